Background: an optimization exercise with open tools, aiming at small area. Do not read the settings as production practice. RTL that was checked went through simulation tests only; none was proved equivalent to the original. The runs stand in the order in which they began. Some may have run side by side, so a run need not build on the results above it, and the first need not be the original design. The series may have gaps, and a smaller design here may also do less where the tests do not look. The RTL of runs 1, 7 and 8 was laid out without a check of its function. Power figures rest on the tool's default switching activity, not on a simulated workload.

$ cat design.v
`default_nettype none
module srl_var_delay #(
   parameter int SRL_WIDTH     = 18,
   parameter int SRL_MAX_DEPTH = 32
) (
   input  wire logic                 clk,
   input  wire logic                 rst_n,
   input  wire logic                 en,
   input  wire logic                 flush,
   input  wire logic [$clog2(SRL_MAX_DEPTH+1)-1:0] delay,
   input  wire logic [SRL_WIDTH-1:0] din,
   input  wire logic                 din_valid,
   output      logic [SRL_WIDTH-1:0] dout,
   output      logic                 dout_valid,
   output      logic                 primed
);
   localparam int DW = $clog2(SRL_MAX_DEPTH + 1);
   localparam int IW = (SRL_MAX_DEPTH > 1) ? $clog2(SRL_MAX_DEPTH) : 1;
   logic [SRL_MAX_DEPTH-1:0][SRL_WIDTH-1:0] stage_q;
   logic [SRL_MAX_DEPTH-1:0][SRL_WIDTH-1:0] stage_d;
   logic [SRL_MAX_DEPTH-1:0] vld_q;
   logic [SRL_MAX_DEPTH-1:0] vld_d;
   logic [DW-1:0]            fill_cnt_q;
   logic [DW-1:0]            fill_cnt_d;
   logic [DW-1:0]            eff_delay;
   logic [IW-1:0]            tap_idx;
   logic                     shift;
   assign shift = en && !flush;
   always_comb begin
      eff_delay = delay;
      if (delay == '0) begin
         eff_delay = DW'(1);
      end else if (delay > DW'(SRL_MAX_DEPTH)) begin
         eff_delay = DW'(SRL_MAX_DEPTH);
      end
   end
   assign tap_idx = IW'(eff_delay - DW'(1));
   always_comb begin
      stage_d    = stage_q;
      vld_d      = vld_q;
      fill_cnt_d = fill_cnt_q;
      if (flush) begin
         vld_d      = '0;
         fill_cnt_d = '0;
      end else if (shift) begin
         stage_d[0] = din;
         for (int i = 1; i < SRL_MAX_DEPTH; i++) begin
            stage_d[i] = stage_q[i-1];
         end
         vld_d = {vld_q[SRL_MAX_DEPTH-2:0], din_valid};
         if (fill_cnt_q != DW'(SRL_MAX_DEPTH)) begin
            fill_cnt_d = fill_cnt_q + DW'(1);
         end
      end
   end
   always_ff @(posedge clk or negedge rst_n) begin
      if (!rst_n) begin
         stage_q    <= '0;
         vld_q      <= '0;
         fill_cnt_q <= '0;
      end else begin
         stage_q    <= stage_d;
         vld_q      <= vld_d;
         fill_cnt_q <= fill_cnt_d;
      end
   end
   assign dout       = stage_q[tap_idx];
   assign dout_valid = vld_q[tap_idx];
   assign primed     = (fill_cnt_q >= eff_delay);
endmodule
`default_nettype wire
$ cat config.mk
export PLATFORM = sky130hd
export DESIGN_NAME = srl_var_delay
export DESIGN_NICKNAME = srl_var_delay
export VERILOG_FILES = /design/flow/design.v
export SDC_FILE = /design/flow/constraint.sdc
export NUM_CORES = 4
export LEC_CHECK = 0
export CAP_MARGIN = 20
export CORE_MARGIN = 2
export CORE_UTILIZATION = 40
export SLEW_MARGIN = 20
$ cat run.sh
#!/bin/bash
# synth_recipe.tcl (not shown) runs the flow's synth.tcl, then flattens the netlist and writes it again
# the make line also repeats each setting of config.mk as NAME=value (left out here)
make -C /OpenROAD-flow-scripts/flow DESIGN_CONFIG=/design/flow/config.mk WORK_HOME=/design/flow/orfs CLKGATE_MAP_FILE= SYNTH_SCRIPT=/design/flow/synth_recipe.tcl finish
$ cat constraint.sdc
create_clock -name core_clock -period 10.0 [get_ports {clk}]
set_input_delay 2.0000 -clock core_clock [delete_from_list [all_inputs] [get_ports {clk}]]
set_output_delay 2.0000 -clock core_clock [all_outputs]
set_load 0.01 [all_outputs]
==> results of run 1 <==
stage by stage:
step / total power [mW] / instance area [um2]
global placement: 4.57 / 29300
global route: 7.46 / 31600
finish: 7.09 / 31600
detailed placement: 4.63 / 29300
floorplan: 4.20 / 28000
CTS: 7.18 / 31500
area by class of cell:
cell class	instances	area (um2)
fillers	6327	38100
flip-flops and latches	614	15400
multi-input cells	1488	12000
clock buffers	103	2060
well taps	940	1180
repair buffers	78	801
clock inverters	16	186
inverters	5	31.3
cell families after synthesis:
group                    synth area share [%]
multiplexers                             29.8
flip-flops                               54.9
AND/OR/NAND/NOR                          6.82
AO/OA/AOI/OAI                            5.35
buffers and inverters                    2.58
adder cells (fa/ha/maj)                 0.402
XOR/XNOR                                0.156
power by group through the flow:
stage	sequential [mW]	combinational, mW	clock, mW
final	3.39	1.19	2.51
after detailed placement	3.43	1.20	0
after CTS	3.39	1.21	2.58
after floorplan	3.31	0.892	0
after global placement	3.40	1.17	0
after global routing	3.47	1.31	2.68
cell usage in the layout, fill, tap and decap left out, drive strengths merged, types with 10 or more instances in the layout:
cell	n
clkdlybuf4s50	46
nor4	39
a21oi	153
buf	32
mux2	577
mux2i	185
or4	19
nand2	308
dfrtp	614
o22ai	68
clkbuf	103
o31ai	10
o21ai	23
nor2	40
nor3	20
clkinv	11
state kept, by name, indices dropped and copies added, names as in the netlist:
name / flops
stage_q: 576
vld_q: 32
fill_cnt_q: 6
worst max path at each step:
| stage | startpoint | end | slack, ns |
|---|---|---|---|
| after floorplan | delay[1] | dout[15] | 3.23 |
| after global placement | delay[4] | dout[16] | 0.93 |
| after detailed placement | delay[4] | dout[6] | 0.88 |
| after CTS | delay[4] | dout[6] | 0.87 |
| after global routing | delay[2] | dout[6] | 0.61 |
| final | delay[4] | dout[6] | 0.89 |
per-layer routing:
layer | global-route usage (%) | part of all wire, %
met5 | 0 | 0
met4 | 4.49 | 1.9
met3 | 2.50 | 3.7
met2 | 26.8 | 47
met1 | 23.6 | 47
==> results.txt, run 1 <==
Hold WS - 0.504 ns
Slowest stage cell, crit path - or2_4
Family with the most delay on the worst path - simple AND/OR/NAND/NOR gates
Hold Vio Cnt, Final - 0
Aggregate routed wire length - 59500 um
Final min period - 9.11 ns
Initial Util - 40.2%
Yosys top cell by area - dfrtp_1
Skew final - 0.0245 ns
Fin cells - 3244
Die X - 269 um
CP most frequent cell - clkdlybuf4s50_1
DR vias - 17400
Largest net degree at the start of global routing - 191
Clk buf depth - 3
First-pass GRT wire length - 96300 um
Post-CTS resize count - 0
# Max-Cap Violations - 0
Dominant synthesized flop cell - dfrtp_1
Worst Tran Pin Value - 1.12 ns
DR WL/cell - 18.4 um
Syn_nets - 2304
Standard-cell row count - 97
Fin. max-slew vios - 0
Cts hold-fix bufs - 0
Area grow syn2layout - 12.8%
Hold Path Depth - 1
Seq/Total Area, Yosys - 54.9%
Num CTS Buffers - 68
Combinational share of power - 16.8%
Hold Path End - stage_q[558]
F_max - 110 MHz
Post-synth cell types - 34
CP max stage delay - 0.90 ns
N_diodes - 0
Final TNS setup - 0 ns
RSZ-0062 raised after global routing - no
Clk slew on worst S/H paths - 0.06 ns
DR pass1 iterations - 5
Status - timing/DRC/antenna clean
CTS tree - built
Pwr dens - 224 nW/um2
Nets@finish - 2293
Synth top area share - 54.9%
Pre-CTS WS - 0.881 ns
IO Port Bufs - 48
Vias per std cell - 5.37
Clock Latency Late Sink - 0.59 ns
ANT nets after route - 0
CP Launch Type - input pin
Crit-path max FO - 86
Syn Inst Count - 2266
R2r worst-path depth - 7
DR DRC count - 0
Final core utilization - 45.3%
Initial antenna violation count - 3
Setup slack, reg-to-reg - 8.36 ns
Crit-path cells - clkdlybuf4s50_1 -> nor4_1 -> o21a_4 -> clkinv_8 -> ha_1 -> xor2_1 -> or2_4 -> buf_4 -> o22ai_1 -> or4_1 -> o41ai_1 -> nor3_1 -> clkdlybuf4s50_1
CP endpoint kind - output port
Final HPWL DP - 33400 um
GRT Util Overall - 16.7%
Synthesized area - 28000 um2
Core area - 69700 um2
Synth warn - 1
CP bufs+invs - 4
Fin worst setup slack - 0.890 ns
Global route overflow - 0
RR Endpoint - fill_cnt_q[5]
Post-synth ARST share - 100%
Sw frac - 26.9%
Final setup viols - 0
Die Height - 269 um
Io pins - 49
Min-delay src - stage_q[558]
Clock power frac - 35.4%
CP arrival - 7.11 ns
Worst flop-to-flop path startpoint - fill_cnt_q[2]
Reg power frac - 47.9%
Worst Path Required - 8.00 ns
P_sw - 1.90 mW
Placer Congestion - 0.771
Placed Cells - 3124
Number of global-route vias before repair - 17800
Maximum vdd ir drop - 0.144 mV
DR iter-0 viols - 1159
Largest cells by area after synthesis - dfrtp_1 55%, mux2_2 23%, mux2i_1 6.6%
Slew headroom - 25.6%
Min-Delay Path Class - register to register
Pleak - 14.8 nW
Crit share post-route - 91.1%
H-tree levels - 3
Clk root buf - clkbuf_16
Die area - 72100 um2
CP Class - input pin to output port
Synth top cells by count - 614 x dfrtp_1, 577 x mux2_2, 308 x nand2_1
Layout cell share with drive strength beyond 1 - 31.3%
Mean post-synth cell area - 12.4 um2
Sink Count - 614
Synth Register Bits - 614
EDFF count, synth - 0
Int Pwr - 5.18 mW
WP depth - 13
Most common cell in the netlist - dfrtp_1
Post-CTS setup buffer count - 0
==> run 2: changes to the inputs <==
==> design.v (replaced) <==
`default_nettype none
module srl_var_delay #(
   parameter int SRL_WIDTH     = 18,
   parameter int SRL_MAX_DEPTH = 32
) (
   input  wire logic                 clk,
   input  wire logic                 rst_n,
   input  wire logic                 en,
   input  wire logic                 flush,
   input  wire logic [$clog2(SRL_MAX_DEPTH+1)-1:0] delay,
   input  wire logic [SRL_WIDTH-1:0] din,
   input  wire logic                 din_valid,
   output      logic [SRL_WIDTH-1:0] dout,
   output      logic                 dout_valid,
   output      logic                 primed
);
   localparam int DW = $clog2(SRL_MAX_DEPTH + 1);
   localparam int IW = (SRL_MAX_DEPTH > 1) ? $clog2(SRL_MAX_DEPTH) : 1;
   logic [SRL_MAX_DEPTH-1:0][SRL_WIDTH-1:0] stage_q;
   logic [SRL_MAX_DEPTH-1:0] vld_q;
   logic [DW-1:0]            fill_cnt_q;
   logic [DW-1:0]            wr_cnt_q;
   logic [DW-1:0]            eff_delay;
   logic [IW-1:0]            tap_idx;
   logic                     shift;
   assign shift = en && !flush;
   always_comb begin
      eff_delay = delay;
      if (delay == '0) begin
         eff_delay = DW'(1);
      end else if (delay > DW'(SRL_MAX_DEPTH)) begin
         eff_delay = DW'(SRL_MAX_DEPTH);
      end
   end
   assign tap_idx = IW'(eff_delay - DW'(1));
   always_ff @(posedge clk) begin
      if (shift) begin
         stage_q <= {stage_q[SRL_MAX_DEPTH-2:0], din};
         vld_q   <= {vld_q[SRL_MAX_DEPTH-2:0], din_valid};
      end
   end
   always_ff @(posedge clk or negedge rst_n) begin
      if (!rst_n) begin
         fill_cnt_q <= '0;
         wr_cnt_q   <= '0;
      end else begin
         if (flush) begin
            fill_cnt_q <= '0;
         end else if (en && fill_cnt_q != DW'(SRL_MAX_DEPTH)) begin
            fill_cnt_q <= fill_cnt_q + DW'(1);
         end
         if (shift && wr_cnt_q != DW'(SRL_MAX_DEPTH)) begin
            wr_cnt_q <= wr_cnt_q + DW'(1);
         end
      end
   end
   logic written;
   logic [SRL_MAX_DEPTH-1:0] sel;
   assign written = (wr_cnt_q >= eff_delay);
   assign primed  = (fill_cnt_q >= eff_delay);
   always_comb begin
      for (int i = 0; i < SRL_MAX_DEPTH; i++) begin
         sel[i] = (tap_idx == IW'(i));
      end
   end
   for (genvar b = 0; b < SRL_WIDTH; b++) begin : g_rd
      logic [SRL_MAX_DEPTH-1:0] col;
      for (genvar i = 0; i < SRL_MAX_DEPTH; i++) begin : g_col
         assign col[i] = stage_q[i][b];
      end
      srl_rd_bit u_rd (.d(col), .sel(sel), .mask(written), .y(dout[b]));
   end
   srl_rd_bit u_rd_vld (.d(vld_q), .sel(sel), .mask(primed), .y(dout_valid));
endmodule
module srl_rd_bit (
   input  wire logic [31:0] d,
   input  wire logic [31:0] sel,
   input  wire logic        mask,
   output      logic        y
);
   logic [10:0] t_n;
   for (genvar g = 0; g < 10; g++) begin : g_aoi
      srl_aoi222 u_aoi (
         .a0(d[3*g]),   .b0(sel[3*g]),
         .a1(d[3*g+1]), .b1(sel[3*g+1]),
         .a2(d[3*g+2]), .b2(sel[3*g+2]),
         .y(t_n[g])
      );
   end
   srl_aoi22 u_aoi_last (.a0(d[30]), .b0(sel[30]), .a1(d[31]), .b1(sel[31]), .y(t_n[10]));
   assign y = mask & ~(&t_n);
endmodule
module srl_aoi222 (
   input  wire logic a0, b0, a1, b1, a2, b2,
   output      logic y
);
   assign y = ~((a0 & b0) | (a1 & b1) | (a2 & b2));
endmodule
module srl_aoi22 (
   input  wire logic a0, b0, a1, b1,
   output      logic y
);
   assign y = ~((a0 & b0) | (a1 & b1));
endmodule
`default_nettype wire
--- a/config.mk
+++ b/config.mk
@@ -11 +11,3 @@
 export SLEW_MARGIN = 20
+export SYNTH_HIERARCHICAL = 1
+export SYNTH_MINIMUM_KEEP_SIZE = 0
==> run 2 against run 1 <==
Net effect: setup slack better by 1.4 ns; hold slack got worse by 0.068 ns; cell count shrank 41%; clock skew increased by 0.0082 ns; clock power shrank about 10%; first-iteration DRC count is 130% higher; via count is 30% lower; global-route usage up 2.3 points.
==> results.txt, run 2 <==
Status - timing/DRC/antenna clean
Die X - 239 um (-11%)
Clk root buf - clkbuf_16
Final core utilization - 47.0% (+1.7 points)
Most common library cell in the layout ignoring fill and taps - edfxtp_1
Pwr dens - 218 nW/um2 (-3.1%)
N_diodes - 0 (unchanged)
First-pass GRT wire length - 80100 um (-17%)
RR Endpoint - fill_cnt_q[0]
Post-synth ARST share - 1.94% (-98 points)
Slew headroom - 27.5% (+1.9 points)
Final min period - 7.72 ns (-1.39 ns)
Crit share post-route - 77.2% (-14 points)
Largest Register - stage_q
Post-CTS setup buffer count - 0 (unchanged)
Clk buf depth - 3 (unchanged)
DR iter-0 viols - 2687 (+130%)
Area grow syn2layout - 16.7%
ANT nets after route - 0 (unchanged)
CP Class - input pin to output port
CP arrival - 5.72 ns (-1.39 ns)
Fin worst setup slack - 2.28 ns (+1.39 ns)
Clk slew on worst S/H paths - 0.06 ns (about the same)
H-tree levels - 2 (-1)
Synth top cells by count - 608 x edfxtp_1, 190 x a222oi_1, 43 x nand4_1
Yosys top cell by area - edfxtp_1
Hold Path Depth - 0 (-1)
DR WL/cell - 28.4 um (+54%)
Max reg flops - 576 (unchanged)
Mean post-synth cell area - 21.1 um2 (+71%)
Synth Register Bits - 620 (+0.98%)
Core area - 54900 um2 (-21%)
Final setup viols - 0 (unchanged)
Syn_nets - 1090 (-53%)
DR DRC count - 0 (unchanged)
Clock Latency Late Sink - 0.64 ns (+0.05 ns)
Setup slack, reg-to-reg - 8.36 ns (about the same)
Initial antenna violation count - 0 (-3)
Placed Cells - 1812 (-42%)
RSZ-0062 raised after global routing - no
F_max - 129 MHz (+18%)
DR pass1 iterations - 9 (+4)
Min-Delay Path Class - register to register
Aggregate routed wire length - 54600 um (-8.4%)
Top flop regs - stage_q x576, vld_q x32
Largest cells by area after synthesis - edfxtp_1 83%, a222oi_1 8.6%, dfrtp_1 1.4%
CP Launch Type - input pin
CP endpoint kind - output port
CTS tree - built
Number of global-route vias before repair - 11900 (-33%)
Worst Tran Pin Value - 1.09 ns (-0.0282 ns)
Final HPWL DP - 28200 um (-16%)
Sink Count - 620 (+0.98%)
Synth top area share - 82.6% (+28 points)
Min-delay src - stage_q[151]
Final Power - 5.61 mW (-21%)
IO Port Bufs - 48 (unchanged)
Seq/Total Area, Yosys - 84.0% (+29 points)
Dominant synthesized flop cell - edfxtp_1
Standard-cell row count - 86 (-11%)
Nets@finish - 1217 (-47%)
Crit-path cells - clkdlybuf4s50_1 -> nand2b_1 -> nand3b_1 -> nor2_4 -> a222oi_1 -> nand4_1 -> o31a_1 -> clkdlybuf4s50_1
DR vias - 12300 (-30%)
Post-CTS resize count - 0 (unchanged)
Io pins - 49 (unchanged)
Synthesized area - 22100 um2 (-21%)
EDFF count, synth - 608 (+608)
Pleak - 8.20 nW (-45%)
Synth warn - 7 (+6)
Fin. max-slew vios - 0 (unchanged)
Vias per std cell - 6.38 (+19%)
Largest net degree at the start of global routing - 198 (+3.7%)
Fin cells - 1924 (-41%)
Hold Path End - stage_q[169]
Syn Inst Count - 1045 (-54%)
Die area - 57100 um2 (-21%)
CP max stage delay - 0.84 ns (-0.06 ns)
Placer Congestion - 0.760 (-1.4%)
Worst Path Required - 8.00 ns (about the same)
Worst flop-to-flop path startpoint - fill_cnt_q[0]
Pre-CTS WS - 2.35 ns (+1.47 ns)
CP most frequent cell - clkdlybuf4s50_1
Hold Vio Cnt, Final - 0 (unchanged)
Post-synth cell types - 37 (+8.8%)
Slowest stage cell, crit path - nor2_4
# Max-Cap Violations - 0 (unchanged)
GRT Util Overall - 19.0% (+2.3 points)
Most frequent cells in the layout - 608 x edfxtp_1, 190 x a222oi_1, 62 x clkbuf_16
Initial Util - 40.3% (+0.080 points)
Layout cell share with drive strength beyond 1 - 13.9% (-17 points)
Die Height - 239 um (-11%)
Num CTS Buffers - 61 (-10%)
Skew final - 0.0327 ns (+0.00822 ns)
Most common cell in the netlist - edfxtp_1
Cts hold-fix bufs - 0 (unchanged)
Global route overflow - 0 (unchanged)
Crit-path max FO - 19 (-78%)
Maximum vdd ir drop - 0.190 mV (+32%)
R2r worst-path depth - 5 (-2)
run 2: cell types whose count changed after synthesis, sizes merged, moves of 20 or more:
cell	before	now
a21oi	153	5
a222oi	0	190
buf	65	3
clkbuf	94	4
dfrtp	614	12
edfxtp	0	608
mux2	577	2
mux2i	185	0
nand2	308	13
nand3	2	23
nand4	1	43
nor4	39	0
o21ai	23	3
o22ai	68	0
run 2: report_power, final:
| part | internal, mW | switching [mW] | leakage (nW) | total [mW] |
|---|---|---|---|---|
| clock network | 1.27 | 0.984 | 0.957 | 2.25 |
| logic | 0.123 | 0.191 | 1.38 | 0.314 |
| registers | 2.97 | 0.0707 | 5.86 | 3.04 |
| total | 4.37 | 1.25 | 8.20 | 5.61 |
run 2: area by class of cell:
cell class	instances	area (um2)
clock inverters	36	359
inverters	5	18.8
flip-flops and latches	620	18600
clock buffers	75	1600
repair buffers	71	693
well taps	704	881
multi-input cells	413	3680
fillers	4569	29100
run 2: cell families after synthesis:
| kind of cell | count (synthesis) | share of synthesized area (%) |
|---|---|---|
| and+or+nand+nor | 142 | 3.49 |
| buffers and inverters | 12 | 0.249 |
| xor gates and xnor gates | 6 | 0.238 |
| muxes | 2 | 0.102 |
| AOI/OAI and AO/OA | 247 | 11.0 |
| adders and majority gates | 16 | 0.906 |
| DFF | 620 | 84.0 |
run 2: critical path: cells and delay by family:
family	cells	cell delay [ns]
buffers and inverters	2	1.35
AOI/OAI and AO/OA	2	0.50
and+or+nand+nor	4	1.86
run 2: how the worst max path moves through the flow:
stage,from,cells after the start,slack (ns),endpoint
floorplan,en,3,-2.63,wr_cnt_q[1]
global placement,delay[1],9,2.18,dout_valid
detailed placement,delay[4],8,2.35,dout[7]
CTS,delay[4],8,2.33,dout[7]
global route,delay[4],8,2.16,dout[4]
finish,delay[4],8,2.28,dout[4]
run 2: modules after synthesis, one instance, submodules excluded:
module         flops+latches  cell area [um2]  copies in the design
srl_var_delay            620            19500                     1
srl_rd_bit                 0             26.3                    19
srl_aoi22                  0             12.5                    19
srl_aoi222                 0             10.0                   190
run 2: routing by layer:
metal | global-route usage, % | share of wire [%] | up-vias
met3 | 3.75 | 9.9 | 83
met1 | 27.1 | 41 | 6396
met2 | 29.6 | 47 | 697
met5 | 0 | 0 | -
met4 | 5.57 | 2.2 | 0
li1 | - | - | 5090
run 2: per-stage QoR:
step                TNS, ns  hold WS (ns)  instance area, um2
CTS                       0         0.431               25800
finish                    0         0.436               25800
global route              0         0.441               25800
global placement          0         0.429               23800
floorplan           -958.32         0.426               22100
detailed placement        0         0.434               23800
==> run 3: changes to the inputs <==
--- a/config.mk
+++ b/config.mk
@@ -9,3 +9,7 @@
 export CORE_MARGIN = 2
-export CORE_UTILIZATION = 40
+export CORE_UTILIZATION = 70
+export CTS_BUF_LIST = sky130_fd_sc_hd__clkbuf_4 sky130_fd_sc_hd__clkbuf_8
+export CTS_CLUSTER_DIAMETER = 60
+export CTS_CLUSTER_SIZE = 20
+export PLACE_DENSITY = 0.85
 export SLEW_MARGIN = 20
==> run 3 against run 2 <==
Net effect: sequential share of layout area grew 5.0 points; clock power is 49% lower; clock skew increased by 0.0098 ns; area after synthesis unchanged; setup slack gained 0.072 ns; register-to-register slack got worse by 0.06 ns; sequential cell count stayed put; routed wire length shrank 5.9%; highest routed layer unchanged.
==> results.txt, run 3 <==
Global route overflow - 0 (unchanged)
CP Class - input pin to output port
Mean post-synth cell area - 21.1 um2 (unchanged)
Top flop regs - stage_q x576, vld_q x32
CP Launch Type - input pin
Placer Congestion - 0.852 (+12%)
Combinational share of power - 6.9% (+1.3 points)
Syn_nets - 1090 (unchanged)
Worst Path Required - 8.00 ns (about the same)
Crit-path max FO - 11 (-8)
Int Pwr - 3.49 mW (-20%)
Post-CTS setup buffer count - 0 (unchanged)
Clk root buf - clkbuf_8
Die Height - 182 um (-24%)
Slew headroom - 23.1% (-4.3 points)
Syn Inst Count - 1045 (unchanged)
Placed Instance Area - 23400 um2 (-1.5%)
Largest net degree at the start of global routing - 224 (+13%)
Standard-cell row count - 65 (-24%)
Largest cells by area after synthesis - edfxtp_1 83%, a222oi_1 8.6%, dfrtp_1 1.4%
DR WL/cell - 32.6 um (+15%)
Vias per std cell - 7.86 (+23%)
DR pass1 iterations - 9 (unchanged)
Pleak - 7.66 nW (-6.6%)
Synth Register Bits - 620 (unchanged)
Placed Cells - 1525 (-16%)
Dominant synthesized flop cell - edfxtp_1
Status - timing/DRC/antenna clean
CP arrival - 5.65 ns (-0.07 ns)
CTS tree - built
Synthesized area - 22100 um2 (unchanged)
F_max - 131 MHz (+0.94%)
Most frequent cells in the layout - 608 x edfxtp_1, 190 x a222oi_1, 48 x clkdlybuf4s50_1
H-tree levels - 2 (unchanged)
ANT nets after route - 0 (unchanged)
Min-Delay Path Class - register to register
Num CTS Buffers - 39 (-36%)
Pre-CTS WS - 2.45 ns (+0.103 ns)
Sw frac - 22.6% (+0.45 points)
Nets@finish - 1210 (-0.58%)
Pwr dens - 187 nW/um2 (-14%)
Fin. max-slew vios - 0 (unchanged)
Synth top area share - 82.6% (unchanged)
Yosys top cell by area - edfxtp_1
Largest Register - stage_q
Synth top cells by count - 608 x edfxtp_1, 190 x a222oi_1, 43 x nand4_1
Clk slew on worst S/H paths - 0.11 ns (+0.05 ns)
Core area - 31300 um2 (-43%)
Sink Count - 620 (unchanged)
# Max-Cap Violations - 0 (unchanged)
Fin area - 24100 um2 (-6.5%)
Final setup viols - 0 (unchanged)
Die area - 33000 um2 (-42%)
Synth warn - 7 (unchanged)
Max reg flops - 576 (unchanged)
Die X - 182 um (-24%)
CP endpoint kind - output port
Final min period - 7.65 ns (-0.0716 ns)
Fin worst setup slack - 2.35 ns (+0.0715 ns)
Most common library cell in the layout ignoring fill and taps - edfxtp_1
Crit share post-route - 76.5% (-0.72 points)
Cts hold-fix bufs - 0 (unchanged)
RSZ-0062 raised after global routing - no
Seq/Total Area, Yosys - 84.0% (unchanged)
Fin cells - 1577 (-18%)
Post-CTS resize count - 0 (unchanged)
First-pass GRT wire length - 74100 um (-7.5%)
Post-synth cell types - 37 (unchanged)
N_diodes - 0 (unchanged)
DR DRC count - 0 (unchanged)
Worst Tran Pin Value - 1.15 ns (+0.0637 ns)
Io pins - 49 (unchanged)
Hold Vio Cnt, Final - 0 (unchanged)
# fillers - 1566 (-66%)
DR vias - 12400 (+1.1%)
Area grow syn2layout - 9.15%
Final HPWL DP - 28400 um (+0.84%)
Clk buf depth - 3 (unchanged)
Initial Util - 70.6% (+30 points)
GRT Util Overall - 30.8% (+12 points)
Maximum vdd ir drop - 0.136 mV (-29%)
Post-synth ARST share - 1.94% (unchanged)
Number of global-route vias before repair - 12100 (+1.7%)
EDFF count, synth - 608 (unchanged)
Most common cell in the netlist - edfxtp_1
IO Port Bufs - 48 (unchanged)
P_sw - 1.02 mW (-18%)
Clock power frac - 25.6% (-15 points)
Final core utilization - 77.0% (+30 points)
Clock Latency Late Sink - 0.61 ns (-0.03 ns)
Skew final - 0.0425 ns (+0.00980 ns)
Initial antenna violation count - 0 (unchanged)
Reg power frac - 67.5% (+13 points)
DR iter-0 viols - 2795 (+4.0%)
Aggregate routed wire length - 51400 um (-5.9%)
Layout cell share with drive strength beyond 1 - 12.3% (-1.5 points)
-- run 3: power by group through the flow --
stage	clock network, mW	registers (mW)	logic (mW)
final	1.15	3.05	0.310
after global routing	1.24	3.06	0.327
after CTS	1.16	3.04	0.304
after detailed placement	0	3.10	0.303
after global placement	0	3.09	0.295
after floorplan	0	3.10	0.160
-- run 3: Yosys stat by module (local to each module, per instance) --
module         times used  cells inside
srl_var_delay           1           760
srl_rd_bit             19             4
srl_aoi22              19             1
srl_aoi222            190             1
-- run 3: cell families after synthesis --
family,count (synthesis),synth area share [%]
XOR/XNOR,6,0.238
multiplexers,2,0.102
adder cells (fa/ha/maj),16,0.906
AND/OR/NAND/NOR,142,3.49
buffers and inverters,12,0.249
flip-flops,620,84.0
AO/OA/AOI/OAI,247,11.0
-- run 3: worst paths after layout --
kind | start | end | slack [ns] | cells past startpoint
worst max-delay path | delay[5] | dout[12] | 2.35 | 10
worst min-delay path | stage_q[259] | stage_q[277] | 0.43 | 0
worst max register to register | fill_cnt_q[0] | fill_cnt_q[0] | 8.30 | 5
max in group asynchronous | rst_n | fill_cnt_q[5] | 7.91 | 1
worst min register to register | stage_q[259] | stage_q[277] | 0.43 | 0
min in group asynchronous | rst_n | wr_cnt_q[2] | 1.73 | 1
-- run 3: final cells by class --
class                      instances  area (um2)  share of cell area (%)
clock buffer                      43         579                    2.40
tap                              402         503                    2.09
timing repair buffer              86         798                    3.31
sequential                       620       18600                    76.9
multi-input combinational        413        3590                    14.9
inverter                           5        18.8                  0.0778
clock inverter                     8        80.1                   0.332
-- run 3: through the flow --
| stage | TNS, ns | total power, mW | hold slack [ns] |
|---|---|---|---|
| after CTS | 0 | 4.51 | 0.433 |
| after global routing | 0 | 4.62 | 0.463 |
| after floorplan | -958.32 | 3.26 | 0.426 |
| after detailed placement | 0 | 3.40 | 0.433 |
| after global placement | 0 | 3.39 | 0.428 |
| final | 0 | 4.51 | 0.433 |
-- run 3: metal layers --
metal  wire length (um)  vias up  track usage, %
met5                  0        -               0
met4               2300        0            14.9
met3               7880      178            6.90
met2              23600     1141            46.5
met1              17500     6057            43.9
li1                   -     5024               -
-- run 3: critical path, stage by stage --
cell             delay, ns
clkdlybuf4s50_1       0.90
clkinv_1              0.43
nand2_1               0.20
ha_1                  0.16
a21o_1                0.11
a31oi_1               0.05
o21ai_2               0.65
buf_4                 0.40
o31a_1                0.19
clkdlybuf4s50_1       0.54
==> run 4: changes to the inputs <==
--- a/design.v
+++ b/design.v
@@ -22,15 +22,4 @@
    logic [DW-1:0]            wr_cnt_q;
-   logic [DW-1:0]            eff_delay;
-   logic [IW-1:0]            tap_idx;
    logic                     shift;
    assign shift = en && !flush;
-   always_comb begin
-      eff_delay = delay;
-      if (delay == '0) begin
-         eff_delay = DW'(1);
-      end else if (delay > DW'(SRL_MAX_DEPTH)) begin
-         eff_delay = DW'(SRL_MAX_DEPTH);
-      end
-   end
-   assign tap_idx = IW'(eff_delay - DW'(1));
    always_ff @(posedge clk) begin
@@ -48,6 +37,6 @@
             fill_cnt_q <= '0;
-         end else if (en && fill_cnt_q != DW'(SRL_MAX_DEPTH)) begin
+         end else if (en && !fill_cnt_q[DW-1]) begin
             fill_cnt_q <= fill_cnt_q + DW'(1);
          end
-         if (shift && wr_cnt_q != DW'(SRL_MAX_DEPTH)) begin
+         if (shift && !wr_cnt_q[DW-1]) begin
             wr_cnt_q <= wr_cnt_q + DW'(1);
@@ -56,10 +45,16 @@
    end
+   logic [IW-1:0] dlo;
+   assign dlo = delay[IW-1:0];
    logic written;
+   assign primed  = fill_cnt_q[DW-1] |
+                    (!delay[DW-1] && fill_cnt_q[IW-1:0] >= dlo && fill_cnt_q[IW-1:0] != '0);
+   assign written = wr_cnt_q[DW-1] |
+                    (!delay[DW-1] && wr_cnt_q[IW-1:0] >= dlo && wr_cnt_q[IW-1:0] != '0);
    logic [SRL_MAX_DEPTH-1:0] sel;
-   assign written = (wr_cnt_q >= eff_delay);
-   assign primed  = (fill_cnt_q >= eff_delay);
    always_comb begin
-      for (int i = 0; i < SRL_MAX_DEPTH; i++) begin
-         sel[i] = (tap_idx == IW'(i));
+      for (int i = 0; i < SRL_MAX_DEPTH - 1; i++) begin
+         sel[i] = !delay[DW-1] && (dlo == IW'(i + 1));
       end
+      sel[0] = sel[0] | (!delay[DW-1] && dlo == '0);
+      sel[SRL_MAX_DEPTH-1] = delay[DW-1];
    end
@@ -89,3 +84,3 @@
    end
-   srl_aoi22 u_aoi_last (.a0(d[30]), .b0(sel[30]), .a1(d[31]), .b1(sel[31]), .y(t_n[10]));
+   assign t_n[10] = ~((d[30] & sel[30]) | (d[31] & sel[31]));
    assign y = mask & ~(&t_n);
@@ -98,8 +93,2 @@
 endmodule
-module srl_aoi22 (
-   input  wire logic a0, b0, a1, b1,
-   output      logic y
-);
-   assign y = ~((a0 & b0) | (a1 & b1));
-endmodule
 `default_nettype wire
==> config.mk (replaced) <==
export PLATFORM = sky130hd
export DESIGN_NAME = srl_var_delay
export DESIGN_NICKNAME = srl_var_delay
export VERILOG_FILES = /design/flow/design.v
export SDC_FILE = /design/flow/constraint.sdc
export NUM_CORES = 4
export LEC_CHECK = 0
export CAP_MARGIN = 0
export CORE_MARGIN = 2
export CORE_UTILIZATION = 70
export CTS_BUF_LIST = sky130_fd_sc_hd__clkbuf_8
export CTS_CLUSTER_DIAMETER = 50
export CTS_CLUSTER_SIZE = 16
export PLACE_DENSITY = 0.85
export SLEW_MARGIN = 0
export SYNTH_HIERARCHICAL = 1
export SYNTH_MINIMUM_KEEP_SIZE = 0
==> run 4 against run 3 <==
Net effect: still clean; non-clock buffer count down 1; cell count rose by 0.38%; maximum frequency is 0.12% lower; critical path depth decreased by 2; first-iteration DRC count is 22% higher; die area decreased by 0.65%; global-route usage is 0.50 points higher; register-to-register slack improved by 0.36 ns; clock-buffer cell count grew 7; setup slack got worse by 0.0090 ns; combinational power shrank 15%; largest cell class unchanged.
==> results.txt, run 4 <==
Pleak - 7.81 nW (+2.0%)
Setup slack, reg-to-reg - 8.66 ns (+0.36 ns)
Number of global-route vias before repair - 12100 (-0.52%)
GRT Util Overall - 31.3% (+0.50 points)
Clk root buf - clkbuf_8
Skew final - 0.0293 ns (-0.0132 ns)
DR DRC count - 0 (unchanged)
Hold Path Depth - 0 (unchanged)
Initial Util - 71.4% (+0.81 points)
Syn Inst Count - 1035 (-0.96%)
Fin cells - 1583 (+0.38%)
RR Endpoint - fill_cnt_q[4]
Initial antenna violation count - 0 (unchanged)
Core area - 30700 um2 (-1.8%)
Die X - 181 um (-0.33%)
Fin. max-slew vios - 0 (unchanged)
Clk slew on worst S/H paths - 0.10 ns (about the same)
Sink Count - 620 (unchanged)
Standard-cell row count - 64 (-1.5%)
CP endpoint kind - output port
Min-delay src - stage_q[501]
Max reg flops - 576 (unchanged)
Post-CTS setup buffer count - 0 (unchanged)
IO Port Bufs - 48 (unchanged)
Placed Cells - 1512 (-0.85%)
F_max - 131 MHz (-0.12%)
ANT nets after route - 0 (unchanged)
Mean post-synth cell area - 21.2 um2 (+0.29%)
Global route overflow - 0 (unchanged)
CP max stage delay - 0.83 ns (-0.07 ns)
Final HPWL DP - 29200 um (+2.6%)
Crit-path cells - clkdlybuf4s50_1 -> nand2b_4 -> or3_1 -> nor3_4 -> a222oi_1 -> nand2_1 -> o41a_1 -> clkdlybuf4s50_1
CP Class - input pin to output port
Largest Register - stage_q
CTS tree - built
Clk buf depth - 3 (unchanged)
DR iter-0 viols - 3397 (+22%)
Largest cells by area after synthesis - edfxtp_1 83%, a222oi_1 8.7%, dfrtp_1 1.4%
Area grow syn2layout - 9.79%
Placed Instance Area - 23300 um2 (-0.64%)
Dominant synthesized flop cell - edfxtp_1
RSZ-0062 raised after global routing - no
Hold Vio Cnt, Final - 0 (unchanged)
Clock Latency Late Sink - 0.63 ns (+0.02 ns)
Post-synth ARST share - 1.94% (unchanged)
Post-CTS resize count - 0 (unchanged)
Vias per std cell - 7.86 (about the same)
Status - timing/DRC/antenna clean
Top flop regs - stage_q x576, vld_q x32
Layout cell share with drive strength beyond 1 - 9.52% (-2.8 points)
R2r worst-path depth - 4 (-1)
DR WL/cell - 32.5 um (-0.19%)
H-tree levels - 2 (unchanged)
Synth warn - 7 (unchanged)
Slew headroom - 25.0% (+1.9 points)
CP arrival - 5.66 ns (about the same)
Final min period - 7.66 ns (+0.00903 ns)
EDFF count, synth - 608 (unchanged)
Synth top cells by count - 608 x edfxtp_1, 190 x a222oi_1, 39 x nand4_1
Syn_nets - 1078 (-1.1%)
CP most frequent cell - clkdlybuf4s50_1
Post-synth cell types - 33 (-11%)
Crit share post-route - 76.6% (+0.090 points)
Aggregate routed wire length - 51500 um (+0.19%)
Final setup viols - 0 (unchanged)
Io pins - 49 (unchanged)
Most frequent cells in the layout - 608 x edfxtp_1, 190 x a222oi_1, 50 x clkbuf_8
CP Launch Type - input pin
Worst Path Required - 8.00 ns (about the same)
Seq/Total Area, Yosys - 84.5% (+0.56 points)
Maximum vdd ir drop - 0.163 mV (+20%)
Fin area - 24100 um2 (about the same)
Crit-path max FO - 19 (+8)
Slowest stage cell, crit path - nor3_4
# Max-Cap Violations - 0 (unchanged)
Placer Congestion - 0.838 (-1.7%)
Most common library cell in the layout ignoring fill and taps - edfxtp_1
N_diodes - 0 (unchanged)
Worst Tran Pin Value - 1.12 ns (-0.0310 ns)
Synth top area share - 83.2% (+0.56 points)
Hold Path End - stage_q[519]
Synth Register Bits - 620 (unchanged)
DR vias - 12400 (+0.36%)
Pwr dens - 190 nW/um2 (+1.4%)
Cts hold-fix bufs - 0 (unchanged)
Yosys top cell by area - edfxtp_1
Num CTS Buffers - 47 (+21%)
Min-Delay Path Class - register to register
Most common cell in the netlist - edfxtp_1
Die Height - 181 um (-0.33%)
Worst flop-to-flop path startpoint - fill_cnt_q[1]
Hold WS - 0.444 ns (+0.0108 ns)
DR pass1 iterations - 11 (+2)
Die area - 32800 um2 (-0.65%)
Synthesized area - 22000 um2 (-0.67%)
Nets@finish - 1208 (-0.17%)
First-pass GRT wire length - 75300 um (+1.7%)
Largest net degree at the start of global routing - 141 (-37%)
## run 4: final cells by class
type	count	area [um2]
well taps	396	495
clock buffers	50	688
multi-input cells	401	3410
clock inverters	21	125
flip-flops and latches	620	18600
repair buffers	85	783
fillers	1548	6650
inverters	10	37.5
## run 4: how the worst max path moves through the flow
| stage | from | cells past startpoint | end | slack (ns) |
|---|---|---|---|---|
| 6_report | delay[0] | 8 | dout[14] | 2.34 |
| 5_1_grt | delay[0] | 8 | dout[14] | 2.25 |
| 4_1_cts | delay[0] | 8 | dout[14] | 2.39 |
| 3_5_place_dp | delay[0] | 8 | dout[14] | 2.49 |
| 3_3_place_gp | delay[0] | 8 | dout[1] | 2.59 |
| 2_1_floorplan | en | 2 | wr_cnt_q[5] | -1.54 |
## run 4: cell families after synthesis
| kind of cell | Yosys count | share of synthesized area, % |
|---|---|---|
| adder cells (fa/ha/maj) | 14 | 0.798 |
| AND/OR/NAND/NOR | 135 | 3.23 |
| flip-flops | 620 | 84.5 |
| buffers and inverters | 14 | 0.256 |
| XOR/XNOR | 6 | 0.239 |
| AO/OA/AOI/OAI | 246 | 10.9 |
## run 4: where the power goes
group / switching, mW / internal, mW
sequential: 0.0730 / 2.97
clock: 0.776 / 0.489
combinational: 0.163 / 0.0997
## run 4: per-module statistics from Yosys, one instance, submodules excluded
module         cells  area (um2)  times used  flops+latches
srl_var_delay    750       19400           1            620
srl_rd_bit         5        36.3          19              0
srl_aoi222         1        10.0         190              0
## run 4: per-stage QoR
stage / power (mW) / TNS [ns] / setup WS, ns / util, %
final: 4.57 / 0 / 2.34 / 78.4
after floorplan: 3.24 / -924.28 / -1.54 / -
after global placement: 3.33 / 0 / 2.59 / 75.7
after CTS: 4.56 / 0 / 2.39 / 78.4
after global routing: 4.69 / 0 / 2.25 / 78.4
after detailed placement: 3.35 / 0 / 2.49 / 75.7
## run 4: critical path: cells and delay by family
family | cells | cell delay, ns
compound gates | 2 | 0.49
buf+inv | 2 | 1.33
simple gates | 4 | 1.82
## run 4: metal layers
metal / vias to the layer above / wire (um) / global-route usage, % / share of wire, %
li1: 5011 / - / - / -
met1: 6010 / 17700 / 45.1 / 34
met2: 1226 / 23200 / 47.1 / 45
met3: 198 / 8290 / 8.32 / 16
met4: 0 / 2190 / 12.3 / 4.3
met5: - / 0 / 0 / 0
==> run 5: changes to the inputs <==
--- a/config.mk
+++ b/config.mk
@@ -10,5 +10,5 @@
 export CORE_UTILIZATION = 70
-export CTS_BUF_LIST = sky130_fd_sc_hd__clkbuf_8
-export CTS_CLUSTER_DIAMETER = 50
-export CTS_CLUSTER_SIZE = 16
+export CTS_BUF_LIST = sky130_fd_sc_hd__clkbuf_4
+export CTS_CLUSTER_DIAMETER = 40
+export CTS_CLUSTER_SIZE = 10
 export PLACE_DENSITY = 0.85
==> run 5 against run 4 <==
Net effect: sequential power hardly changed; power is 0.72% lower; combinational power hardly changed; critical path type unchanged; largest power group unchanged; routed wire length increased by 0.30%; clock-buffer cell count rose by 31; design area fell by 0.32%; die area is the same; critical endpoint is now dout[9].
==> results.txt, run 5 <==
Synth top area share - 83.2% (unchanged)
GRT Util Overall - 31.7% (+0.39 points)
Worst Setup SP - delay[0]
Fin cells - 1606 (+1.5%)
Standard-cell row count - 64 (unchanged)
Yosys top cell by area - edfxtp_1
Fin. max-slew vios - 0 (unchanged)
Die X - 181 um (unchanged)
Largest cells by area after synthesis - edfxtp_1 83%, a222oi_1 8.7%, dfrtp_1 1.4%
Final setup viols - 0 (unchanged)
CP most frequent cell - clkdlybuf4s50_1
Post-synth ARST share - 1.94% (unchanged)
Dominant synthesized flop cell - edfxtp_1
# fillers - 1596 (+3.1%)
Crit share post-route - 76.2% (-0.42 points)
Status - timing/DRC/antenna clean
Synth warn - 7 (unchanged)
Final Power - 4.54 mW (-0.72%)
Reg power frac - 67.1% (+0.5 points)
Combinational share of power - 5.8% (about the same)
ANT nets after route - 0 (unchanged)
DR iter-0 viols - 3337 (-1.8%)
DR WL/cell - 32.1 um (-1.1%)
Placed Cells - 1512 (unchanged)
Synth top cells by count - 608 x edfxtp_1, 190 x a222oi_1, 39 x nand4_1
Io pins - 49 (unchanged)
Initial Util - 71.4% (unchanged)
F_max - 131 MHz (+0.56%)
Maximum vdd ir drop - 0.146 mV (-11%)
Syn_nets - 1078 (unchanged)
Largest net degree at the start of global routing - 141 (unchanged)
IO Port Bufs - 48 (unchanged)
Clock power frac - 27.2% (-0.5 points)
Crit-path cells - clkdlybuf4s50_1 -> nand2b_4 -> or3_1 -> nor3_4 -> a222oi_1 -> nand2_1 -> o41a_1 -> clkdlybuf4s50_1
Placer Congestion - 0.838 (unchanged)
DR DRC count - 0 (unchanged)
Clock Latency Late Sink - 0.75 ns (+0.12 ns)
Vias per std cell - 7.81 (-0.62%)
CTS tree - built
FF/Latch Area - 18600 um2 (unchanged)
Top flop regs - stage_q x576, vld_q x32
Min-delay src - stage_q[71]
Setup slack, reg-to-reg - 8.66 ns (about the same)
Area grow syn2layout - 9.43%
Critical Path End - dout[9]
Pwr dens - 189 nW/um2 (-0.40%)
Die area - 32800 um2 (unchanged)
Most common cell in the netlist - edfxtp_1
Final HPWL DP - 29200 um (unchanged)
CP max stage delay - 0.83 ns (about the same)
Clk buf depth - 3 (unchanged)
Clk slew on worst S/H paths - 0.11 ns (about the same)
Post-CTS setup buffer count - 0 (unchanged)
Worst flop-to-flop path startpoint - fill_cnt_q[1]
Hold Vio Cnt, Final - 0 (unchanged)
Sw frac - 22.3% (+0.16 points)
Post-CTS resize count - 0 (unchanged)
Crit-path max FO - 19 (unchanged)
Layout cell share with drive strength beyond 1 - 11.6% (+2.1 points)
Global route overflow - 0 (unchanged)
Multi-input gate area - 3410 um2 (unchanged)
CP endpoint kind - output port
Pre-CTS WS - 2.49 ns (unchanged)
Hold Path Depth - 0 (unchanged)
Min-Delay Path Class - register to register
Pleak - 7.80 nW (-0.20%)
First-pass GRT wire length - 76100 um (+1.1%)
Seq/Total Area, Yosys - 84.5% (unchanged)
Clk root buf - clkbuf_4
Int Pwr - 3.52 mW (-0.93%)
# Max-Cap Violations - 0 (unchanged)
Max reg flops - 576 (unchanged)
Synth Register Bits - 620 (unchanged)
Nets@finish - 1234 (+2.2%)
Skew final - 0.0462 ns (+0.0168 ns)
DR vias - 12500 (+0.83%)
RR Endpoint - fill_cnt_q[4]
Number of global-route vias before repair - 12300 (+2.2%)
Num CTS Buffers - 73 (+55%)
Initial antenna violation count - 1 (+1)
Worst Path Required - 8.00 ns (about the same)
R2r worst-path depth - 4 (unchanged)
Core area - 30700 um2 (unchanged)
Final min period - 7.62 ns (-0.0423 ns)
WP depth - 8 (unchanged)
Die Height - 181 um (unchanged)
DR pass1 iterations - 10 (-1)
H-tree levels - 3 (+1)
Synthesized area - 22000 um2 (unchanged)
CP Class - input pin to output port
Post-synth cell types - 33 (unchanged)
Most frequent cells in the layout - 608 x edfxtp_1, 190 x a222oi_1, 81 x clkbuf_4
Aggregate routed wire length - 51600 um (+0.30%)
Mean post-synth cell area - 21.2 um2 (unchanged)
EDFF count, synth - 608 (unchanged)
Family with the most delay on the worst path - simple AND/OR/NAND/NOR gates
CP bufs+invs - 2 (unchanged)
Most common library cell in the layout ignoring fill and taps - edfxtp_1
P_sw - 1.01 mW (about the same)
Largest Register - stage_q
Sink Count - 620 (unchanged)
Cts hold-fix bufs - 0 (unchanged)
RSZ-0062 raised after global routing - no
Fin worst setup slack - 2.38 ns (+0.0423 ns)
CP Launch Type - input pin
CP arrival - 5.62 ns (-0.04 ns)
Syn Inst Count - 1035 (unchanged)
Slowest stage cell, crit path - nor3_4
Worst Tran Pin Value - 1.07 ns (-0.0470 ns)
Slew headroom - 28.4% (+3.4 points)
-- run 5: kinds of logic after synthesis --
logic type | after synthesis | synth area share [%]
AO/OA/AOI/OAI | 246 | 10.9
XOR/XNOR | 6 | 0.239
adder cells (fa/ha/maj) | 14 | 0.798
buffers and inverters | 14 | 0.256
flip-flops | 620 | 84.5
AND/OR/NAND/NOR | 135 | 3.23
-- run 5: modules after synthesis (local to each module, per instance) --
module         cell area (um2)  copies in the design  cells inside
srl_rd_bit                36.3                    19             5
srl_aoi222                10.0                   190             1
srl_var_delay            19400                     1           750
-- run 5: worst min path at each step --
stage | end | slack (ns)
floorplan | stage_q[126] | 0.43
global placement | stage_q[89] | 0.43
detailed placement | stage_q[294] | 0.43
CTS | stage_q[89] | 0.41
global route | stage_q[89] | 0.45
finish | stage_q[89] | 0.41
-- run 5: power by group through the flow --
stage / clock network, mW / logic [mW] / registers (mW)
after global routing: 1.34 / 0.280 / 3.05
after detailed placement: 0 / 0.258 / 3.10
final: 1.23 / 0.262 / 3.04
after global placement: 0 / 0.248 / 3.09
after CTS: 1.25 / 0.260 / 3.04
after floorplan: 0 / 0.140 / 3.10
-- run 5: metrics by stage --
stage / TNS, ns / area [um2] / util (%) / hold slack (ns)
2_1_floorplan: -924.28 / 22000 / - / 0.426
3_3_place_gp: 0 / 23300 / 75.7 / 0.429
3_5_place_dp: 0 / 23300 / 75.7 / 0.434
4_1_cts: 0 / 24000 / 78.1 / 0.415
5_1_grt: 0 / 24000 / 78.1 / 0.447
6_report: 0 / 24000 / 78.1 / 0.411
-- run 5: layout make-up --
| type | instances | area share [%] |
|---|---|---|
| tap | 396 | 2.06 |
| sequential | 620 | 77.3 |
| clock buffer | 81 | 2.53 |
| clock inverter | 12 | 0.521 |
| multi-input combinational | 401 | 14.2 |
| antenna | 1 | 0.0104 |
| inverter | 10 | 0.156 |
| timing repair buffer | 85 | 3.26 |
-- run 5: metal layers --
| metal | up-vias | track usage, % | wire [um] |
|---|---|---|---|
| met2 | 1228 | 47.1 | 23300 |
| met3 | 186 | 8.93 | 8320 |
| li1 | 5093 | - | - |
| met1 | 6041 | 45.1 | 17700 |
| met4 | 0 | 14.0 | 2250 |
| met5 | - | 0 | 0 |
==> run 6: changes to the inputs <==
==> flow/run.sh (new file) <==
#!/bin/bash
# Standard ORFS layout (standard.sh, standard synthesis unchanged) with two
# changes: port buffers use the smallest buffer, and CTS uses clkbuf_8 leaf
# buffers in clusters of about 20 sinks without dummy loads.
set -euo pipefail
bash standard.sh \
  "BUFFER_PORTS_ARGS=-buffer_cell sky130_fd_sc_hd__buf_1" \
  "CTS_ARGS=-sink_clustering_enable -repair_clock_nets -buf_list sky130_fd_sc_hd__clkbuf_8 -sink_clustering_size 20 -sink_clustering_max_diameter 60 -dont_use_dummy_load" \
  finish > standard.log 2>&1
==> standard.sh (new file) <==
#!/bin/bash
# synth_recipe.tcl (not shown) runs the flow's synth.tcl, then flattens the netlist and writes it again
# the make line also repeats each setting of config.mk as NAME=value (left out here)
make -C /OpenROAD-flow-scripts/flow DESIGN_CONFIG=/design/flow/config.mk WORK_HOME=/design/flow/orfs CLKGATE_MAP_FILE= SYNTH_SCRIPT=/design/flow/synth_recipe.tcl "${@:-finish}"
--- a/config.mk
+++ b/config.mk
@@ -10,5 +10,2 @@
 export CORE_UTILIZATION = 70
-export CTS_BUF_LIST = sky130_fd_sc_hd__clkbuf_4
-export CTS_CLUSTER_DIAMETER = 40
-export CTS_CLUSTER_SIZE = 10
 export PLACE_DENSITY = 0.85
removed: run.sh
==> run 6 against run 5 <==
Net effect: still clean; register-to-register slack improved by 0.03 ns; clock skew down 0.010 ns; clock power shrank 15%; clock-buffer cell count down 44; area after synthesis did not move; sequential power hardly changed; core utilization down 1.8 points; power shrank 5.0%; critical path type unchanged; largest cell class unchanged; highest routed layer unchanged.
==> results.txt, run 6 <==
Post-synth cell types - 33 (unchanged)
ANT nets after route - 0 (unchanged)
Fin. max-slew vios - 0 (unchanged)
Min-Delay Path Class - register to register
Die X - 181 um (unchanged)
# Max-Cap Violations - 0 (unchanged)
Combinational share of power - 5.4% (-0.4 points)
Initial antenna violation count - 0 (-1)
Layout cell share with drive strength beyond 1 - 7.40% (-4.2 points)
Number of global-route vias before repair - 11800 (-4.4%)
Synthesized area - 22000 um2 (unchanged)
Synth Register Bits - 620 (unchanged)
Worst Tran Pin Value - 1.26 ns (+0.187 ns)
First-pass GRT wire length - 72000 um (-5.4%)
Largest cells by area after synthesis - edfxtp_1 83%, a222oi_1 8.7%, dfrtp_1 1.4%
Dominant synthesized flop cell - edfxtp_1
Placed Cells - 1508 (-0.26%)
H-tree levels - 2 (-1)
Syn_nets - 1078 (unchanged)
Most common cell in the netlist - edfxtp_1
IO Port Bufs - 48 (unchanged)
Clock power frac - 24.1% (-3.1 points)
Post-CTS setup buffer count - 0 (unchanged)
GRT Util Overall - 29.8% (-1.9 points)
Most frequent cells in the layout - 608 x edfxtp_1, 190 x a222oi_1, 48 x buf_1
Cts hold-fix bufs - 0 (unchanged)
Initial Util - 71.4% (unchanged)
Reg power frac - 70.5% (+3.4 points)
Post-synthesis mux area share - 0% (unchanged)
F_max - 142 MHz (+8.4%)
Post-CTS resize count - 0 (unchanged)
Clock Latency Late Sink - 0.60 ns (-0.15 ns)
Sw frac - 21.6% (-0.68 points)
Synth top cells by count - 608 x edfxtp_1, 190 x a222oi_1, 39 x nand4_1
CP endpoint kind - output port
Share of the synthesized area in compound gates (AO/OA/AOI/OAI) - 10.9% (unchanged)
Area grow syn2layout - 6.90%
CTS tree - built
Final HPWL DP - 28200 um (-3.3%)
Vias per std cell - 7.89 (+0.96%)
DR WL/cell - 31.8 um (-0.95%)
Clk buf depth - 3 (unchanged)
Fin cells - 1545 (-3.8%)
Top flop regs - stage_q x576, vld_q x32
Slowest stage cell, crit path - nor2_1
CP most frequent cell - buf_1
Hold Vio Cnt, Final - 0 (unchanged)
Clk slew on worst S/H paths - 0.11 ns (about the same)
Largest Register - stage_q
Simple-gate area share of the yosys netlist - 3.23% (unchanged)
Core area - 30700 um2 (unchanged)
Skew final - 0.0357 ns (-0.0105 ns)
DR pass1 iterations - 10 (unchanged)
CP arrival - 5.03 ns (-0.59 ns)
Maximum vdd ir drop - 0.136 mV (-6.9%)
Worst Path Required - 8.00 ns (about the same)
Main combinational cell family by area after synthesis - compound AO/OA/AOI/OAI gates
Die area - 32800 um2 (unchanged)
Seq/Total Area, Yosys - 84.5% (unchanged)
Slew headroom - 15.6% (-13 points)
Pleak - 7.48 nW (-4.1%)
Aggregate routed wire length - 49200 um (-4.7%)
N_diodes - 0 (-1)
Pwr dens - 184 nW/um2 (-2.8%)
Hold Path Depth - 0 (unchanged)
Clk root buf - clkbuf_8
DR DRC count - 0 (unchanged)
Most common library cell in the layout ignoring fill and taps - edfxtp_1
Nets@finish - 1194 (-3.2%)
Syn Inst Count - 1035 (unchanged)
Adder-Cell Fraction of Synth Area - 0.798% (unchanged)
R2r worst-path depth - 4 (unchanged)
Post-synth ARST share - 1.94% (unchanged)
Synth top area share - 83.2% (unchanged)
Die Height - 181 um (unchanged)
Xor-xnor portion of the synthesized cell area - 0.239% (unchanged)
Global route overflow - 0 (unchanged)
Crit-path cells - buf_1 -> nand2b_4 -> or3_1 -> nor2_1 -> buf_4 -> a222oi_1 -> nand4_1 -> o41a_1 -> buf_1
Synth warn - 7 (unchanged)
Sink Count - 620 (unchanged)
Final setup viols - 0 (unchanged)
P_sw - 0.932 mW (-7.9%)
RSZ-0062 raised after global routing - no
CP Class - input pin to output port
Crit share post-route - 70.3% (-5.9 points)
Int Pwr - 3.38 mW (-4.2%)
EDFF count, synth - 608 (unchanged)
Status - timing/DRC/antenna clean
Io pins - 49 (unchanged)
Placer Congestion - 0.850 (+1.4%)
CP max stage delay - 0.85 ns (+0.02 ns)
Crit-path max FO - 12 (-7)
DR iter-0 viols - 2822 (-15%)
Yosys top cell by area - edfxtp_1
DR vias - 12200 (-2.9%)
Final core utilization - 76.3% (-1.8 points)
Mean post-synth cell area - 21.2 um2 (unchanged)
Standard-cell row count - 64 (unchanged)
Final min period - 7.03 ns (-0.589 ns)
CP Launch Type - input pin
Max reg flops - 576 (unchanged)
Num CTS Buffers - 37 (-49%)
Largest net degree at the start of global routing - 209 (+48%)
Hold WS - 0.427 ns (+0.0154 ns)
run 6: changes by cell type in the layout (fill, tap and decap cells not counted), sizes merged:
cell and delta:
bufinv -3, clkbuf -44, inv -3, clkinv -6, clkdlybuf4s50 -48, diode -1
buf +44
run 6: layout make-up:
cell class,count,area [um2]
Tap cell,396,495
Fill cell,1635,7280
Timing Repair Buffer,81,453
Multi-Input combinational cell,401,3410
Clock buffer,37,509
Sequential cell,620,18600
Inverter,10,37.5
run 6: path summary, 6_finish.rpt:
kind	slack, ns	end	from
worst max-delay path	2.97	dout[17]	delay[1]
worst min-delay path	0.43	vld_q[27]	vld_q[26]
min in group asynchronous	1.44	fill_cnt_q[1]	rst_n
worst max register to register	8.69	fill_cnt_q[4]	fill_cnt_q[0]
max in group asynchronous	8.13	wr_cnt_q[3]	rst_n
worst min register to register	0.43	vld_q[27]	vld_q[26]
run 6: worst max-delay path, delay by kind of cell:
kind,cells,cell delay [ns]
buffers and inverters,3,1.14
and+or+nand+nor,4,1.56
AOI/OAI and AO/OA,2,0.31
run 6: stage by stage:
stage | power (mW) | instance area [um2] | setup WS (ns) | setup TNS (ns)
after global routing | 4.42 | 23500 | 2.82 | 0
after floorplan | 3.24 | 22000 | -1.54 | -924.28
final | 4.31 | 23500 | 2.97 | 0
after CTS | 4.31 | 23500 | 3.00 | 0
after detailed placement | 3.32 | 23000 | 3.03 | 0
after global placement | 3.30 | 23000 | 3.16 | 0
run 6: logic make-up (layout without fill, tap and decap cells):
group           Yosys count  after routing
fa+ha+maj                14             14
flops                   620            620
compound gates          246            246
buf+inv                  14            128
xor+xnor                  6              6
simple gates            135            135
run 6: metal layers:
metal	vias to the layer above	track usage, %	part of all wire (%)	routed length, um
li1	4954	-	-	-
met1	5955	42.5	35	17300
met2	1140	44.8	46	22700
met3	138	8.79	15	7590
met4	0	11.3	3.4	1650
met5	-	0	0	0
run 6: power groups by stage:
stage / Combinational, mW / Sequential (mW) / Clock, mW
floorplan: 0.140 / 3.10 / 0
CTS: 0.227 / 3.04 / 1.04
finish: 0.231 / 3.04 / 1.04
global placement: 0.218 / 3.08 / 0
global route: 0.248 / 3.05 / 1.12
detailed placement: 0.226 / 3.09 / 0
run 6: modules after synthesis, one instance, submodules excluded:
| module | cells | cell area, um2 |
|---|---|---|
| srl_rd_bit | 5 | 36.3 |
| srl_aoi222 | 1 | 10.0 |
| srl_var_delay | 750 | 19400 |
==> run 7: changes to the inputs <==
--- a/design.v
+++ b/design.v
@@ -55,6 +55,6 @@
       for (int i = 0; i < SRL_MAX_DEPTH - 1; i++) begin
-         sel[i] = !delay[DW-1] && (dlo == IW'(i + 1));
+         sel[i] = written && !delay[DW-1] && (dlo == IW'(i + 1));
       end
-      sel[0] = sel[0] | (!delay[DW-1] && dlo == '0);
-      sel[SRL_MAX_DEPTH-1] = delay[DW-1];
+      sel[0] = sel[0] | (written && !delay[DW-1] && dlo == '0);
+      sel[SRL_MAX_DEPTH-1] = written && delay[DW-1];
    end
@@ -65,5 +65,7 @@
       end
-      srl_rd_bit u_rd (.d(col), .sel(sel), .mask(written), .y(dout[b]));
+      srl_rd_bit u_rd (.d(col), .sel(sel), .y(dout[b]));
    end
-   srl_rd_bit u_rd_vld (.d(vld_q), .sel(sel), .mask(primed), .y(dout_valid));
+   logic vld_sel;
+   srl_rd_bit u_rd_vld (.d(vld_q), .sel(sel), .y(vld_sel));
+   assign dout_valid = vld_sel & primed;
 endmodule
@@ -72,3 +74,2 @@
    input  wire logic [31:0] sel,
-   input  wire logic        mask,
    output      logic        y
@@ -85,3 +86,13 @@
    assign t_n[10] = ~((d[30] & sel[30]) | (d[31] & sel[31]));
-   assign y = mask & ~(&t_n);
+   logic [2:0] g;
+   srl_nand4 u_n0 (.a(t_n[3:0]), .y(g[0]));
+   srl_nand4 u_n1 (.a(t_n[7:4]), .y(g[1]));
+   assign g[2] = ~(&t_n[10:8]);
+   assign y = |g;
+endmodule
+module srl_nand4 (
+   input  wire logic [3:0] a,
+   output      logic       y
+);
+   assign y = ~(&a);
 endmodule
--- a/config.mk
+++ b/config.mk
@@ -9,4 +9,4 @@
 export CORE_MARGIN = 2
-export CORE_UTILIZATION = 70
-export PLACE_DENSITY = 0.85
+export CORE_UTILIZATION = 60
+export PLACE_DENSITY = 0.8
 export SLEW_MARGIN = 0
==> run 7 against run 6 <==
Net effect: still clean on timing, DRC and antenna; routed wire length fell by 19%; sequential power about the same; power is 2.1% higher; critical path depth increased by 4; clock-buffer cell count is 4 higher; highest routed layer unchanged.
==> results.txt, run 7 <==
Final setup viols - 0 (unchanged)
Worst Tran Pin Value - 1.34 ns (+0.0839 ns)
Clk slew on worst S/H paths - 0.11 ns (about the same)
Hold Path End - stage_q[52]
GRT Util Overall - 20.4% (-9.4 points)
EDFF count, synth - 608 (unchanged)
Synthesized area - 21900 um2 (-0.15%)
Number of global-route vias before repair - 10800 (-8.0%)
Met3 Wirelength - 3670 um (-52%)
Hold Vio Cnt, Final - 0 (unchanged)
Crit-path max FO - 31 (+19)
Layout cell share with drive strength beyond 1 - 8.95% (+1.6 points)
CP Class - input pin to output port
Standard-cell row count - 70 (+9.4%)
Num CTS Buffers - 41 (+11%)
Cts hold-fix bufs - 0 (unchanged)
Top flop regs - stage_q x576, vld_q x32
Hold WS - 0.404 ns (-0.0228 ns)
Most common library cell in the layout ignoring fill and taps - edfxtp_1
CP endpoint kind - output port
Aggregate routed wire length - 39900 um (-19%)
Die area - 38100 um2 (+16%)
R2r worst-path depth - 4 (unchanged)
ANT nets after route - 0 (unchanged)
Most common cell in the netlist - edfxtp_1
Vias per std cell - 7.13 (-9.6%)
Setup slack, reg-to-reg - 8.66 ns (-0.03 ns)
RSZ-0062 raised after global routing - no
Syn Inst Count - 1038 (+0.29%)
Yosys top cell by area - edfxtp_1
IO Port Bufs - 48 (unchanged)
Skew final - 0.0514 ns (+0.0156 ns)
Highest metal used - met4
Nets@finish - 1196 (+0.17%)
Fin area - 23600 um2 (+0.51%)
H-tree levels - 2 (unchanged)
Fin. max-slew vios - 0 (unchanged)
DR pass1 iterations - 14 (+4)
RR Endpoint - fill_cnt_q[4]
Pwr dens - 187 nW/um2 (+1.6%)
Initial antenna violation count - 0 (unchanged)
First-pass GRT wire length - 61500 um (-15%)
CP arrival - 5.63 ns (+0.60 ns)
Io pins - 49 (unchanged)
Worst Path Required - 8.00 ns (about the same)
Sink Count - 620 (unchanged)
Post-synth cell types - 34 (+3.0%)
Largest cells by area after synthesis - edfxtp_1 83%, a222oi_1 8.7%, nand4_1 1.7%
Most frequent cells in the layout - 608 x edfxtp_1, 190 x a222oi_1, 59 x nand4_1
Dominant synthesized flop cell - edfxtp_1
Synth Register Bits - 620 (unchanged)
Mean post-synth cell area - 21.1 um2 (-0.44%)
Pleak - 7.36 nW (-1.7%)
Placed Instance Area - 23000 um2 (+0.28%)
Seq/Total Area, Yosys - 84.7% (+0.13 points)
Syn_nets - 1081 (+0.28%)
Met2 WL - 18700 um (-18%)
Die Height - 195 um (+7.8%)
Status - timing/DRC/antenna clean
DR iter-0 viols - 2278 (-19%)
Final min period - 7.63 ns (+0.602 ns)
DR DRC count - 0 (unchanged)
Area grow syn2layout - 7.61%
Post-CTS resize count - 0 (unchanged)
Max reg flops - 576 (unchanged)
Clk buf depth - 3 (unchanged)
Maximum vdd ir drop - 0.0899 mV (-34%)
N_diodes - 0 (unchanged)
Slew headroom - 9.87% (-5.8 points)
Final HPWL DP - 25700 um (-8.7%)
DR WL/cell - 24.6 um (-23%)
Post-synth ARST share - 1.94% (unchanged)
Clock Latency Late Sink - 0.60 ns (about the same)
CP Launch Type - input pin
Clk root buf - clkbuf_8
Synth warn - 7 (unchanged)
Min-delay src - stage_q[34]
Worst flop-to-flop path startpoint - fill_cnt_q[5]
Hold Path Depth - 0 (unchanged)
Crit share post-route - 76.3% (+6.0 points)
M1 WL - 16900 um (-1.8%)
Global route overflow - 0 (unchanged)
Placer Congestion - 0.805 (-5.2%)
Core area - 36300 um2 (+18%)
Post-CTS setup buffer count - 0 (unchanged)
Min-Delay Path Class - register to register
# fillers - 2324 (+42%)
Synth top cells by count - 608 x edfxtp_1, 190 x a222oi_1, 59 x nand4_1
Largest Register - stage_q
# Max-Cap Violations - 0 (unchanged)
Final core utilization - 65.0% (-11 points)
Synth top area share - 83.3% (+0.13 points)
Largest net degree at the start of global routing - 229 (+9.6%)
DR vias - 11500 (-5.3%)
Die X - 195 um (+7.8%)
Initial Util - 60.4% (-11 points)
F_max - 131 MHz (-7.9%)
CTS tree - built
## run 7: changes by cell type after synthesis, moves of 4 or more
cell,previous run,this run
a211oi_1,4,0
a22o_1,19,0
a22oi_1,0,19
nand2_1,37,17
nand4_1,39,59
nor2_1,24,39
nor3_1,6,20
nor3b_1,0,9
o41a_1,19,0
## run 7: metrics by stage
stage | total power, mW | cells | setup TNS (ns) | worst slack (ns)
finish | 4.40 | 1619 | 0 | 2.37
global route | 4.55 | 1619 | 0 | 2.13
CTS | 4.43 | 1619 | 0 | 2.50
detailed placement | 3.38 | 1578 | 0 | 2.53
global placement | 3.36 | 1578 | 0 | 2.64
floorplan | 3.30 | 1038 | -932.59 | -2.05
## run 7: power by group
part | total [mW] | switching (mW) | internal, mW | leakage [nW]
Combinational | 0.295 | 0.211 | 0.0844 | 1.20
Sequential | 3.03 | 0.0648 | 2.97 | 5.86
Clock | 1.07 | 0.700 | 0.371 | 0.295
## run 7: worst max-delay path by stage
stage,from,slack [ns],to
final,delay[1],2.37,dout[7]
after global routing,delay[1],2.13,dout[7]
after CTS,delay[1],2.50,dout[11]
after detailed placement,delay[1],2.53,dout[13]
after global placement,delay[1],2.64,dout[11]
after floorplan,en,-2.05,wr_cnt_q[3]
## run 7: final cells by class
type	instances	area [um2]	area share, %
flip-flops and latches	620	18600	78.7
multi-input cells	405	3430	14.5
clock buffers	41	564	2.39
inverters	9	33.8	0.143
repair buffers	76	415	1.76
well taps	468	586	2.48
## run 7: per-module statistics from Yosys, one instance, submodules excluded
module | copies in the design | cells inside | cell area (um2)
srl_var_delay | 1 | 753 | 19400
srl_rd_bit | 19 | 3 | 17.5
srl_aoi222 | 190 | 1 | 10.0
srl_nand4 | 38 | 1 | 6.26
## run 7: layer usage
layer	vias to the layer above	GRT usage, %
li1	4950	-
met1	5872	31.3
met2	672	31.3
met3	50	3.78
met4	0	4.83
met5	-	0
## run 7: critical path, stage by stage
cell and delay (ns):
buf_1 0.21, inv_1 0.17, ha_1 0.32, nand2_1 0.05, o21ai_0 0.28, a211oi_4 0.10
buf_4 0.29, nor3_2 1.11, a222oi_1 0.35, nand4_1 0.31, nor2_1 0.13, nand4_1 0.12
buf_1 0.16
## run 7: kinds of logic after synthesis
kind of cell / share of synthesized area, %
flops: 84.7
buf+inv: 0.325
fa+ha+maj: 0.799
compound gates: 9.85
simple gates: 4.04
xor+xnor: 0.320
==> run 8: changes to the inputs <==
--- a/config.mk
+++ b/config.mk
@@ -9,4 +9,4 @@
 export CORE_MARGIN = 2
-export CORE_UTILIZATION = 60
-export PLACE_DENSITY = 0.8
+export CORE_UTILIZATION = 70
+export PLACE_DENSITY = 0.85
 export SLEW_MARGIN = 0
==> run 8 against run 7 <==
Net effect: via count up 0.69%; still clean on timing, DRC and antenna; sequential cell count is the same; area after synthesis unchanged; synthesized cell count is the same; critical endpoint is now dout[3]; routed wire length increased by 2.9%; clock-buffer cell count decreased by 3; cell count down 4.8%; largest cell class unchanged; combinational power grew 1%; highest routed layer unchanged; global-route usage increased by 4.3 points; critical path depth is the same.
==> results.txt, run 8 <==
Post-synth cell types - 34 (unchanged)
CTS tree - built
Largest net degree at the start of global routing - 230 (+0.44%)
Mean post-synth cell area - 21.1 um2 (unchanged)
Seq/Total Area, Yosys - 84.7% (unchanged)
N_diodes - 0 (unchanged)
Skew final - 0.0394 ns (-0.0120 ns)
Syn_nets - 1081 (unchanged)
DR WL/cell - 26.6 um (+8.1%)
Post-CTS setup buffer count - 0 (unchanged)
Placed Instance Area - 22900 um2 (-0.55%)
Yosys top cell by area - edfxtp_1
CP bufs+invs - 4 (unchanged)
Hold WS - 0.430 ns (+0.0257 ns)
Min-Delay Path Class - register to register
Synthesized area - 21900 um2 (unchanged)
Global route overflow - 0 (unchanged)
R2r worst-path depth - 4 (unchanged)
WP depth - 13 (unchanged)
DR vias - 11600 (+0.69%)
CP endpoint kind - output port
Maximum vdd ir drop - 0.128 mV (+42%)
Dominant synthesized flop cell - edfxtp_1
Clock Latency Late Sink - 0.57 ns (-0.03 ns)
Slowest stage cell, crit path - nor2_1
Clk root buf - clkbuf_8
Post-CTS resize count - 0 (unchanged)
Hold Vio Cnt, Final - 0 (unchanged)
Placer Congestion - 0.814 (+1.1%)
Fin. max-slew vios - 0 (unchanged)
Clk buf depth - 3 (unchanged)
Max reg flops - 576 (unchanged)
Pre-CTS WS - 2.46 ns (-0.0737 ns)
Sink Count - 620 (unchanged)
Pleak - 7.32 nW (-0.49%)
Number of global-route vias before repair - 10900 (+0.95%)
Pwr dens - 186 nW/um2 (about the same)
Most common library cell in the layout ignoring fill and taps - edfxtp_1
Num CTS Buffers - 38 (-7.3%)
Fin area - 23400 um2 (-0.62%)
Synth top cells by count - 608 x edfxtp_1, 190 x a222oi_1, 59 x nand4_1
ANT nets after route - 0 (unchanged)
Slew headroom - 7.57% (-2.3 points)
Crit share post-route - 75.7% (-0.62 points)
Final setup viols - 0 (unchanged)
Synth Register Bits - 620 (unchanged)
Worst Tran Pin Value - 1.38 ns (+0.0367 ns)
Top flop regs - stage_q x576, vld_q x32
First-pass GRT wire length - 63000 um (+2.4%)
Layout cell share with drive strength beyond 1 - 8.47% (-0.48 points)
Initial Util - 71.3% (+11 points)
CP max stage delay - 1.09 ns (-0.02 ns)
Largest Register - stage_q
GRT Util Overall - 24.7% (+4.3 points)
Largest cells by area after synthesis - edfxtp_1 83%, a222oi_1 8.7%, nand4_1 1.7%
Clk slew on worst S/H paths - 0.11 ns (about the same)
Die Height - 181 um (-7.3%)
Standard-cell row count - 64 (-8.6%)
IO Port Bufs - 48 (unchanged)
Family with the most delay on the worst path - simple AND/OR/NAND/NOR gates
Cts hold-fix bufs - 0 (unchanged)
Die X - 181 um (-7.3%)
DR pass1 iterations - 13 (-1)
Vias per std cell - 7.54 (+5.8%)
Crit-path max FO - 31 (unchanged)
Die area - 32700 um2 (-14%)
F_max - 132 MHz (+0.82%)
Core area - 30700 um2 (-15%)
Final HPWL DP - 26100 um (+1.3%)
EDFF count, synth - 608 (unchanged)
Io pins - 49 (unchanged)
DR DRC count - 0 (unchanged)
Final min period - 7.57 ns (-0.0624 ns)
Worst Path Required - 8.00 ns (about the same)
DR iter-0 viols - 2540 (+12%)
RSZ-0062 raised after global routing - no
Crit-path cells - buf_1 -> inv_1 -> ha_1 -> nand2_1 -> o21ai_0 -> a211oi_4 -> buf_4 -> nor2_1 -> a222oi_1 -> nand4_1 -> nor2_1 -> nand4_1 -> buf_1
CP Class - input pin to output port
Syn Inst Count - 1038 (unchanged)
Synth top area share - 83.3% (unchanged)
Nets@finish - 1190 (-0.50%)
# Max-Cap Violations - 0 (unchanged)
Synth warn - 7 (unchanged)
Status - timing/DRC/antenna clean
Fin worst setup slack - 2.43 ns (+0.0624 ns)
Post-synth ARST share - 1.94% (unchanged)
Aggregate routed wire length - 41000 um (+2.9%)
# fillers - 1610 (-31%)
Hold Path Depth - 0 (unchanged)
CP arrival - 5.57 ns (-0.06 ns)
CP Launch Type - input pin
Initial antenna violation count - 0 (unchanged)
Most common cell in the netlist - edfxtp_1
Area grow syn2layout - 6.94%
H-tree levels - 2 (unchanged)
Most frequent cells in the layout - 608 x edfxtp_1, 190 x a222oi_1, 59 x nand4_1
[run 8: kinds of logic (layout without fill, tap and decap cells)]
kind of cell	count (synthesis)	after routing	share of synthesized area [%]
compound gates	220	220	9.85
xor+xnor	8	8	0.320
fa+ha+maj	14	14	0.799
buf+inv	13	120	0.325
flops	620	620	84.7
simple gates	163	163	4.04
[run 8: Yosys stat by module (local to each module, per instance)]
module | flip-flops and latches | copies in the design | cells inside
srl_rd_bit | 0 | 19 | 3
srl_nand4 | 0 | 38 | 1
srl_var_delay | 620 | 1 | 753
srl_aoi222 | 0 | 190 | 1
[run 8: routing by layer]
metal / up-vias / global-route usage [%] / share of wire (%)
li1: 4931 / - / -
met1: 5826 / 39.4 / 41
met3: 51 / 3.85 / 11
met5: - / 0 / 0
met2: 816 / 37.6 / 47
met4: 0 / 4.98 / 1.3
[run 8: through the flow]
stage	power [mW]	instances	setup TNS [ns]	util (%)
CTS	4.39	1539	0	76.2
global route	4.51	1541	0	76.2
detailed placement	3.38	1501	0	74.5
finish	4.37	1541	0	76.2
global placement	3.36	1501	0	74.5
floorplan	3.30	1038	-932.59	-
[run 8: power by group]
part | internal [mW] | total (mW) | switching (mW)
Clock | 0.345 | 1.04 | 0.691
Combinational | 0.0839 | 0.299 | 0.215
Sequential | 2.97 | 3.04 | 0.0663
Total | 3.40 | 4.37 | 0.972
[run 8: final cells by class]
| cell class | count | area, um2 | area share (%) |
|---|---|---|---|
| multi-input cells | 405 | 3430 | 14.6 |
| flip-flops and latches | 620 | 18600 | 79.2 |
| inverters | 9 | 33.8 | 0.144 |
| repair buffers | 73 | 400 | 1.71 |
| well taps | 396 | 495 | 2.11 |
| clock buffers | 38 | 523 | 2.23 |
[run 8: worst paths after layout]
path                               start            end  slack, ns
min reg2reg                 stage_q[320]   stage_q[338]       0.43
min                         stage_q[320]   stage_q[338]       0.43
max in group asynchronous          rst_n  fill_cnt_q[4]       8.07
min in group asynchronous          rst_n  fill_cnt_q[1]       1.44
max reg2reg                fill_cnt_q[5]  fill_cnt_q[4]       8.63
max                             delay[1]        dout[3]       2.43
==> run 9: changes to the inputs <==
--- a/design.v
+++ b/design.v
@@ -53,9 +53,17 @@
    logic [SRL_MAX_DEPTH-1:0] sel;
+   logic [7:0] sel_hi;
+   logic [3:0] sel_lo;
    always_comb begin
-      for (int i = 0; i < SRL_MAX_DEPTH - 1; i++) begin
-         sel[i] = written && !delay[DW-1] && (dlo == IW'(i + 1));
+      for (int j = 0; j < 8; j++) begin
+         sel_hi[j] = written && !delay[DW-1] && (dlo[4:2] == 3'(j));
       end
-      sel[0] = sel[0] | (written && !delay[DW-1] && dlo == '0);
-      sel[SRL_MAX_DEPTH-1] = written && delay[DW-1];
+      for (int k = 0; k < 4; k++) begin
+         sel_lo[k] = (dlo[1:0] == 2'(k));
+      end
    end
+   for (genvar i = 1; i < SRL_MAX_DEPTH - 1; i++) begin : g_sel
+      srl_and2 u_sel (.a(sel_hi[(i + 1) / 4]), .b(sel_lo[(i + 1) % 4]), .y(sel[i]));
+   end
+   srl_and2 u_sel0 (.a(sel_hi[0]), .b(!dlo[1]), .y(sel[0]));
+   srl_and2 u_sel31 (.a(written), .b(delay[DW-1]), .y(sel[SRL_MAX_DEPTH-1]));
    for (genvar b = 0; b < SRL_WIDTH; b++) begin : g_rd
@@ -92,2 +100,8 @@
 endmodule
+module srl_and2 (
+   input  wire logic a, b,
+   output      logic y
+);
+   assign y = a & b;
+endmodule
 module srl_nand4 (
==> run 9 against run 8 <==
Net effect: largest cell class unchanged; largest power group unchanged; setup slack got worse by 0.058 ns; design area shrank 0.65%; register-to-register slack gained 0.04 ns; critical path depth unchanged; maximum frequency fell by 0.76%; combinational power fell by 1%; clock power about the same; still clean; clock skew increased by 0.0061 ns; sequential cell count did not move.
==> results.txt, run 9 <==
Status - timing/DRC/antenna clean
CP arrival - 5.63 ns (+0.06 ns)
IO Port Bufs - 48 (unchanged)
Die area - 32900 um2 (+0.55%)
Top flop regs - stage_q x576, vld_q x32
Setup slack, reg-to-reg - 8.67 ns (+0.04 ns)
DR DRC count - 0 (unchanged)
Maximum vdd ir drop - 0.134 mV (+5.3%)
Post-CTS setup buffer count - 0 (unchanged)
Final setup viols - 0 (unchanged)
RR Endpoint - fill_cnt_q[2]
Seq/Total Area, Yosys - 84.2% (-0.47 points)
Cts hold-fix bufs - 0 (unchanged)
Most common library cell in the layout ignoring fill and taps - edfxtp_1
Worst flop-to-flop path startpoint - fill_cnt_q[5]
Synth Register Bits - 620 (unchanged)
Placed Instance Area - 22800 um2 (-0.57%)
Nets@finish - 1188 (-0.17%)
EDFF count, synth - 608 (unchanged)
Pwr dens - 187 nW/um2 (+0.56%)
Die X - 181 um (+0.27%)
Die Height - 181 um (+0.27%)
Aggregate routed wire length - 38800 um (-5.4%)
Largest net degree at the start of global routing - 236 (+2.6%)
Final HPWL DP - 24800 um (-4.9%)
DR WL/cell - 25.2 um (-5.3%)
Core area - 30800 um2 (+0.26%)
Synth top area share - 82.8% (-0.46 points)
Largest cells by area after synthesis - edfxtp_1 83%, a222oi_1 8.6%, nand4_1 1.7%
Skew final - 0.0455 ns (+0.00609 ns)
Number of global-route vias before repair - 10700 (-1.8%)
Worst Path Required - 8.00 ns (about the same)
Met2 WL - 18100 um (-5.6%)
ANT nets after route - 0 (unchanged)
Final core utilization - 75.5% (-0.69 points)
Final min period - 7.63 ns (+0.0580 ns)
Post-CTS resize count - 0 (unchanged)
Global route overflow - 0 (unchanged)
Hold Path Depth - 0 (unchanged)
Io pins - 49 (unchanged)
First-pass GRT wire length - 60200 um (-4.4%)
Hold WS - 0.409 ns (-0.0209 ns)
R2r worst-path depth - 4 (unchanged)
Largest Register - stage_q
Standard-cell row count - 64 (unchanged)
CP endpoint kind - output port
Dominant synthesized flop cell - edfxtp_1
Most frequent cells in the layout - 608 x edfxtp_1, 190 x a222oi_1, 59 x nand4_1
Post-synth cell types - 40 (+18%)
Crit share post-route - 76.3% (+0.58 points)
Worst Tran Pin Value - 1.20 ns (-0.178 ns)
F_max - 131 MHz (-0.76%)
Syn Inst Count - 1057 (+1.8%)
Worst Setup SP - delay[3]
Most common cell in the netlist - edfxtp_1
Post-synth ARST share - 1.94% (unchanged)
Syn_nets - 1100 (+1.8%)
Initial antenna violation count - 0 (unchanged)
DR vias - 11600 (-0.21%)
Sink Count - 620 (unchanged)
DR iter-0 viols - 2388 (-6.0%)
Fin area - 23300 um2 (-0.65%)
Vias per std cell - 7.54 (about the same)
Synth top cells by count - 608 x edfxtp_1, 190 x a222oi_1, 59 x nand4_1
Layout cell share with drive strength beyond 1 - 4.20% (-4.3 points)
# Max-Cap Violations - 0 (unchanged)
RSZ-0062 raised after global routing - no
Placer Congestion - 0.845 (+3.8%)
Crit-path max FO - 19 (-39%)
Min-Delay Path Class - register to register
Pleak - 7.31 nW (-0.18%)
CP Launch Type - input pin
Clock Latency Late Sink - 0.57 ns (about the same)
Area grow syn2layout - 5.65%
H-tree levels - 2 (unchanged)
Highest metal used - met4
Initial Util - 71.5% (+0.21 points)
Synth warn - 7 (unchanged)
Clk buf depth - 3 (unchanged)
Min-delay src - vld_q[8]
Mean post-synth cell area - 20.9 um2 (-1.2%)
Max reg flops - 576 (unchanged)
Num CTS Buffers - 38 (unchanged)
Hold Path End - vld_q[9]
Clk slew on worst S/H paths - 0.11 ns (about the same)
Clk root buf - clkbuf_8
Hold Vio Cnt, Final - 0 (unchanged)
Synthesized area - 22000 um2 (+0.56%)
CP Class - input pin to output port
Fin. max-slew vios - 0 (unchanged)
GRT Util Overall - 23.3% (-1.4 points)
Final Power - 4.37 mW (about the same)
Slew headroom - 19.8% (+12 points)
DR pass1 iterations - 13 (unchanged)
Met3 Wirelength - 3660 um (-18%)
N_diodes - 0 (unchanged)
CTS tree - built
Yosys top cell by area - edfxtp_1
M1 WL - 16500 um (-2.3%)
==> run 9: metal layers <==
layer / GRT usage (%) / vias up
met2: 35.0 / 716
met3: 3.29 / 53
li1: - / 4960
met5: 0 / -
met4: 4.65 / 0
met1: 37.7 / 5871
==> run 9: critical path: stages <==
cell,delay [ns]
buf_1,0.35
inv_2,0.21
ha_1,0.27
a21o_1,0.31
a32oi_1,0.26
o21ai_0,0.24
and2_1,0.48
a222oi_1,0.54
nand4_1,0.29
nor2_1,0.21
nand4_1,0.18
o211a_1,0.16
buf_1,0.12
==> run 9: layout make-up <==
cell class / count / area (um2)
repair buffers: 51 / 240
well taps: 396 / 495
multi-input cells: 425 / 3440
flip-flops and latches: 620 / 18600
fillers: 1593 / 7540
clock buffers: 38 / 523
inverters: 9 / 33.8
==> run 9: cell families after synthesis <==
kind of cell    synth area share [%]
compound gates                  10.4
xor+xnor                       0.318
fa+ha+maj                      0.795
buf+inv                        0.244
flops                           84.2
simple gates                    4.06
==> run 9: per-module statistics from Yosys, one instance, submodules excluded <==
module	cells inside	area, um2	times used
srl_and2	1	6.26	32
srl_rd_bit	3	17.5	19
srl_var_delay	740	19400	1
srl_aoi222	1	10.0	190
srl_nand4	1	6.26	38
==> run 9: power by group <==
part | switching, mW | total, mW | leakage (nW) | internal (mW)
sequential | 0.0649 | 3.03 | 5.86 | 2.97
clock | 0.692 | 1.04 | 0.273 | 0.346
combinational | 0.205 | 0.295 | 1.17 | 0.0895
total | 0.962 | 4.37 | 7.31 | 3.40
==> run 9: how the worst max path moves through the flow <==
stage / endpoint / slack, ns
after detailed placement: dout_valid / 2.50
after global routing: dout_valid / 2.23
after global placement: dout_valid / 2.79
after CTS: dout_valid / 2.51
after floorplan: wr_cnt_q[4] / -1.99
final: dout_valid / 2.37
==> run 9: metrics by stage <==
stage,setup TNS (ns),cells,setup slack [ns]
floorplan,-938.70,1057,-1.99
global placement,0,1501,2.79
detailed placement,0,1501,2.50
CTS,0,1539,2.51
global route,0,1539,2.23
finish,0,1539,2.37
==> run 10: changes to the inputs <==
--- a/config.mk
+++ b/config.mk
@@ -9,4 +9,4 @@
 export CORE_MARGIN = 2
-export CORE_UTILIZATION = 70
-export PLACE_DENSITY = 0.85
+export CORE_UTILIZATION = 75
+export PLACE_DENSITY = 0.88
 export SLEW_MARGIN = 0
==> run 10 against run 9 <==
Net effect: non-clock buffer count is 1 higher; still clean on timing, DRC and antenna; setup slack worse by 0.033 ns; design area hardly changed; power is 0.23% higher; sequential share of layout area is 0.069 points higher; die area is 6.5% lower; global-route usage is 3.4 points higher; routed wire length is 6.8% higher; synthesized cell count stayed put; clock-buffer cell count stayed put.
==> results.txt, run 10 <==
Largest cells by area after synthesis - edfxtp_1 83%, a222oi_1 8.6%, nand4_1 1.7%
Placed Instance Area - 22700 um2 (about the same)
F_max - 131 MHz (-0.42%)
Standard-cell row count - 62 (-3.1%)
Status - timing/DRC/antenna clean
H-tree levels - 2 (unchanged)
Clk buf depth - 3 (unchanged)
Largest net degree at the start of global routing - 230 (-2.5%)
CP Launch Type - input pin
Core area - 28900 um2 (-6.4%)
Seq/Total Area, Yosys - 84.2% (unchanged)
Die X - 175 um (-3.3%)
Synth top cells by count - 608 x edfxtp_1, 190 x a222oi_1, 59 x nand4_1
Slowest stage cell, crit path - and2_1
Yosys top cell by area - edfxtp_1
Most frequent cells in the layout - 608 x edfxtp_1, 190 x a222oi_1, 59 x nand4_1
RSZ-0062 raised after global routing - no
DR DRC count - 0 (unchanged)
EDFF count, synth - 608 (unchanged)
Largest Register - stage_q
Worst Path Required - 8.00 ns (about the same)
Clk slew on worst S/H paths - 0.11 ns (about the same)
IO Port Bufs - 48 (unchanged)
CTS tree - built
Hold Vio Cnt, Final - 0 (unchanged)
Num CTS Buffers - 38 (unchanged)
Io pins - 49 (unchanged)
Sink Count - 620 (unchanged)
DR iter-0 viols - 2661 (+11%)
Final min period - 7.66 ns (+0.0325 ns)
Skew final - 0.0517 ns (+0.00623 ns)
# Max-Cap Violations - 0 (unchanged)
Vias per std cell - 7.81 (+3.6%)
Die area - 30800 um2 (-6.5%)
Layout cell share with drive strength beyond 1 - 4.28% (+0.084 points)
ANT nets after route - 0 (unchanged)
CP max stage delay - 0.51 ns (-0.03 ns)
N_diodes - 0 (unchanged)
Initial Util - 76.4% (+4.9 points)
Synthesized area - 22000 um2 (unchanged)
Fin area - 23300 um2 (about the same)
DR WL/cell - 27.1 um (+7.6%)
Post-synth ARST share - 1.94% (unchanged)
Fin. max-slew vios - 0 (unchanged)
Clk root buf - clkbuf_8
Top flop regs - stage_q x576, vld_q x32
Min-Delay Path Class - register to register
Clock Latency Late Sink - 0.58 ns (about the same)
Final setup viols - 0 (unchanged)
Initial antenna violation count - 2 (+2)
Hold WS - 0.409 ns (+0.000360 ns)
Post-CTS setup buffer count - 0 (unchanged)
Crit-path max FO - 19 (unchanged)
Syn_nets - 1100 (unchanged)
First-pass GRT wire length - 63400 um (+5.2%)
Synth Register Bits - 620 (unchanged)
CP Class - input pin to output port
CP endpoint kind - output port
Die Height - 175 um (-3.3%)
Post-CTS resize count - 0 (unchanged)
DR vias - 11900 (+2.8%)
Max reg flops - 576 (unchanged)
Nets@finish - 1189 (+0.084%)
Setup slack, reg-to-reg - 8.71 ns (+0.04 ns)
Placer Congestion - 0.863 (+2.1%)
Post-synth cell types - 40 (unchanged)
Global route overflow - 0 (unchanged)
Aggregate routed wire length - 41500 um (+6.8%)
Synth top area share - 82.8% (unchanged)
Final HPWL DP - 26700 um (+7.7%)
Crit share post-route - 76.6% (+0.33 points)
Number of global-route vias before repair - 11100 (+3.0%)
Most common library cell in the layout ignoring fill and taps - edfxtp_1
Synth warn - 7 (unchanged)
Crit-path cells - buf_1 -> inv_2 -> ha_1 -> a21o_1 -> a32oi_1 -> o21ai_0 -> and2_1 -> a222oi_1 -> nand4_1 -> nor2_1 -> nand4_1 -> o211a_1 -> buf_1
Area grow syn2layout - 5.56% (about the same)
Syn Inst Count - 1057 (unchanged)
Pwr dens - 188 nW/um2 (+0.32%)
DR pass1 iterations - 12 (-1)
Pleak - 7.31 nW (about the same)
Dominant synthesized flop cell - edfxtp_1
GRT Util Overall - 26.7% (+3.4 points)
Worst Tran Pin Value - 1.18 ns (-0.0232 ns)
Most common cell in the netlist - edfxtp_1
Mean post-synth cell area - 20.9 um2 (unchanged)
Slew headroom - 21.3% (+1.5 points)
Cts hold-fix bufs - 0 (unchanged)
Maximum vdd ir drop - 0.133 mV (-0.86%)
CP arrival - 5.66 ns (+0.03 ns)
-- run 10: cell types whose count changed in the layout (fill, tap and decap cells not counted) --
cell,change
buf_12,-1
buf_4,+2
-- run 10: where the power goes --
| part | internal [mW] | switching (mW) | leakage, nW | total (mW) |
|---|---|---|---|---|
| Clock | 0.345 | 0.691 | 0.273 | 1.04 |
| Sequential | 2.97 | 0.0674 | 5.86 | 3.04 |
| Combinational | 0.0893 | 0.213 | 1.17 | 0.302 |
| Total | 3.40 | 0.972 | 7.31 | 4.38 |
-- run 10: path summary, 6_finish.rpt --
check	startpoint	to	depth (start not counted)
max in group asynchronous	rst_n	wr_cnt_q[5]	1
min in group asynchronous	rst_n	fill_cnt_q[5]	1
hold reg to reg	stage_q[45]	stage_q[63]	0
setup / recovery	delay[3]	dout_valid	13
setup reg to reg	fill_cnt_q[5]	fill_cnt_q[4]	4
hold / removal	stage_q[45]	stage_q[63]	0
-- run 10: per-layer routing --
layer / track usage, % / part of all wire (%)
met1: 40.7 / 39
met2: 42.3 / 48
met3: 4.55 / 11
met4: 5.99 / 1.7
met5: 0 / 0.077
-- run 10: kinds of logic (layout without fill, tap and decap cells) --
logic type,Yosys count,after routing,share of synthesized area [%]
and+or+nand+nor,163,163,4.06
adders and majority gates,14,14,0.795
xor gates and xnor gates,8,8,0.318
DFF,620,620,84.2
buffers and inverters,12,99,0.244
AOI/OAI and AO/OA,240,240,10.4
-- run 10: critical path: cells and delay by family --
family                     cells  cell delay [ns]
buffers and inverters          3             0.73
AOI/OAI and AO/OA              5             1.45
and+or+nand+nor                4             1.23
adders and majority gates      1             0.25
-- run 10: through the flow --
step	total power, mW	util [%]	setup WS (ns)	instances	setup TNS [ns]
floorplan	3.28	-	-1.99	1057	-938.70
global placement	3.35	78.8	2.80	1490	0
detailed placement	3.39	78.8	2.59	1490	0
CTS	4.38	80.6	2.55	1528	0
global route	4.51	80.6	2.21	1528	0
finish	4.38	80.6	2.34	1528	0
-- run 10: modules after synthesis (local to each module, per instance) --
module	copies in the design	cells
srl_var_delay	1	740
srl_rd_bit	19	3
srl_aoi222	190	1
srl_and2	32	1
srl_nand4	38	1
-- run 10: final cells by class --
| type | instances | area, um2 |
|---|---|---|
| repair buffers | 52 | 235 |
| clock buffers | 38 | 523 |
| multi-input cells | 425 | 3440 |
| inverters | 9 | 33.8 |
| fillers | 1374 | 5590 |
| well taps | 384 | 480 |
| flip-flops and latches | 620 | 18600 |
==> run 11: changes to the inputs <==
--- a/design.v
+++ b/design.v
@@ -30,2 +30,20 @@
    end
+   function automatic logic [DW-1:0] sat_inc(input logic [DW-1:0] n);
+      logic [DW-1:0] r;
+      logic c;
+      c = !n[DW-1];
+      for (int i = 0; i < DW; i++) begin
+         r[i] = n[i] ^ c;
+         c = c & n[i];
+      end
+      sat_inc = r;
+   endfunction
+   function automatic logic ge5(input logic [IW-1:0] n, input logic [IW-1:0] d);
+      logic g;
+      g = 1'b1;
+      for (int i = 0; i < IW; i++) begin
+         g = (n[i] & !d[i]) | (!(n[i] ^ d[i]) & g);
+      end
+      ge5 = g;
+   endfunction
    always_ff @(posedge clk or negedge rst_n) begin
@@ -37,7 +55,7 @@
             fill_cnt_q <= '0;
-         end else if (en && !fill_cnt_q[DW-1]) begin
-            fill_cnt_q <= fill_cnt_q + DW'(1);
+         end else if (en) begin
+            fill_cnt_q <= sat_inc(fill_cnt_q);
          end
-         if (shift && !wr_cnt_q[DW-1]) begin
-            wr_cnt_q <= wr_cnt_q + DW'(1);
+         if (shift) begin
+            wr_cnt_q <= sat_inc(wr_cnt_q);
          end
@@ -49,5 +67,5 @@
    assign primed  = fill_cnt_q[DW-1] |
-                    (!delay[DW-1] && fill_cnt_q[IW-1:0] >= dlo && fill_cnt_q[IW-1:0] != '0);
+                    (!delay[DW-1] && ge5(fill_cnt_q[IW-1:0], dlo) && fill_cnt_q[IW-1:0] != '0);
    assign written = wr_cnt_q[DW-1] |
-                    (!delay[DW-1] && wr_cnt_q[IW-1:0] >= dlo && wr_cnt_q[IW-1:0] != '0);
+                    (!delay[DW-1] && ge5(wr_cnt_q[IW-1:0], dlo) && wr_cnt_q[IW-1:0] != '0);
    logic [SRL_MAX_DEPTH-1:0] sel;
==> run 11 against run 10 <==
Net effect: power decreased by 0.92%; via count down 2.7%; design area decreased by 0.54%; clock skew down 0.015 ns; cell count shrank 1.6%; die area is 0.61% lower; hold slack better by 0.015 ns; critical path depth rose by 1; still clean; highest routed layer is now met4; maximum frequency grew 2.7%; critical endpoint unchanged.
==> results.txt, run 11 <==
Yosys top cell by area - edfxtp_1
Final setup viols - 0 (unchanged)
Top flop regs - stage_q x576, vld_q x32
Layout cell share with drive strength beyond 1 - 4.74% (+0.45 points)
M3 GR Usage - 4.79% (+0.24 points)
Syn Inst Count - 1029 (-2.6%)
Standard-cell row count - 62 (unchanged)
H-tree levels - 2 (unchanged)
Seq/Total Area, Yosys - 84.7% (+0.53 points)
N_diodes - 0 (unchanged)
M1 GR Usage - 41.0% (+0.26 points)
Most frequent cells in the layout - 608 x edfxtp_1, 190 x a222oi_1, 59 x nand4_1
CP max stage delay - 0.72 ns (+0.21 ns)
Placer Congestion - 0.863 (unchanged)
DR iter-0 viols - 2732 (+2.7%)
CP Class - input pin to output port
Largest Register - stage_q
Skew final - 0.0371 ns (-0.0147 ns)
Largest cells by area after synthesis - edfxtp_1 83%, a222oi_1 8.7%, nand4_1 1.7%
CP arrival - 5.46 ns (-0.20 ns)
DR WL/cell - 26.8 um (-1.3%)
Synth top area share - 83.4% (+0.52 points)
Initial antenna violation count - 0 (-2)
Synth Register Bits - 620 (unchanged)
R2r worst-path depth - 8 (+4)
Min-Delay Path Class - register to register
ANT nets after route - 0 (unchanged)
GRT Util Overall - 26.4% (-0.37 points)
Fin. max-slew vios - 0 (unchanged)
Syn_nets - 1076 (-2.2%)
Maximum vdd ir drop - 0.202 mV (+52%)
Aggregate routed wire length - 40300 um (-2.9%)
Area grow syn2layout - 5.66% (about the same)
CP Launch Type - input pin
IO Port Bufs - 48 (unchanged)
Final core utilization - 80.6% (about the same)
Setup slack, reg-to-reg - 8.14 ns (-0.57 ns)
Number of global-route vias before repair - 10900 (-1.4%)
EDFF count, synth - 608 (unchanged)
Slew headroom - 17.6% (-3.7 points)
Synthesized area - 21900 um2 (-0.62%)
DR vias - 11600 (-2.7%)
Crit-path cells - buf_1 -> inv_1 -> ha_1 -> o21ai_0 -> nor2_1 -> nand4_1 -> a211oi_1 -> and2_1 -> a222oi_1 -> nand4_1 -> nor2_1 -> nand4_1 -> o221a_2 -> buf_1
Slowest stage cell, crit path - and2_1
Post-CTS resize count - 0 (unchanged)
DR DRC count - 0 (unchanged)
Io pins - 49 (unchanged)
F_max - 134 MHz (+2.7%)
Global route overflow - 0 (unchanged)
Die Height - 175 um (-0.30%)
Final TNS setup - 0 ns (unchanged)
Status - timing/DRC/antenna clean
Cts hold-fix bufs - 0 (unchanged)
Vias per std cell - 7.72 (-1.0%)
Post-synth ARST share - 1.94% (unchanged)
Final HPWL DP - 26400 um (-1.1%)
Clk buf depth - 3 (unchanged)
Met2 Usage GRT - 40.5% (-1.7 points)
Nets@finish - 1168 (-1.8%)
Synth warn - 7 (unchanged)
Core area - 28700 um2 (-0.54%)
Crit-path max FO - 19 (unchanged)
Hold Vio Cnt, Final - 0 (unchanged)
Post-synth cell types - 27 (-33%)
CTS tree - built
DR pass1 iterations - 14 (+2)
Initial Util - 76.3% (about the same)
Synth top cells by count - 608 x edfxtp_1, 190 x a222oi_1, 59 x nand4_1
Die X - 175 um (-0.30%)
Worst Path Required - 8.00 ns (about the same)
Worst Tran Pin Value - 1.24 ns (+0.0559 ns)
Max reg flops - 576 (unchanged)
RSZ-0062 raised after global routing - no
Final Power - 4.34 mW (-0.92%)
Most common library cell in the layout ignoring fill and taps - edfxtp_1
Mean post-synth cell area - 21.3 um2 (+2.1%)
Clock Latency Late Sink - 0.57 ns (about the same)
Hold Path Depth - 0 (unchanged)
Die area - 30600 um2 (-0.61%)
Pwr dens - 187 nW/um2 (-0.38%)
Final min period - 7.46 ns (-0.201 ns)
CP endpoint kind - output port
# Max-Cap Violations - 0 (unchanged)
Clk slew on worst S/H paths - 0.11 ns (about the same)
Num CTS Buffers - 38 (unchanged)
Global route hottest layer - met1
Clk root buf - clkbuf_8
Post-CTS setup buffer count - 0 (unchanged)
CP most frequent cell - nand4_1
Dominant synthesized flop cell - edfxtp_1
First-pass GRT wire length - 62400 um (-1.6%)
Largest net degree at the start of global routing - 184 (-20%)
Crit share post-route - 74.6% (-2.0 points)
Sink Count - 620 (unchanged)
Pleak - 7.32 nW (+0.16%)
Most common cell in the netlist - edfxtp_1
-- run 11: changes by cell type in the layout (fill, tap and decap cells not counted), sizes merged, moves of 4 or more --
cell	previous run	this run
nand2	14	6
ha	14	18
nor3	3	7
o21ai	11	2
mux2	0	5
mux2i	0	5
a21oi	2	8
a32oi	8	0
nor2	40	32
-- run 11: final timing paths --
check | endpoint | startpoint
setup / recovery | dout_valid | delay[4]
hold / removal | stage_q[150] | stage_q[132]
setup reg to reg | fill_cnt_q[4] | fill_cnt_q[5]
hold reg to reg | stage_q[150] | stage_q[132]
max in group asynchronous | fill_cnt_q[2] | rst_n
min in group asynchronous | wr_cnt_q[3] | rst_n
-- run 11: power by group --
part / total [mW] / internal, mW / switching, mW / leakage [nW]
combinational: 0.266 / 0.0841 / 0.182 / 1.18
sequential: 3.03 / 2.97 / 0.0646 / 5.86
clock: 1.04 / 0.346 / 0.691 / 0.273
total: 4.34 / 3.40 / 0.937 / 7.32
-- run 11: logic make-up (layout without fill, tap and decap cells) --
| logic type | count (synthesis) | after routing | synth area share [%] |
|---|---|---|---|
| buffers and inverters | 9 | 99 | 0.166 |
| AO/OA/AOI/OAI | 228 | 228 | 9.93 |
| flip-flops | 620 | 620 | 84.7 |
| AND/OR/NAND/NOR | 142 | 142 | 3.58 |
| multiplexers | 10 | 10 | 0.486 |
| adder cells (fa/ha/maj) | 18 | 18 | 1.03 |
| XOR/XNOR | 2 | 2 | 0.0800 |
-- run 11: worst max-delay path, delay by kind of cell --
family | cells | cell delay (ns)
AOI/OAI and AO/OA | 4 | 1.09
adders and majority gates | 1 | 0.29
and+or+nand+nor | 6 | 1.61
buffers and inverters | 3 | 0.47
-- run 11: cell type report --
type | count | area [um2]
flip-flops and latches | 620 | 18600
clock buffers | 38 | 523
multi-input cells | 400 | 3320
repair buffers | 54 | 238
fillers | 1391 | 5560
inverters | 7 | 26.3
well taps | 384 | 480
-- run 11: metal layers --
metal  routed length, um  up-vias
li1                    -     4877
met1               16400     5835
met4                 694        0
met3                4250       65
met2               18900      833
met5                   0        -
-- run 11: Yosys stat by module, one instance, submodules excluded --
module / cells / times used
srl_var_delay: 712 / 1
srl_rd_bit: 3 / 19
srl_nand4: 1 / 38
srl_aoi222: 1 / 190
srl_and2: 1 / 32
-- run 11: metrics by stage --
stage	hold WS, ns	instance area, um2	setup WS (ns)	std cells
floorplan	0.426	21900	2.93	1029
global placement	0.427	22600	2.91	1465
detailed placement	0.432	22600	2.70	1465
CTS	0.423	23100	2.69	1503
global route	0.443	23100	2.37	1503
finish	0.425	23100	2.54	1503
==> run 12: changes to the inputs <==
--- a/design.v
+++ b/design.v
@@ -30,6 +30,6 @@
    end
-   function automatic logic [DW-1:0] sat_inc(input logic [DW-1:0] n);
+   function automatic logic [DW-1:0] sat_inc(input logic [DW-1:0] n, input logic cin);
       logic [DW-1:0] r;
       logic c;
-      c = !n[DW-1];
+      c = cin & !n[DW-1];
       for (int i = 0; i < DW; i++) begin
@@ -44,3 +44,3 @@
       for (int i = 0; i < IW; i++) begin
-         g = (n[i] & !d[i]) | (!(n[i] ^ d[i]) & g);
+         g = (n[i] & !d[i]) | ((n[i] | !d[i]) & g);
       end
@@ -53,10 +53,4 @@
       end else begin
-         if (flush) begin
-            fill_cnt_q <= '0;
-         end else if (en) begin
-            fill_cnt_q <= sat_inc(fill_cnt_q);
-         end
-         if (shift) begin
-            wr_cnt_q <= sat_inc(wr_cnt_q);
-         end
+         fill_cnt_q <= flush ? '0 : sat_inc(fill_cnt_q, en);
+         wr_cnt_q   <= sat_inc(wr_cnt_q, shift);
       end
==> run 12 against run 11 <==
Net effect: power decreased by 0.88%; register-to-register slack got worse by 0.13 ns; largest cell class unchanged; cell count decreased by 1.3%; first-iteration DRC count decreased by 3.8%; combinational power decreased by 11%; critical path depth decreased by 1; hold slack got worse by 0.018 ns; still clean on timing, DRC and antenna; largest power group unchanged; routed wire length decreased by 2.3%; via count decreased by 1.6%.
==> results.txt, run 12 <==
CP endpoint kind - output port
Max reg flops - 576 (unchanged)
Syn Inst Count - 1010 (-1.8%)
Clock Latency Late Sink - 0.58 ns (about the same)
Area grow syn2layout - 5.74% (about the same)
GRT Util Overall - 25.9% (-0.49 points)
Seq/Total Area, Yosys - 85.4% (+0.69 points)
# fillers - 1356 (-2.5%)
Hold Vio Cnt, Final - 0 (unchanged)
Cts hold-fix bufs - 0 (unchanged)
Clk slew on worst S/H paths - 0.11 ns (about the same)
Slew headroom - 17.9% (+0.31 points)
Aggregate routed wire length - 39300 um (-2.3%)
Crit share post-route - 71.8% (-2.8 points)
Placer Congestion - 0.872 (+1.0%)
DR iter-0 viols - 2629 (-3.8%)
Worst Path Required - 8.00 ns (about the same)
Skew final - 0.0480 ns (+0.0109 ns)
DR pass1 iterations - 14 (unchanged)
IO Port Bufs - 48 (unchanged)
Die area - 30300 um2 (-0.79%)
Share of the synthesized area in compound gates (AO/OA/AOI/OAI) - 9.93% (about the same)
Crit-path max FO - 19 (unchanged)
Synth top area share - 84.0% (+0.68 points)
Largest Register - stage_q
Largest net degree at the start of global routing - 249 (+35%)
Dominant synthesized flop cell - edfxtp_1
Sink Count - 620 (unchanged)
ANT nets after route - 0 (unchanged)
Mean post-synth cell area - 21.5 um2 (+1.1%)
Main combinational cell family by area after synthesis - compound AO/OA/AOI/OAI gates
Core area - 28600 um2 (-0.27%)
H-tree levels - 2 (unchanged)
Status - timing/DRC/antenna clean
Largest cells by area after synthesis - edfxtp_1 84%, a222oi_1 8.8%, nand4_1 1.7%
Pleak - 7.19 nW (-1.8%)
Io pins - 49 (unchanged)
Pwr dens - 187 nW/um2 (-0.15%)
Most frequent cells in the layout - 608 x edfxtp_1, 190 x a222oi_1, 58 x nand4_1
CP arrival - 5.18 ns (-0.28 ns)
Post-synth ARST share - 1.94% (unchanged)
DR vias - 11400 (-1.6%)
Layout cell share with drive strength beyond 1 - 4.55% (-0.19 points)
Maximum vdd ir drop - 0.139 mV (-31%)
Placed Cells - 1446 (-1.3%)
Standard-cell row count - 62 (unchanged)
N_diodes - 0 (unchanged)
Die Height - 174 um (-0.39%)
Global route overflow - 0 (unchanged)
Post-synthesis mux area share - 0% (-0.49 points)
Fin. max-slew vios - 0 (unchanged)
Clk root buf - clkbuf_8
Post-synth cell types - 31 (+15%)
Synth warn - 7 (unchanged)
Post-CTS setup buffer count - 0 (unchanged)
Adder-Cell Fraction of Synth Area - 0.576% (-0.45 points)
F_max - 139 MHz (+3.9%)
Most common cell in the netlist - edfxtp_1
Final setup viols - 0 (unchanged)
DR DRC count - 0 (unchanged)
Post-CTS resize count - 0 (unchanged)
Slowest stage cell, crit path - and2_1
Min-Delay Path Class - register to register
CP Class - input pin to output port
Worst Tran Pin Value - 1.23 ns (-0.00464 ns)
Clk buf depth - 3 (unchanged)
Fin cells - 1484 (-1.3%)
Synthesized area - 21700 um2 (-0.81%)
First-pass GRT wire length - 60900 um (-2.3%)
CP max stage delay - 0.71 ns (about the same)
Num CTS Buffers - 38 (unchanged)
EDFF count, synth - 608 (unchanged)
Final HPWL DP - 25800 um (-2.3%)
Final min period - 7.18 ns (-0.281 ns)
Final TNS setup - 0 ns (unchanged)
# Max-Cap Violations - 0 (unchanged)
Crit-path cells - buf_1 -> inv_1 -> o21ai_0 -> a221oi_2 -> nor2_4 -> nor4_1 -> and2_1 -> a222oi_1 -> nand4_1 -> nor2_1 -> nand4_1 -> and2_1 -> buf_1
Vias per std cell - 7.70 (-0.38%)
DR WL/cell - 26.5 um (-1.1%)
Synth Register Bits - 620 (unchanged)
Syn_nets - 1049 (-2.5%)
CP Launch Type - input pin
Most common library cell in the layout ignoring fill and taps - edfxtp_1
Top flop regs - stage_q x576, vld_q x32
Yosys top cell by area - edfxtp_1
Initial Util - 75.9% (-0.41 points)
Nets@finish - 1141 (-2.3%)
Synth top cells by count - 608 x edfxtp_1, 190 x a222oi_1, 58 x nand4_1
Die X - 174 um (-0.39%)
Simple-gate area share of the yosys netlist - 3.86% (+0.28 points)
Initial antenna violation count - 0 (unchanged)
Xor-xnor portion of the synthesized cell area - 0.0806% (+0.00065 points)
RSZ-0062 raised after global routing - no
Number of global-route vias before repair - 10700 (-1.4%)
CTS tree - built
[run 12: final timing paths]
check / startpoint / end / slack (ns) / depth (start not counted)
setup / recovery: delay[2] / dout_valid / 2.82 / 13
hold / removal: stage_q[97] / stage_q[115] / 0.41 / 0
setup reg to reg: wr_cnt_q[5] / wr_cnt_q[5] / 8.01 / 8
hold reg to reg: stage_q[97] / stage_q[115] / 0.41 / 0
max in group asynchronous: rst_n / wr_cnt_q[0] / 8.11 / 1
min in group asynchronous: rst_n / fill_cnt_q[4] / 1.42 / 1
[run 12: power breakdown]
group / total (mW) / switching (mW) / internal [mW]
clock: 1.02 / 0.679 / 0.345
sequential: 3.04 / 0.0662 / 2.97
combinational: 0.238 / 0.171 / 0.0668
[run 12: final cells by class]
cell class / count / area (um2) / area share, %
Inverter: 8 / 30.0 / 0.131
Timing Repair Buffer: 52 / 235 / 1.02
Multi-Input combinational cell: 382 / 3150 / 13.7
Sequential cell: 620 / 18600 / 80.8
Tap cell: 384 / 480 / 2.09
Clock buffer: 38 / 523 / 2.28
[run 12: logic make-up after synthesis]
| group | Yosys count |
|---|---|
| adder cells (fa/ha/maj) | 10 |
| AO/OA/AOI/OAI | 224 |
| buffers and inverters | 8 |
| AND/OR/NAND/NOR | 146 |
| flip-flops | 620 |
| XOR/XNOR | 2 |
[run 12: worst max-delay path, delay by kind of cell]
family / cells / cell delay (ns)
compound gates: 3 / 0.64
buf+inv: 3 / 0.44
simple gates: 7 / 2.09
[run 12: stage by stage]
stage	power (mW)	worst slack, ns	area [um2]	util, %	hold WS (ns)
6_report	4.30	2.82	23000	80.3	0.407
5_1_grt	4.43	2.67	23000	80.3	0.394
3_5_place_dp	3.33	2.96	22500	78.4	0.431
2_1_floorplan	3.24	-2.37	21700	-	0.426
3_3_place_gp	3.29	3.16	22500	78.4	0.427
4_1_cts	4.32	2.95	23000	80.3	0.399
[run 12: routing by layer]
| metal | wire length (um) | GRT usage [%] | vias up | part of all wire (%) |
|---|---|---|---|---|
| met5 | 0 | 0 | - | 0 |
| met2 | 18600 | 39.9 | 778 | 47 |
| li1 | - | - | 4806 | - |
| met1 | 15900 | 40.0 | 5748 | 40 |
| met3 | 3970 | 4.44 | 88 | 10 |
| met4 | 870 | 6.37 | 0 | 2.2 |
[run 12: modules after synthesis, one instance, submodules excluded]
module / flops+latches / cells inside / times used / cell area [um2]
srl_and2: 0 / 1 / 32 / 6.26
srl_aoi222: 0 / 1 / 190 / 10.0
srl_nand4: 0 / 1 / 38 / 6.26
srl_rd_bit: 0 / 3 / 19 / 17.5
srl_var_delay: 620 / 693 / 1 / 19100
==> run 13: changes to the inputs <==
--- a/config.mk
+++ b/config.mk
@@ -7,6 +7,6 @@
 export LEC_CHECK = 0
-export CAP_MARGIN = 0
+export CAP_MARGIN = 5
 export CORE_MARGIN = 2
-export CORE_UTILIZATION = 75
-export PLACE_DENSITY = 0.88
+export CORE_UTILIZATION = 80
+export PLACE_DENSITY = 0.92
 export SLEW_MARGIN = 0
==> run 13 against run 12 <==
Net effect: still clean on timing, DRC and antenna; critical path type unchanged; largest power group unchanged; sequential cell count unchanged; power is essentially flat; global-route usage up 2.6 points; cell count fell by 2.7%; first-iteration DRC count increased by 1.8%; critical path depth unchanged; clock-buffer cell count down 1; area after synthesis is the same.
==> results.txt, run 13 <==
Area grow syn2layout - 5.45%
Skew final - 0.0304 ns (-0.0176 ns)
Worst Tran Pin Value - 1.22 ns (-0.0149 ns)
CP Launch Type - input pin
Hold Vio Cnt, Final - 0 (unchanged)
Initial Util - 81.1% (+5.2 points)
DR DRC count - 0 (unchanged)
Clock Latency Late Sink - 0.58 ns (about the same)
Top flop regs - stage_q x576, vld_q x32
Pleak - 7.20 nW (about the same)
Final HPWL DP - 26400 um (+2.4%)
Number of global-route vias before repair - 10800 (+0.10%)
CP endpoint kind - output port
Initial antenna violation count - 0 (unchanged)
Final Power - 4.30 mW (about the same)
Most frequent cells in the layout - 608 x edfxtp_1, 190 x a222oi_1, 58 x nand4_1
# Max-Cap Violations - 0 (unchanged)
Final setup viols - 0 (unchanged)
R2r worst-path depth - 8 (unchanged)
Dominant synthesized flop cell - edfxtp_1
Vias per std cell - 8.03 (+4.3%)
Clk buf depth - 3 (unchanged)
Worst Path Required - 8.00 ns (about the same)
CTS tree - built
Die X - 169 um (-3.1%)
Aggregate routed wire length - 40400 um (+2.8%)
Sink Count - 620 (unchanged)
Adder-Cell Fraction of Synth Area - 0.576% (unchanged)
Post-CTS resize count - 0 (unchanged)
Fin. max-slew vios - 0 (unchanged)
Most common cell in the netlist - edfxtp_1
Cts hold-fix bufs - 0 (unchanged)
Io pins - 49 (unchanged)
Synth top cells by count - 608 x edfxtp_1, 190 x a222oi_1, 58 x nand4_1
ANT nets after route - 0 (unchanged)
Synth warn - 7 (unchanged)
Main combinational cell family by area after synthesis - compound AO/OA/AOI/OAI gates
DR WL/cell - 28.0 um (+5.7%)
Yosys top cell by area - edfxtp_1
Nets@finish - 1144 (+0.26%)
First-pass GRT wire length - 61500 um (+0.87%)
Pwr dens - 187 nW/um2 (+0.21%)
Crit share post-route - 73.4% (+1.7 points)
Hold Path Depth - 0 (unchanged)
Slew headroom - 18.9% (+0.99 points)
GRT Util Overall - 28.4% (+2.6 points)
Reg power frac - 70.7% (about the same)
F_max - 136 MHz (-2.3%)
Min-Delay Path Class - register to register
Maximum vdd ir drop - 0.162 mV (+17%)
Die area - 28500 um2 (-6.1%)
Syn Inst Count - 1010 (unchanged)
Largest net degree at the start of global routing - 99 (-60%)
Xor-xnor portion of the synthesized cell area - 0.0806% (unchanged)
Mean post-synth cell area - 21.5 um2 (unchanged)
H-tree levels - 2 (unchanged)
Simple-gate area share of the yosys netlist - 3.86% (unchanged)
Final min period - 7.34 ns (+0.167 ns)
IO Port Bufs - 48 (unchanged)
Syn_nets - 1049 (unchanged)
CP Class - input pin to output port
# fillers - 1071 (-21%)
Status - timing/DRC/antenna clean
Global route overflow - 0 (unchanged)
Synth Register Bits - 620 (unchanged)
Clock power frac - 23.7% (about the same)
Seq/Total Area, Yosys - 85.4% (unchanged)
Core area - 26800 um2 (-6.4%)
EDFF count, synth - 608 (unchanged)
Placer Congestion - 0.890 (+2.1%)
Post-synth cell types - 31 (unchanged)
Combinational share of power - 5.5% (about the same)
Share of the synthesized area in compound gates (AO/OA/AOI/OAI) - 9.93% (unchanged)
Pre-CTS WS - 2.86 ns (-0.0996 ns)
CP arrival - 5.34 ns (+0.16 ns)
Die Height - 169 um (-3.1%)
Post-synthesis mux area share - 0% (unchanged)
Num CTS Buffers - 37 (-2.6%)
Clk slew on worst S/H paths - 0.11 ns (about the same)
Int Pwr - 3.37 mW (-0.30%)
Synth top area share - 84.0% (unchanged)
DR iter-0 viols - 2676 (+1.8%)
Largest Register - stage_q
Sw frac - 21.5% (+0.19 points)
Post-CTS setup buffer count - 0 (unchanged)
Fin worst setup slack - 2.66 ns (-0.167 ns)
DR vias - 11600 (+1.5%)
Layout cell share with drive strength beyond 1 - 4.81% (+0.26 points)
Standard-cell row count - 60 (-3.2%)
Clk root buf - clkbuf_8
Synthesized area - 21700 um2 (unchanged)
Crit-path max FO - 19 (unchanged)
DR pass1 iterations - 13 (-1)
P_sw - 0.923 mW (+0.82%)
RSZ-0062 raised after global routing - no
Largest cells by area after synthesis - edfxtp_1 84%, a222oi_1 8.8%, nand4_1 1.7%
Post-synth ARST share - 1.94% (unchanged)
Most common library cell in the layout ignoring fill and taps - edfxtp_1
N_diodes - 0 (unchanged)
Max reg flops - 576 (unchanged)
## run 13: cell counts after synthesis
Identical to the previous run, type by type.
## run 13: layer usage
layer	up-vias	global-route usage, %	wire length (um)
met5	-	0	0
met4	0	6.15	650
met3	84	6.69	5170
met2	978	43.3	19000
met1	5728	44.1	15700
li1	4804	-	-
## run 13: worst paths after layout
kind / slack [ns] / from / to
max: 2.66 / delay[2] / dout_valid
min: 0.44 / vld_q[4] / vld_q[5]
max reg2reg: 8.03 / wr_cnt_q[5] / wr_cnt_q[5]
min reg2reg: 0.44 / vld_q[4] / vld_q[5]
max in group asynchronous: 8.03 / rst_n / fill_cnt_q[4]
min in group asynchronous: 1.45 / rst_n / wr_cnt_q[1]
## run 13: power by group through the flow
stage,sequential [mW],clock [mW],combinational [mW]
2_1_floorplan,3.10,0,0.146
6_report,3.04,1.02,0.237
3_3_place_gp,3.08,0,0.216
5_1_grt,3.05,1.12,0.258
4_1_cts,3.03,1.03,0.234
3_5_place_dp,3.09,0,0.234
## run 13: cell families (layout without fill, tap and decap cells)
| family | after synthesis | in the layout |
|---|---|---|
| AO/OA/AOI/OAI | 224 | 224 |
| XOR/XNOR | 2 | 2 |
| adder cells (fa/ha/maj) | 10 | 10 |
| buffers and inverters | 8 | 101 |
| flip-flops | 620 | 620 |
| AND/OR/NAND/NOR | 146 | 146 |
## run 13: cell type report
class / instances / area (um2) / share of cell area (%)
Timing Repair Buffer: 56 / 240 / 1.05
Inverter: 8 / 30.0 / 0.131
Multi-Input combinational cell: 382 / 3150 / 13.7
Clock buffer: 37 / 509 / 2.22
Sequential cell: 620 / 18600 / 81.0
Tap cell: 341 / 427 / 1.86
## run 13: through the flow
stage	cell area (um2)	utilization, %	TNS [ns]	std cells	hold slack, ns
floorplan	21700	-	-933.39	1010	0.426
global placement	22400	83.6	0	1407	0.427
detailed placement	22400	83.6	0	1407	0.431
CTS	22900	85.5	0	1444	0.445
global route	22900	85.5	0	1444	0.456
finish	22900	85.5	0	1444	0.443
## run 13: modules after synthesis (local to each module, per instance)
module / cells inside / copies in the design / area (um2)
srl_and2: 1 / 32 / 6.26
srl_aoi222: 1 / 190 / 10.0
srl_nand4: 1 / 38 / 6.26
srl_rd_bit: 3 / 19 / 17.5
srl_var_delay: 693 / 1 / 19100
## run 13: critical path, cell delays in order
cell      delay (ns)
buf_1           0.12
inv_1           0.16
o21ai_0         0.13
a221oi_2        0.30
nor2_4          0.12
nor4_1          0.73
and2_1          0.75
a222oi_1        0.29
nand4_1         0.21
nor2_1          0.10
nand4_1         0.11
and2_1          0.15
buf_1           0.17
==> run 14: changes to the inputs <==
==> flow/run.sh (replaced) <==
#!/bin/bash
# Standard ORFS layout (standard.sh, standard synthesis unchanged) with two
# changes: port buffers use the smallest buffer, and CTS uses clkbuf_8 leaf
# buffers in clusters of about 22 sinks without dummy loads.
set -euo pipefail
bash standard.sh \
  "BUFFER_PORTS_ARGS=-buffer_cell sky130_fd_sc_hd__buf_1" \
  "CTS_ARGS=-sink_clustering_enable -repair_clock_nets -buf_list sky130_fd_sc_hd__clkbuf_8 -sink_clustering_size 22 -sink_clustering_max_diameter 45 -dont_use_dummy_load" \
  finish > standard.log 2>&1
==> run 14 against run 13 <==
Net effect: critical endpoint unchanged; cell count rose by 0.62%; routed wire length increased by 0.67%; clock-buffer cell count rose by 9; clock skew rose by 0.029 ns; largest cell class unchanged.
==> results.txt, run 14 <==
Status - timing/DRC/antenna clean
Num CTS Buffers - 46 (+24%)
Number of global-route vias before repair - 10900 (+0.89%)
Cts hold-fix bufs - 0 (unchanged)
Core area - 26800 um2 (unchanged)
ANT nets after route - 0 (unchanged)
Vias per std cell - 7.93 (-1.2%)
Clk slew on worst S/H paths - 0.12 ns (about the same)
Final HPWL DP - 26400 um (unchanged)
DR WL/cell - 28.0 um (about the same)
Skew final - 0.0592 ns (+0.0288 ns)
Synth top area share - 84.0% (unchanged)
Global route hottest layer - met1
Final setup viols - 0 (unchanged)
Hold Vio Cnt, Final - 0 (unchanged)
Final min period - 7.32 ns (-0.0234 ns)
RR Endpoint - wr_cnt_q[5]
CP Launch Type - input pin
Io pins - 49 (unchanged)
Post-CTS resize count - 0 (unchanged)
Worst Setup SP - delay[2]
Aggregate routed wire length - 40700 um (+0.67%)
Crit share post-route - 73.2% (-0.23 points)
Top flop regs - stage_q x576, vld_q x32
Maximum vdd ir drop - 0.158 mV (-2.9%)
Largest cells by area after synthesis - edfxtp_1 84%, a222oi_1 8.8%, nand4_1 1.7%
CP Class - input pin to output port
Yosys top cell by area - edfxtp_1
Xor-xnor portion of the synthesized cell area - 0.0806% (unchanged)
CP endpoint kind - output port
Slew headroom - 20.0% (+1.1 points)
First-pass GRT wire length - 62100 um (+1.1%)
Final Power - 4.39 mW (+2.2%)
Synth warn - 7 (unchanged)
M3 GR Usage - 6.73% (+0.047 points)
Most frequent cells in the layout - 608 x edfxtp_1, 190 x a222oi_1, 58 x nand4_1
Post-synth ARST share - 1.94% (unchanged)
DR iter-0 viols - 2835 (+5.9%)
Syn_nets - 1049 (unchanged)
Max reg flops - 576 (unchanged)
Synth Register Bits - 620 (unchanged)
IO Port Bufs - 48 (unchanged)
Synthesized area - 21700 um2 (unchanged)
Die Height - 169 um (unchanged)
Synth top cells by count - 608 x edfxtp_1, 190 x a222oi_1, 58 x nand4_1
Adder-Cell Fraction of Synth Area - 0.576% (unchanged)
Main combinational cell family by area after synthesis - compound AO/OA/AOI/OAI gates
Most common library cell in the layout ignoring fill and taps - edfxtp_1
Hold Path End - stage_q[295]
Die area - 28500 um2 (unchanged)
RSZ-0062 raised after global routing - no
Simple-gate area share of the yosys netlist - 3.86% (unchanged)
Global route overflow - 0 (unchanged)
DR DRC count - 0 (unchanged)
Clk buf depth - 3 (unchanged)
F_max - 137 MHz (+0.32%)
Layout cell share with drive strength beyond 1 - 5.58% (+0.77 points)
EDFF count, synth - 608 (unchanged)
Fin. max-slew vios - 0 (unchanged)
N_diodes - 0 (unchanged)
Sink Count - 620 (unchanged)
H-tree levels - 2 (unchanged)
GRT Util Overall - 28.7% (+0.30 points)
Die X - 169 um (unchanged)
Pleak - 7.26 nW (+0.90%)
Standard-cell row count - 60 (unchanged)
CP arrival - 5.32 ns (-0.02 ns)
Post-CTS setup buffer count - 0 (unchanged)
Syn Inst Count - 1010 (unchanged)
CTS tree - built
Worst flop-to-flop path startpoint - wr_cnt_q[5]
M1 GR Usage - 44.7% (+0.63 points)
Setup slack, reg-to-reg - 8.00 ns (-0.03 ns)
Worst Path Required - 8.00 ns (about the same)
Largest net degree at the start of global routing - 99 (unchanged)
# fillers - 1052 (-1.8%)
Dominant synthesized flop cell - edfxtp_1
Largest Register - stage_q
Most common cell in the netlist - edfxtp_1
Placer Congestion - 0.890 (unchanged)
Worst Tran Pin Value - 1.20 ns (-0.0169 ns)
Min-delay src - stage_q[277]
Crit-path max FO - 19 (unchanged)
Final core utilization - 85.9% (+0.46 points)
# Max-Cap Violations - 0 (unchanged)
DR vias - 11500 (-0.60%)
Initial Util - 81.1% (unchanged)
Met2 Usage GRT - 43.3% (about the same)
DR pass1 iterations - 15 (+2)
Mean post-synth cell area - 21.5 um2 (unchanged)
Seq/Total Area, Yosys - 85.4% (unchanged)
Nets@finish - 1153 (+0.79%)
Min-Delay Path Class - register to register
Area grow syn2layout - 6.02%
Share of the synthesized area in compound gates (AO/OA/AOI/OAI) - 9.93% (unchanged)
Clock Latency Late Sink - 0.60 ns (+0.02 ns)
Post-synthesis mux area share - 0% (unchanged)
Initial antenna violation count - 1 (+1)
Pwr dens - 191 nW/um2 (+1.7%)
R2r worst-path depth - 8 (unchanged)
Clk root buf - clkbuf_8
Post-synth cell types - 31 (unchanged)
Hold Path Depth - 0 (unchanged)
[run 14: changes by cell type in the layout (fill, tap and decap cells not counted)]
cell	change
clkbuf_8	+9
[run 14: layer usage]
layer | wire [um] | share of wire (%) | vias up
met5 | 15 | 0.037 | -
met4 | 567 | 1.4 | 2
met3 | 5080 | 12 | 66
met2 | 19200 | 47 | 926
met1 | 15800 | 39 | 5706
li1 | - | - | 4824
[run 14: Yosys stat by module, one instance, submodules excluded]
module	times used	area (um2)
srl_nand4	38	6.26
srl_var_delay	1	19100
srl_aoi222	190	10.0
srl_rd_bit	19	17.5
srl_and2	32	6.26
[run 14: through the flow]
step	setup WS, ns	instance area [um2]	instances	setup TNS [ns]	hold WS, ns
CTS	2.83	23000	1453	0	0.407
floorplan	-2.37	21700	1010	-933.39	0.426
global placement	3.17	22400	1407	0	0.427
global route	2.55	23000	1453	0	0.406
detailed placement	2.86	22400	1407	0	0.431
finish	2.68	23000	1453	0	0.407
[run 14: layout make-up]
cell class | count | area [um2] | share of cell area (%)
well taps | 341 | 427 | 1.85
clock buffers | 46 | 633 | 2.75
multi-input cells | 382 | 3150 | 13.7
inverters | 8 | 30.0 | 0.130
repair buffers | 56 | 240 | 1.04
flip-flops and latches | 620 | 18600 | 80.6
[run 14: kinds of logic after synthesis]
family                   Yosys count
AND/OR/NAND/NOR                  146
flip-flops                       620
XOR/XNOR                           2
AO/OA/AOI/OAI                    224
adder cells (fa/ha/maj)           10
buffers and inverters              8
[run 14: worst max-delay path: stages]
cell and delay (ns):
buf_1 0.12, inv_1 0.16, o21ai_0 0.13, a221oi_2 0.30
nor2_4 0.12, nor4_1 0.69, and2_1 0.76, a222oi_1 0.30
nand4_1 0.22, nor2_1 0.09, nand4_1 0.10, and2_1 0.14
buf_1 0.17
[run 14: how the worst max path moves through the flow]
stage,end,slack (ns),depth (start not counted)
detailed placement,dout_valid,2.86,13
finish,dout_valid,2.68,13
CTS,dout_valid,2.83,13
floorplan,wr_cnt_q[5],-2.37,8
global placement,dout_valid,3.17,13
global route,dout_valid,2.55,13
[run 14: power breakdown]
part	switching, mW	internal, mW	leakage, nW
combinational	0.171	0.0656	1.07
sequential	0.0691	2.97	5.86
clock	0.703	0.413	0.331
total	0.943	3.45	7.26

afterwards: timing with drivers on the ports:
In the flow no input, the clock included, has a driving cell. The finished layouts below were timed again as built, in two steps. Step 1 sets driving cells, clkbuf_16 on the clock port and buf_2 on the other inputs (assumed; they add their load-dependent delay and slew). Step 2, shift: input delay + t, output delay - t, t = (earliest + latest rising clock arrival at the registers) / 2. This alone moves slack from input paths to output paths. Slacks: ideal ports / drivers / drivers and shift; pairs: ideal ports / drivers.
| run | t, ns | setup slack, ns | worst hold slack (ns) | worst setup path after step 2 | slew at the worst register clock pin (ns) |
|---|---|---|---|---|---|
| run 1 | 0.645 | 0.890 / 0.864 / 0.864 | 0.504 / 0.504 / 0.504 | input to output | 0.06 / 0.06 |
| run 2 | 0.676 | 2.276 / 2.254 / 2.254 | 0.436 / 0.436 / 0.436 | input to output | 0.06 / 0.06 |
| run 3 | 0.629 | 2.348 / 2.314 / 2.314 | 0.433 / 0.433 / 0.433 | input to output | 0.12 / 0.12 |
| run 4 | 0.655 | 2.339 / 2.313 / 2.313 | 0.444 / 0.444 / 0.444 | input to output | 0.10 / 0.10 |
| run 5 | 0.774 | 2.381 / 2.356 / 2.356 | 0.411 / 0.411 / 0.411 | input to output | 0.11 / 0.11 |
| run 6 | 0.614 | 2.971 / 2.941 / 2.941 | 0.427 / 0.427 / 0.427 | input to output | 0.12 / 0.12 |
| run 7 | 0.621 | 2.369 / 2.329 / 2.329 | 0.404 / 0.404 / 0.404 | input to output | 0.11 / 0.11 |
| run 8 | 0.605 | 2.431 / 2.402 / 2.402 | 0.430 / 0.430 / 0.430 | input to output | 0.12 / 0.12 |
| run 9 | 0.599 | 2.373 / 2.351 / 2.351 | 0.409 / 0.409 / 0.409 | input to output | 0.12 / 0.12 |
| run 10 | 0.607 | 2.341 / 2.311 / 2.311 | 0.409 / 0.409 / 0.409 | input to output | 0.12 / 0.12 |
| run 11 | 0.608 | 2.542 / 2.518 / 2.518 | 0.425 / 0.425 / 0.425 | input to output | 0.12 / 0.12 |
| run 12 | 0.598 | 2.823 / 2.798 / 2.798 | 0.407 / 0.407 / 0.407 | input to output | 0.12 / 0.12 |
| run 13 | 0.611 | 2.657 / 2.635 / 2.635 | 0.443 / 0.443 / 0.443 | input to output | 0.12 / 0.12 |
| run 14 | 0.623 | 2.680 / 2.659 / 2.659 | 0.407 / 0.407 / 0.407 | input to output | 0.12 / 0.12 |
After both steps setup and hold are still met in every run listed. For run 7, which loses most, drivers alone change the setup slack by -0.040 ns; drivers and shift together by -0.040 ns.
